Background: an optimization exercise with open tools, aiming at small area, a short achievable clock period and few clock cycles per item. Do not read the settings as production practice. Only simulation tests tie the RTL to the original design; equivalence was not proved. The runs stand in the order in which they began. Some may have run side by side, so a run need not build on the results above it, and the first need not be the original design. Not every run is shown, and edits may drop behaviour that the tests do not exercise. No activity file was given, so power comes from the tool's default toggle rates.

File: config.mk
export PLATFORM = sky130hd
export DESIGN_NAME = quadratic_root_solver_unit
export DESIGN_NICKNAME = quadratic_root_solver_unit
export VERILOG_FILES = /design/flow/design.v
export SDC_FILE = /design/flow/constraint.sdc
export NUM_CORES = 4
export LEC_CHECK = 0
export CAP_MARGIN = 20
export CORE_MARGIN = 2
export CORE_UTILIZATION = 50
export SLEW_MARGIN = 20
File: constraint.sdc
create_clock -name core_clock -period 10.0 [get_ports {clk}]
set_input_delay 2.0000 -clock core_clock [delete_from_list [all_inputs] [get_ports {clk}]]
set_output_delay 2.0000 -clock core_clock [all_outputs]
set_load 0.01 [all_outputs]
File: design.v
`timescale 1ns / 1ps
`default_nettype none
package qrs_pkg;
    localparam int COEF_W       = 16;
    localparam int OUT_W        = 40;
    localparam int KIND_W       = 3;
    localparam int FRAC_BITS_DF = 16;
    localparam int DISC_W       = 36;   
    localparam int INT_STEPS    = 18;   
    typedef enum logic [KIND_W-1:0] {
        KIND_INVALID = 3'd0,
        KIND_LINEAR  = 3'd1,
        KIND_TWO     = 3'd2,
        KIND_DOUBLE  = 3'd3,
        KIND_COMPLEX = 3'd4
    } kind_t;
endpackage
`default_nettype wire
`timescale 1ns / 1ps
`default_nettype none
import qrs_pkg::*;
module qrs_sqrt_cell
#(
    parameter int RW = 40,    
    parameter int SW = 24,    
    parameter int PW = 72     
)(
    input  wire logic          clk,
    input  wire logic          rst_n,
    input  wire logic          en,
    input  wire logic          vin,
    input  wire logic [RW+1:0] rem_in,
    input  wire logic [RW-1:0] root_in,
    input  wire logic [PW-1:0] pend_in,
    input  wire logic [SW-1:0] side_in,
    output logic               vout,
    output logic [RW+1:0]      rem_out,
    output logic [RW-1:0]      root_out,
    output logic [PW-1:0]      pend_out,
    output logic [SW-1:0]      side_out
);
    logic [RW+1:0] rem_sh;
    logic [RW+1:0] trial;
    logic [RW+1:0] rem_next;
    logic [RW-1:0] root_next;
    logic          v_reg;
    logic [RW+1:0] rem_reg;
    logic [RW-1:0] root_reg;
    logic [PW-1:0] pend_reg;
    logic [SW-1:0] side_reg;
    always_comb
    begin
        rem_sh = {rem_in[RW-1:0], pend_in[PW-1 -: 2]};
        trial  = {root_in, 2'b01};
        if (rem_sh >= trial)
        begin
            rem_next  = rem_sh - trial;
            root_next = {root_in[RW-2:0], 1'b1};
        end
        else
        begin
            rem_next  = rem_sh;
            root_next = {root_in[RW-2:0], 1'b0};
        end
    end
    always_ff @(posedge clk or negedge rst_n)
    begin
        if (!rst_n)
            v_reg <= 1'b0;
        else if (en)
            v_reg <= vin;
    end
    always_ff @(posedge clk)
    begin
        if (en)
        begin
            rem_reg  <= rem_next;
            root_reg <= root_next;
            pend_reg <= {pend_in[PW-3:0], 2'b00};
            side_reg <= side_in;
        end
    end
    assign vout     = v_reg;
    assign rem_out  = rem_reg;
    assign root_out = root_reg;
    assign pend_out = pend_reg;
    assign side_out = side_reg;
endmodule
`default_nettype wire
`timescale 1ns / 1ps
`default_nettype none
import qrs_pkg::*;
module qrs_div_cell
#(
    parameter int NW = 56,    
    parameter int DW = 17,    
    parameter int SW = 8
)(
    input  wire logic          clk,
    input  wire logic          rst_n,
    input  wire logic          en,
    input  wire logic          vin,
    input  wire logic [DW:0]   rem_in,
    input  wire logic [NW-1:0] quo_in,    
    input  wire logic [DW-1:0] den_in,
    input  wire logic [SW-1:0] side_in,
    output logic               vout,
    output logic [DW:0]        rem_out,
    output logic [NW-1:0]      quo_out,
    output logic [DW-1:0]      den_out,
    output logic [SW-1:0]      side_out
);
    logic [DW+1:0] rem_sh;
    logic [DW+1:0] rem_diff;
    logic [DW:0]   rem_next;
    logic          qbit;
    logic          v_reg;
    logic [DW:0]   rem_reg;
    logic [NW-1:0] quo_reg;
    logic [DW-1:0] den_reg;
    logic [SW-1:0] side_reg;
    always_comb
    begin
        rem_sh   = {rem_in, quo_in[NW-1]};
        rem_diff = rem_sh - {2'b00, den_in};
        qbit     = (rem_sh >= {2'b00, den_in});
        if (qbit)
            rem_next = rem_diff[DW:0];
        else
            rem_next = rem_sh[DW:0];
    end
    always_ff @(posedge clk or negedge rst_n)
    begin
        if (!rst_n)
            v_reg <= 1'b0;
        else if (en)
            v_reg <= vin;
    end
    always_ff @(posedge clk)
    begin
        if (en)
        begin
            rem_reg  <= rem_next;
            quo_reg  <= {quo_in[NW-2:0], qbit};
            den_reg  <= den_in;
            side_reg <= side_in;
        end
    end
    assign vout     = v_reg;
    assign rem_out  = rem_reg;
    assign quo_out  = quo_reg;
    assign den_out  = den_reg;
    assign side_out = side_reg;
endmodule
`default_nettype wire
`timescale 1ns / 1ps
`default_nettype none
import qrs_pkg::*;
module quadratic_root_solver_unit
#(
    parameter int FRAC_BITS = FRAC_BITS_DF
)(
    input  wire logic                     clk,
    input  wire logic                     rst_n,
    input  wire logic                     in_valid,
    output logic                          in_ready,
    input  wire logic signed [COEF_W-1:0] coef_a,
    input  wire logic signed [COEF_W-1:0] coef_b,
    input  wire logic signed [COEF_W-1:0] coef_c,
    output logic                          out_valid,
    input  wire logic                     out_ready,
    output logic [KIND_W-1:0]             root_kind,
    output logic signed [OUT_W-1:0]       first_value,
    output logic signed [OUT_W-1:0]       second_value
);
    localparam int SQ_STEPS = INT_STEPS + FRAC_BITS;
    localparam int RW       = SQ_STEPS + 1;             
    localparam int PW       = 2 * SQ_STEPS;             
    localparam int NW       = COEF_W + 2 + FRAC_BITS + 2;  
    localparam int DW       = COEF_W + 1;               
    localparam int SSW      = KIND_W + 2 * NW + DW + 2;
    logic en;
    assign en       = !out_valid || out_ready;
    assign in_ready = en;
    logic                   s1_v_reg;
    logic signed [33:0]     bb_reg;
    logic signed [33:0]     ac4_reg;
    logic signed [COEF_W-1:0] a1_reg, b1_reg, c1_reg;
    always_ff @(posedge clk or negedge rst_n)
    begin
        if (!rst_n)
            s1_v_reg <= 1'b0;
        else if (en)
            s1_v_reg <= in_valid;
    end
    always_ff @(posedge clk)
    begin
        if (en)
        begin
            bb_reg  <= 34'(coef_b * coef_b);
            ac4_reg <= 34'(coef_a * coef_c) <<< 2;
            a1_reg  <= coef_a;
            b1_reg  <= coef_b;
            c1_reg  <= coef_c;
        end
    end
    logic signed [35:0] disc;
    logic               s2_v_reg;
    logic [KIND_W-1:0]  kind_next, kind2_reg;
    logic [DISC_W-1:0]  rad_next, rad2_reg;
    logic signed [NW-1:0] nb_next, nb2_reg;    
    logic signed [DW:0]   den_next, den2_reg;   
    always_comb
    begin
        disc = 36'(bb_reg) - 36'(ac4_reg);
        rad_next = '0;
        if (a1_reg == '0)
        begin
            kind_next = (b1_reg == '0) ? KIND_INVALID : KIND_LINEAR;
            nb_next   = -(NW'(c1_reg) <<< FRAC_BITS);
            den_next  = (DW+1)'(b1_reg);
        end
        else
        begin
            nb_next  = -(NW'(b1_reg) <<< FRAC_BITS);
            den_next = (DW+1)'(a1_reg) <<< 1;
            if (disc > 0)
            begin
                kind_next = KIND_TWO;
                rad_next  = DISC_W'(disc);
            end
            else if (disc == 0)
                kind_next = KIND_DOUBLE;
            else
            begin
                kind_next = KIND_COMPLEX;
                rad_next  = DISC_W'(-disc);
            end
        end
    end
    always_ff @(posedge clk or negedge rst_n)
    begin
        if (!rst_n)
            s2_v_reg <= 1'b0;
        else if (en)
            s2_v_reg <= s1_v_reg;
    end
    always_ff @(posedge clk)
    begin
        if (en)
        begin
            kind2_reg <= kind_next;
            rad2_reg  <= rad_next;
            nb2_reg   <= nb_next;
            den2_reg  <= den_next;
        end
    end
    logic [SQ_STEPS:0]         sv;
    logic [RW+1:0]             srem [SQ_STEPS+1];
    logic [RW-1:0]             sroot[SQ_STEPS+1];
    logic [PW-1:0]             spend[SQ_STEPS+1];
    logic [SSW-1:0]            sside[SQ_STEPS+1];
    assign sv[0]    = s2_v_reg;
    assign srem[0]  = '0;
    assign sroot[0] = '0;
    assign spend[0] = {rad2_reg, (PW-DISC_W)'(0)};
    assign sside[0] = {kind2_reg, nb2_reg, NW'(0), den2_reg[DW-1:0], den2_reg[DW], 1'b0};
    for (genvar g = 0; g < SQ_STEPS; g++)
    begin : g_sq
        qrs_sqrt_cell #(.RW(RW), .SW(SSW), .PW(PW)) u_cell (
            .clk(clk), .rst_n(rst_n), .en(en),
            .vin(sv[g]), .rem_in(srem[g]), .root_in(sroot[g]),
            .pend_in(spend[g]), .side_in(sside[g]),
            .vout(sv[g+1]), .rem_out(srem[g+1]), .root_out(sroot[g+1]),
            .pend_out(spend[g+1]), .side_out(sside[g+1])
        );
    end
    logic [RW-1:0]       s_round;
    logic [KIND_W-1:0]   kq;
    logic signed [NW-1:0] nbq;
    logic [DW-1:0]       dmag_raw;
    logic                dneg;
    logic signed [NW-1:0] n1, n2;
    logic [DW-1:0]       dmag;
    logic                dsign;
    logic                p_v_reg;
    logic [NW-1:0]       m1_reg, m2_reg;
    logic                neg1_reg, neg2_reg;
    logic [DW-1:0]       dv_reg;
    logic [KIND_W-1:0]   kp_reg;
    always_comb
    begin
        kq       = sside[SQ_STEPS][SSW-1 -: KIND_W];
        nbq      = sside[SQ_STEPS][SSW-KIND_W-1 -: NW];
        dmag_raw = sside[SQ_STEPS][DW+1:2];
        dneg     = sside[SQ_STEPS][1];
        s_round  = sroot[SQ_STEPS] + RW'(srem[SQ_STEPS] > (RW+2)'(sroot[SQ_STEPS]));
        dsign = dneg;
        dmag  = dneg ? DW'(-{dneg, dmag_raw}) : dmag_raw;
        n1 = nbq;
        n2 = nbq;
        if (kq == KIND_TWO)
        begin
            n1 = nbq + NW'(s_round);
            n2 = nbq - NW'(s_round);
        end
        else if (kq == KIND_COMPLEX)
        begin
            n2    = NW'(s_round);
        end
    end
    always_ff @(posedge clk or negedge rst_n)
    begin
        if (!rst_n)
            p_v_reg <= 1'b0;
        else if (en)
            p_v_reg <= sv[SQ_STEPS];
    end
    always_ff @(posedge clk)
    begin
        if (en)
        begin
            kp_reg   <= kq;
            dv_reg   <= (dmag == '0) ? DW'(1) : dmag;
            m1_reg   <= (n1 < 0) ? NW'(-n1) : NW'(n1);
            m2_reg   <= (n2 < 0) ? NW'(-n2) : NW'(n2);
            neg1_reg <= (n1 < 0) != dsign;
            neg2_reg <= (kq == KIND_COMPLEX) ? 1'b0 : ((n2 < 0) != dsign);
        end
    end
    localparam int DSW = KIND_W + 2;
    logic [NW:0]    dv1, dv2;
    logic [DW:0]    r1 [NW+1];
    logic [DW:0]    r2 [NW+1];
    logic [NW-1:0]  q1 [NW+1];
    logic [NW-1:0]  q2 [NW+1];
    logic [DW-1:0]  dd1[NW+1];
    logic [DW-1:0]  dd2[NW+1];
    logic [DSW-1:0] ds1[NW+1];
    logic [DSW-1:0] ds2[NW+1];
    assign dv1[0] = p_v_reg;
    assign dv2[0] = p_v_reg;
    assign r1[0]  = '0;
    assign r2[0]  = '0;
    assign q1[0]  = m1_reg + NW'(dv_reg >> 1);
    assign q2[0]  = m2_reg + NW'(dv_reg >> 1);
    assign dd1[0] = dv_reg;
    assign dd2[0] = dv_reg;
    assign ds1[0] = {kp_reg, neg1_reg, neg2_reg};
    assign ds2[0] = {kp_reg, neg1_reg, neg2_reg};
    for (genvar g = 0; g < NW; g++)
    begin : g_dv
        qrs_div_cell #(.NW(NW), .DW(DW), .SW(DSW)) u_d1 (
            .clk(clk), .rst_n(rst_n), .en(en), .vin(dv1[g]),
            .rem_in(r1[g]), .quo_in(q1[g]), .den_in(dd1[g]), .side_in(ds1[g]),
            .vout(dv1[g+1]), .rem_out(r1[g+1]), .quo_out(q1[g+1]),
            .den_out(dd1[g+1]), .side_out(ds1[g+1])
        );
        qrs_div_cell #(.NW(NW), .DW(DW), .SW(DSW)) u_d2 (
            .clk(clk), .rst_n(rst_n), .en(en), .vin(dv2[g]),
            .rem_in(r2[g]), .quo_in(q2[g]), .den_in(dd2[g]), .side_in(ds2[g]),
            .vout(dv2[g+1]), .rem_out(r2[g+1]), .quo_out(q2[g+1]),
            .den_out(dd2[g+1]), .side_out(ds2[g+1])
        );
    end
    logic [KIND_W-1:0]    kf;
    logic signed [OUT_W-1:0] v1_next, v2_next;
    logic                 ov_reg;
    logic [KIND_W-1:0]    kind_reg;
    logic signed [OUT_W-1:0] v1_reg, v2_reg;
    always_comb
    begin
        kf      = ds1[NW][DSW-1 -: KIND_W];
        v1_next = ds1[NW][1] ? -(OUT_W'(q1[NW])) : OUT_W'(q1[NW]);
        v2_next = ds1[NW][0] ? -(OUT_W'(q2[NW])) : OUT_W'(q2[NW]);
        unique case (kf)
            KIND_INVALID:
            begin
                v1_next = '0;
                v2_next = '0;
            end
            KIND_LINEAR:  v2_next = '0;
            default:      ;
        endcase
    end
    always_ff @(posedge clk or negedge rst_n)
    begin
        if (!rst_n)
            ov_reg <= 1'b0;
        else if (en)
            ov_reg <= dv1[NW];
    end
    always_ff @(posedge clk)
    begin
        if (en)
        begin
            kind_reg <= kf;
            v1_reg   <= v1_next;
            v2_reg   <= v2_next;
        end
    end
    assign out_valid    = ov_reg;
    assign root_kind    = kind_reg;
    assign first_value  = v1_reg;
    assign second_value = v2_reg;
endmodule
`default_nettype wire
File: run.sh
#!/bin/bash
# synth_recipe.tcl (not shown) runs the flow's synth.tcl, then flattens the netlist and writes it again
# the make line also repeats each setting of config.mk as NAME=value (left out here)
make -C /OpenROAD-flow-scripts/flow DESIGN_CONFIG=/design/flow/config.mk WORK_HOME=/design/flow/orfs CLKGATE_MAP_FILE= SYNTH_SCRIPT=/design/flow/synth_recipe.tcl finish
==> out/metrics.csv, run 1 <==
metric,value,unit
outcome,"complete, no violations",
min-delay src,g_dv[21].u_d1.quo_reg[2],
Critical Path Sink Type,flop,
CTS buffer count,869,
Detail Route met2 WL,451000,um
Final Max Slew Viols,0,
max-cap violations,0,
post-cts resize count,0,
global placement routability congestion,0.908,
Synth async-reset ratio,0.878,%
largest net degree at the start of global routing,211,
Final Hold Vio Count,0,
Worst Reg-to-Reg Cells,31,
max reg flops,1360,
total design power,117,mW
CP arrival,9.32,ns
number of synthesized flops with an enable pin,8357,
Pwr per Cell Area,265,nW/um2
initial antenna violation count,16,
fin nets,33498,
RSZ-0062 raised after global routing,no,
Max IR drop VDD,0.410,mV
chip width,895,um
highest routed layer,met5,
fin util,55.8,%
post-detail-place hpwl,656000,um
share of cells above drive strength 1,7.28,%
GRT Total Usage,21.7,%
H-tree depth,6,
die footprint,801000,um2
fmax,118,MHz
Post-CTS Setup Bufs,0,
met3 routed WL,28700,um
#FFs+latches synth,8431,
DRC,0,
max incr delay on CP,0.64,ns
WL final,887000,um
"Warnings, synthesis",27,
Sink Count,8431,
Final Skew,0.0879,ns
actual slew at the worst max-slew pin,1.23,ns
hold buffers post-CTS,0,
clk slew on worst S/H paths,0.06,ns
clock root buffer,clkbuf_16,
Vias/cell,5.47,
Setup TNS Final,0,ns
total number of vias,230226,
Port Buffers,136,
post-synthesis instance total,29977,
leakage power,183,nW
Skew-Pair Late Insertion Delay,1.18,ns
Setup Viol. Count Final,0,
Longest Clk Path Bufs,4,
R2R Path Start,g_sq[33].u_cell.root_reg[2],
Post-Syn Area,397000,um2
Hold WC Path Type,flop to flop,
worst r2r dst,m1_reg[8],
most used flip-flop cell after synthesis,edfxtp_1,
First-pass DRT Iterations,6,
Final ANT Viol Nets,0,
Die Y,895,um
I/O pin cnt,137,
core footprint,792000,um2
placed cell area,413000,um2
Tmin final,8.48,ns
Hold Crit Depth,0,
vias in the first global route,228680,
required time of the critical path,10.83,ns
WL per Instance,21.1,um
Worst Hold End,g_dv[22].u_d1.quo_reg[3],
CTS tree,done,
Synth Area per Inst,13.2,um2
grt ovf,0,
r2r setup slk,1.52,ns
Initial Util,50.1,%
Rel. slew slack,18.1,%
final worst path period share,84.8,%
first-pass GRT wire length,1350000,um
area of the multi-input gates,132000,um2
Layout area overhead,11.4,%
register area,253000,um2
cell repeated most along the worst path,o21a_1,
CP Launch Type,flop,
"Slowest-stage cell, CP",edfxtp_1,
row cnt,327,
crit-path max FO,11,
Crit Path Category,flop to flop,
first-iteration detailed-routing DRC count,17000,
WL met1,362000,um
register area share after synthesis,63.7,%
design area,442000,um2
Synth cell types,104,
fillers,64530,
[layout make-up]
type | instances | area share (%)
diodes | 45 | 0.0255
inverters | 2969 | 2.52
repair buffers | 438 | 0.931
multi-input cells | 18040 | 29.8
flip-flops and latches | 8431 | 57.2
clock buffers | 1035 | 5.08
well taps | 10528 | 2.98
clock inverters | 584 | 1.54
[cell families (layout without fill, tap and decap cells)]
family | after synthesis | after routing | synth area share [%]
compound gates | 5732 | 5732 | 9.10
xor+xnor | 1753 | 1753 | 3.87
fa+ha+maj | 2697 | 2697 | 9.61
buf+inv | 3507 | 5026 | 3.32
flops | 8431 | 8431 | 63.7
mux | 543 | 543 | 1.50
other cells | 1 | 47 | 0.000944
simple gates | 7313 | 7313 | 8.94
[Yosys cell counts, types with 138 or more instances]
master	count	area [um2]
or4_1	153	1150
xor2_1	607	5320
nand3_1	530	2650
nor2b_1	303	1900
or3_1	256	1600
nand4_1	339	2120
nand2b_1	303	1900
nor2_1	1635	6140
a21o_1	374	2810
nand2_1	2208	8290
nor3_1	563	2820
xnor2_1	1145	10000
clkbuf_1	488	1830
ha_1	2108	26400
o31ai_1	508	3810
o21ai_0	1629	8150
edfxtp_1	8357	251000
o21a_1	226	1700
mux2_2	407	4580
fa_1	589	11800
and3_1	152	951
inv_1	2957	11100
o21bai_1	227	1700
a31oi_1	138	863
a21boi_0	340	2550
and2_1	259	1620
a21oi_1	1395	6980
nor4_1	257	1610
a211oi_1	239	1790
[worst max-delay path: cells and delay by family, from the launching register on]
family	cells	cell delay (ns)
DFF	1	0.64
adders and majority gates	3	1.01
xor gates and xnor gates	2	0.91
and+or+nand+nor	5	1.94
AOI/OAI and AO/OA	18	3.35
buffers and inverters	3	0.31
[where the power goes]
part | internal, mW | switching [mW] | leakage, nW | total (mW)
logic | 13.9 | 18.9 | 75.6 | 32.9
clock network | 18.8 | 13.8 | 14.1 | 32.7
registers | 47.5 | 3.98 | 93.6 | 51.5
total | 80.3 | 36.7 | 183 | 117
[through the flow]
stage          hold WS (ns)  worst slack, ns  instances
2_1_floorplan         0.400           -14.26      29978
3_3_place_gp          0.400            0.623      40403
3_5_place_dp          0.405            0.549      40403
4_1_cts               0.351             1.52      42022
5_1_grt               0.371            0.828      42065
6_report              0.359             1.52      42070
[worst max-delay path by stage]
stage,start,end,depth (start not counted)
global route,g_sq[33].u_cell.root_reg[2],m2_reg[34],34
floorplan,out_ready,g_dv[24].u_d1.v_reg,5
detailed placement,coef_a[8],ac4_reg[33],22
finish,g_sq[33].u_cell.root_reg[2],m1_reg[8],31
global placement,coef_a[8],ac4_reg[33],22
CTS,g_sq[33].u_cell.root_reg[2],m2_reg[32],34
[layer usage]
layer / vias to the layer above / track usage [%]
met5: - / 0
met4: 2 / 9.78
met3: 1579 / 2.16
met2: 4460 / 38.8
met1: 112245 / 26.7
li1: 111940 / -
[layout by cell type (no fill, tap or decap), types with 147 or more instances in the layout]
master	instances
o21ai_0	1622
a21boi_0	340
a21o_1	374
clkbuf_16	871
nor3_1	556
clkinv_1	183
o21bai_1	227
edfxtp_1	8357
a21oi_1	1368
and3_1	152
or3_1	256
mux2_2	407
xnor2_1	1144
ha_1	2108
nand4_1	339
nand3_1	530
o31ai_1	508
nand2_1	2207
nor2b_1	300
o21a_1	226
nor4_1	252
or4_1	153
xor2_1	607
buf_4	260
a211oi_1	238
inv_1	2957
nor2_1	1634
clkinv_2	147
fa_1	589
and2_1	259
clkbuf_1	159
nand2b_1	302
Testbench counts, summed over its fixed seeds: cycles 12,592, items 12,000.
==> run 2, diff against run 1 <==
==> design.v (replaced) <==
`timescale 1ns / 1ps
`default_nettype none
package qrs_pkg;
    localparam int COEF_W  = 16;
    localparam int OUT_W   = 40;
    localparam int KIND_W  = 3;
    localparam int SQ_N    = 33;   
    localparam int RAD_W   = 34;   
    localparam int SREM_W  = 35;   
    localparam int DV_N    = 32;   
    localparam int DVD_W   = 33;   
    localparam int DIV_W   = 16;   
    localparam int DREM_W  = 15;   
    localparam int NB_W    = 18;   
    localparam int N_W     = 35;   
    typedef enum logic [KIND_W-1:0] {
        KIND_INVALID = 3'd0,
        KIND_LINEAR  = 3'd1,
        KIND_TWO     = 3'd2,
        KIND_DOUBLE  = 3'd3,
        KIND_COMPLEX = 3'd4
    } kind_t;
endpackage
`default_nettype wire
`timescale 1ns / 1ps
`default_nettype none
import qrs_pkg::*;
module qrs_sqrt_cell
#(
    parameter int S = 1
)(
    input  wire logic [SREM_W-1:0] rem_in,
    input  wire logic [SQ_N-1:0]   root_in,
    input  wire logic [RAD_W-1:0]  rad_in,
    output logic [SREM_W-1:0]      rem_out,
    output logic [SQ_N-1:0]        root_out,
    output logic [RAD_W-1:0]       rad_out
);
    localparam int IPAIRS = RAD_W / 2;
    localparam int W      = S + 2;    
    logic [1:0]   pair;
    logic [W-1:0] rem_sh;
    logic [W-1:0] trial;
    logic [W-1:0] diff;
    logic         ge;
    if (S <= IPAIRS)
    begin : g_pair
        assign pair = rad_in[2*(IPAIRS-S) +: 2];
        if (S < IPAIRS)
        begin : g_rest
            assign rad_out = RAD_W'(rad_in[2*(IPAIRS-S)-1:0]);
        end
        else
        begin : g_none
            assign rad_out = '0;
        end
    end
    else
    begin : g_frac
        assign pair    = 2'b00;
        assign rad_out = '0;
    end
    if (S == 1)
    begin : g_first
        assign rem_sh = W'(pair);
        assign trial  = W'(1);
    end
    else
    begin : g_next
        assign rem_sh = {rem_in[S-1:0], pair};
        assign trial  = W'({root_in[S-2:0], 2'b01});
    end
    assign ge       = (rem_sh >= trial);
    assign diff     = rem_sh - trial;
    assign rem_out  = SREM_W'(ge ? diff[S:0] : rem_sh[S:0]);
    if (S == 1)
    begin : g_r1
        assign root_out = SQ_N'(ge);
    end
    else
    begin : g_rn
        assign root_out = SQ_N'({root_in[S-2:0], ge});
    end
endmodule
`default_nettype wire
`timescale 1ns / 1ps
`default_nettype none
import qrs_pkg::*;
module qrs_div_cell
#(
    parameter int S = 1
)(
    input  wire logic [DIV_W-1:0]  dv,
    input  wire logic [DREM_W-1:0] rem1_in,
    input  wire logic [DREM_W-1:0] rem2_in,
    input  wire logic [DVD_W-1:0]  dvd1_in,
    input  wire logic [DVD_W-1:0]  dvd2_in,
    input  wire logic [DV_N-1:0]   quo1_in,
    input  wire logic [DV_N-1:0]   quo2_in,
    output logic [DREM_W-1:0]      rem1_out,
    output logic [DREM_W-1:0]      rem2_out,
    output logic [DVD_W-1:0]       dvd1_out,
    output logic [DVD_W-1:0]       dvd2_out,
    output logic [DV_N-1:0]        quo1_out,
    output logic [DV_N-1:0]        quo2_out
);
    localparam int B = DV_N - S;    
    logic [DREM_W:0] sh1, sh2;
    logic [DREM_W:0] df1, df2;
    logic            ge1, ge2;
    assign sh1 = {rem1_in, dvd1_in[B]};
    assign sh2 = {rem2_in, dvd2_in[B]};
    assign ge1 = (sh1 >= (DREM_W+1)'(dv));
    assign ge2 = (sh2 >= (DREM_W+1)'(dv));
    assign df1 = sh1 - (DREM_W+1)'(dv);
    assign df2 = sh2 - (DREM_W+1)'(dv);
    assign rem1_out = ge1 ? df1[DREM_W-1:0] : sh1[DREM_W-1:0];
    assign rem2_out = ge2 ? df2[DREM_W-1:0] : sh2[DREM_W-1:0];
    if (B > 0)
    begin : g_rest
        assign dvd1_out = DVD_W'(dvd1_in[B-1:0]);
        assign dvd2_out = DVD_W'(dvd2_in[B-1:0]);
    end
    else
    begin : g_none
        assign dvd1_out = '0;
        assign dvd2_out = '0;
    end
    assign quo1_out = quo1_in | (DV_N'(ge1) << B);
    assign quo2_out = quo2_in | (DV_N'(ge2) << B);
endmodule
module qrs_div_cell4
#(
    parameter int S = 1
)(
    input  wire logic [DIV_W-1:0]  dv,
    input  wire logic [DIV_W+1:0]  dv3,       
    input  wire logic [DREM_W-1:0] rem1_in,
    input  wire logic [DREM_W-1:0] rem2_in,
    input  wire logic [DVD_W-1:0]  dvd1_in,
    input  wire logic [DVD_W-1:0]  dvd2_in,
    input  wire logic [DV_N-1:0]   quo1_in,
    input  wire logic [DV_N-1:0]   quo2_in,
    output logic [DREM_W-1:0]      rem1_out,
    output logic [DREM_W-1:0]      rem2_out,
    output logic [DVD_W-1:0]       dvd1_out,
    output logic [DVD_W-1:0]       dvd2_out,
    output logic [DV_N-1:0]        quo1_out,
    output logic [DV_N-1:0]        quo2_out
);
    localparam int B  = DV_N - 2 * S;    
    localparam int SW = DREM_W + 3;      
    function automatic logic [DREM_W+1:0] r4(input logic [DREM_W-1:0] rem, input logic [1:0] bits,
                                            input logic [DIV_W-1:0] d, input logic [DIV_W+1:0] d3);
        logic [SW-1:0] sh, t1, t2, t3;
        logic          g1, g2, g3;
        logic [1:0]    q;
        logic [DREM_W-1:0] r;
        sh = SW'({rem, bits});
        t1 = sh - SW'(d);
        t2 = sh - SW'({d, 1'b0});
        t3 = sh - SW'(d3);
        g1 = !t1[SW-1];
        g2 = !t2[SW-1];
        g3 = !t3[SW-1];
        if (g3)
        begin
            q = 2'd3;
            r = t3[DREM_W-1:0];
        end
        else if (g2)
        begin
            q = 2'd2;
            r = t2[DREM_W-1:0];
        end
        else if (g1)
        begin
            q = 2'd1;
            r = t1[DREM_W-1:0];
        end
        else
        begin
            q = 2'd0;
            r = sh[DREM_W-1:0];
        end
        r4 = {q, r};
    endfunction
    logic [DREM_W+1:0] o1, o2;
    assign o1 = r4(rem1_in, dvd1_in[B +: 2], dv, dv3);
    assign o2 = r4(rem2_in, dvd2_in[B +: 2], dv, dv3);
    assign rem1_out = o1[DREM_W-1:0];
    assign rem2_out = o2[DREM_W-1:0];
    if (B > 0)
    begin : g_rest
        assign dvd1_out = DVD_W'(dvd1_in[B-1:0]);
        assign dvd2_out = DVD_W'(dvd2_in[B-1:0]);
    end
    else
    begin : g_none
        assign dvd1_out = '0;
        assign dvd2_out = '0;
    end
    assign quo1_out = quo1_in | (DV_N'(o1[DREM_W+1:DREM_W]) << B);
    assign quo2_out = quo2_in | (DV_N'(o2[DREM_W+1:DREM_W]) << B);
endmodule
`default_nettype wire
`timescale 1ns / 1ps
`default_nettype none
import qrs_pkg::*;
module quadratic_root_solver_unit
#(
    parameter logic [SQ_N:0] SQ_CUT = 34'b1111111111111111111111111111101001,
    parameter bit              DV_R4  = 1'b1,
    parameter logic [DV_N:0]   DV_CUT = 33'b000000000000000011111111111111111
)(
    input  wire logic                     clk,
    input  wire logic                     rst_n,
    input  wire logic                     in_valid,
    output logic                          in_ready,
    input  wire logic signed [COEF_W-1:0] coef_a,
    input  wire logic signed [COEF_W-1:0] coef_b,
    input  wire logic signed [COEF_W-1:0] coef_c,
    output logic                          out_valid,
    output logic [KIND_W-1:0]             root_kind,
    output logic signed [OUT_W-1:0]       first_value,
    output logic signed [OUT_W-1:0]       second_value,
    input  wire logic                     out_ready
);
    logic adv;         
    logic rdy_reg;     
    logic oq_v;        
    logic sk_v;        
    logic push;        
    logic pop;         
    logic oq_v_next, sk_v_next;
    assign pop = oq_v && out_ready;
    always_comb
    begin
        oq_v_next = oq_v;
        sk_v_next = sk_v;
        if (pop)
        begin
            oq_v_next = sk_v || push;
            sk_v_next = sk_v && push;
        end
        else if (push)
        begin
            oq_v_next = 1'b1;
            sk_v_next = oq_v;
        end
    end
    always_ff @(posedge clk or negedge rst_n)
    begin
        if (!rst_n)
        begin
            oq_v    <= 1'b0;
            sk_v    <= 1'b0;
            adv     <= 1'b1;
            rdy_reg <= 1'b1;
        end
        else
        begin
            oq_v    <= oq_v_next;
            sk_v    <= sk_v_next;
            adv     <= !sk_v_next;
            rdy_reg <= !(sk_v_next && oq_v_next);
        end
    end
    assign in_ready = rdy_reg;
    logic                     v0;
    logic signed [COEF_W-1:0] a0, x0, y0;
    logic [COEF_W-1:0]        ub0, uc0;      
    logic                     sc0, za0, zb0;
    always_ff @(posedge clk or negedge rst_n)
    begin
        if (!rst_n)
            v0 <= 1'b0;
        else if (adv)
            v0 <= in_valid;
    end
    always_ff @(posedge clk)
    begin
        if (adv)
        begin
            a0  <= coef_a;
            ub0 <= coef_b[COEF_W-1] ? COEF_W'(-(17'(coef_b))) : COEF_W'(coef_b);
            uc0 <= coef_c[COEF_W-1] ? COEF_W'(-(17'(coef_c))) : COEF_W'(coef_c);
            sc0 <= coef_c[COEF_W-1];
            za0 <= (coef_a == '0);
            zb0 <= (coef_b == '0);
            x0  <= (coef_a == '0) ? coef_c : coef_b;
            y0  <= (coef_a == '0) ? coef_b : coef_a;
        end
    end
    logic                     v1;
    logic [19:0]              pb1[4];
    logic signed [20:0]       pa1[4];
    logic                     sc1, za1, zb1;
    logic signed [COEF_W-1:0] x1, y1;
    logic signed [4:0]        cn[4];
    always_ff @(posedge clk or negedge rst_n)
    begin
        if (!rst_n)
            v1 <= 1'b0;
        else if (adv)
            v1 <= v0;
    end
    always_comb
    begin
        for (int k = 0; k < 4; k++)
            cn[k] = {1'b0, uc0[4*k +: 4]};
    end
    always_ff @(posedge clk)
    begin
        if (adv)
        begin
            for (int k = 0; k < 4; k++)
            begin
                pb1[k] <= 20'(ub0 * ub0[4*k +: 4]);
                pa1[k] <= 21'(a0 * cn[k]);
            end
            sc1 <= sc0;
            za1 <= za0;
            zb1 <= zb0;
            x1  <= x0;
            y1  <= y0;
        end
    end
    logic                     v2;
    logic [33:0]              bb2;           
    logic signed [33:0]       ac2;           
    logic                     sc2, za2, zb2;
    logic signed [COEF_W-1:0] x2, y2;
    logic [33:0]              bsum;
    logic signed [33:0]       asum;
    always_comb
    begin
        bsum = '0;
        asum = '0;
        for (int k = 0; k < 4; k++)
        begin
            bsum = bsum + (34'(pb1[k]) << (4 * k));
            asum = asum + (34'(pa1[k]) <<< (4 * k + 2));
        end
    end
    always_ff @(posedge clk or negedge rst_n)
    begin
        if (!rst_n)
            v2 <= 1'b0;
        else if (adv)
            v2 <= v1;
    end
    always_ff @(posedge clk)
    begin
        if (adv)
        begin
            bb2 <= bsum;
            ac2 <= asum;
            sc2 <= sc1;
            za2 <= za1;
            zb2 <= zb1;
            x2  <= x1;
            y2  <= y1;
        end
    end
    localparam int SIDE_W = KIND_W + 2 * COEF_W;
    logic signed [33:0] d2, nd2;
    logic [KIND_W-1:0]  kind2;
    logic [RAD_W-1:0]   rad2;
    always_comb
    begin
        d2   = sc2 ? 34'(bb2) + ac2 : 34'(bb2) - ac2;
        nd2  = sc2 ? -(34'(bb2)) - ac2 : ac2 - 34'(bb2);
        rad2 = d2[33] ? RAD_W'(nd2) : RAD_W'(d2);
        if (za2)
            kind2 = zb2 ? KIND_INVALID : KIND_LINEAR;
        else if (!d2[33] && !nd2[33])
            kind2 = KIND_DOUBLE;
        else if (!d2[33])
            kind2 = KIND_TWO;
        else
            kind2 = KIND_COMPLEX;
    end
    logic [SQ_N:0]      sq_v;
    logic [SREM_W-1:0]  sq_rem [SQ_N+1];
    logic [SQ_N-1:0]    sq_root[SQ_N+1];
    logic [RAD_W-1:0]   sq_rad [SQ_N+1];
    logic [SIDE_W-1:0]  sq_side[SQ_N+1];
    for (genvar s = 0; s <= SQ_N; s++)
    begin : g_sq
        logic               vc;
        logic [SREM_W-1:0]  rem_c;
        logic [SQ_N-1:0]    root_c;
        logic [RAD_W-1:0]   rad_c;
        logic [SIDE_W-1:0]  side_c;
        if (s == 0)
        begin : g_src
            assign vc     = v2;
            assign rem_c  = '0;
            assign root_c = '0;
            assign rad_c  = rad2;
            assign side_c = {kind2, x2, y2};
        end
        else
        begin : g_step
            qrs_sqrt_cell #(.S(s)) u_cell (
                .rem_in(sq_rem[s-1]), .root_in(sq_root[s-1]), .rad_in(sq_rad[s-1]),
                .rem_out(rem_c), .root_out(root_c), .rad_out(rad_c)
            );
            assign vc     = sq_v[s-1];
            assign side_c = sq_side[s-1];
        end
        if (SQ_CUT[s])
        begin : g_reg
            always_ff @(posedge clk or negedge rst_n)
            begin
                if (!rst_n)
                    sq_v[s] <= 1'b0;
                else if (adv)
                    sq_v[s] <= vc;
            end
            always_ff @(posedge clk)
            begin
                if (adv)
                begin
                    sq_rem[s]  <= rem_c;
                    sq_root[s] <= root_c;
                    sq_rad[s]  <= rad_c;
                    sq_side[s] <= side_c;
                end
            end
        end
        else
        begin : g_wire
            assign sq_v[s]    = vc;
            assign sq_rem[s]  = rem_c;
            assign sq_root[s] = root_c;
            assign sq_rad[s]  = rad_c;
            assign sq_side[s] = side_c;
        end
    end
    logic [KIND_W-1:0]        kq;
    logic signed [COEF_W-1:0] xq, yq;
    logic signed [NB_W-1:0]   nbq;
    logic [SQ_N-1:0]          rq;
    logic                     incq, cplx_q, real_q;
    logic signed [N_W-1:0]    bq, n1_c, n2_c;
    logic                     e1_c, e2_c;
    always_comb
    begin
        {kq, xq, yq} = sq_side[SQ_N];
        rq     = sq_root[SQ_N];
        incq   = (sq_rem[SQ_N] > SREM_W'(rq));
        cplx_q = (kq == KIND_COMPLEX);
        nbq    = (kq == KIND_LINEAR) ? -(NB_W'(xq) <<< 1) : -(NB_W'(xq));
        bq     = N_W'(nbq) <<< 16;
        real_q = (kq == KIND_TWO) || (kq == KIND_DOUBLE);
        n1_c   = real_q ? bq + N_W'(rq) : bq;
        e1_c   = real_q ? incq : 1'b0;
        n2_c   = cplx_q ? N_W'(rq) : bq + ~(N_W'(rq));
        e2_c   = cplx_q ? incq : !incq;
    end
    logic [DIV_W-1:0]         dvq;
    logic                     dsq;
    logic signed [DIV_W+2:0]  hpq, hnq;
    always_comb
    begin
        dvq = yq[COEF_W-1] ? DIV_W'(-(17'(yq))) : DIV_W'(yq);
        dsq = yq[COEF_W-1];
        hpq = (DIV_W+3)'((kq == KIND_LINEAR) ? {dvq[DIV_W-1:1], 1'b0} : dvq);
        hnq = hpq - (DIV_W+3)'({dvq, 1'b0});
    end
    logic                     ra_v;
    logic [KIND_W-1:0]        ra_k;
    logic [DIV_W-1:0]         ra_dv;
    logic                     ra_ds;
    logic signed [DIV_W+2:0]  ra_hp, ra_hn;
    logic signed [N_W-1:0]    ra_n1, ra_n2;
    logic                     ra_e1, ra_e2;
    always_ff @(posedge clk or negedge rst_n)
    begin
        if (!rst_n)
            ra_v <= 1'b0;
        else if (adv)
            ra_v <= sq_v[SQ_N];
    end
    always_ff @(posedge clk)
    begin
        if (adv)
        begin
            ra_k  <= kq;
            ra_dv <= dvq;
            ra_ds <= dsq;
            ra_hp <= hpq;
            ra_hn <= hnq;
            ra_n1 <= n1_c;
            ra_n2 <= n2_c;
            ra_e1 <= e1_c;
            ra_e2 <= e2_c;
        end
    end
    localparam int DV_ST   = DV_R4 ? DV_N / 2 : DV_N;    
    localparam int D3_W    = DV_R4 ? DIV_W + 2 : 1;      
    localparam int DSIDE_W = KIND_W + DIV_W + D3_W + 4;
    logic [DIV_W-1:0]     dvr;
    logic                 dsr;
    logic signed [DIV_W+2:0] hp, hn;
    logic [DVD_W-1:0]     m1_c, m2_c;
    logic                 ng1_c, ng2_c, z1_c, z2_c;
    logic [D3_W-1:0]      dv3_c;
    function automatic logic [DVD_W+1:0] operand(input logic signed [N_W-1:0] n,
                                                 input logic e, input logic ng,
                                                 input logic signed [DIV_W+2:0] hpos,
                                                 input logic signed [DIV_W+2:0] hneg);
        logic signed [N_W+1:0] t;
        t = (N_W+2)'(n[N_W-1] ? ~n : n) + (N_W+2)'(ng ? hneg : hpos)
            + (N_W+2)'(n[N_W-1] ? !e : e);
        operand = {1'b0, t[N_W+1], DVD_W'(t >>> 1)};
    endfunction
    logic [DVD_W+1:0] op1, op2;
    always_comb
    begin
        dvr    = ra_dv;
        dsr    = ra_ds;
        hp     = ra_hp;
        hn     = ra_hn;
        ng1_c  = ra_n1[N_W-1] ^ dsr;
        ng2_c  = (ra_k == KIND_COMPLEX) ? 1'b0 : (ra_n2[N_W-1] ^ dsr);
        op1    = operand(ra_n1, ra_e1, ng1_c, hp, hn);
        op2    = operand(ra_n2, ra_e2, ng2_c, hp, hn);
        m1_c   = op1[DVD_W-1:0];
        m2_c   = op2[DVD_W-1:0];
        z1_c   = op1[DVD_W];
        z2_c   = op2[DVD_W];
        dv3_c  = D3_W'((DIV_W+2)'(dvr) + (DIV_W+2)'({dvr, 1'b0}));
    end
    logic [DV_ST:0]      dq_v;
    logic [DREM_W-1:0]   dq_r1  [DV_ST+1];
    logic [DREM_W-1:0]   dq_r2  [DV_ST+1];
    logic [DVD_W-1:0]    dq_m1  [DV_ST+1];
    logic [DVD_W-1:0]    dq_m2  [DV_ST+1];
    logic [DV_N-1:0]     dq_q1  [DV_ST+1];
    logic [DV_N-1:0]     dq_q2  [DV_ST+1];
    logic [DSIDE_W-1:0]  dq_side[DV_ST+1];
    for (genvar s = 0; s <= DV_ST; s++)
    begin : g_dv
        logic               vc;
        logic [DREM_W-1:0]  r1_c, r2_c;
        logic [DVD_W-1:0]   m1_s, m2_s;
        logic [DV_N-1:0]    q1_c, q2_c;
        logic [DSIDE_W-1:0] side_c;
        if (s == 0)
        begin : g_src
            assign vc     = ra_v;
            assign r1_c   = DREM_W'(m1_c[DVD_W-1]);
            assign r2_c   = DREM_W'(m2_c[DVD_W-1]);
            assign m1_s   = DVD_W'(m1_c[DVD_W-2:0]);
            assign m2_s   = DVD_W'(m2_c[DVD_W-2:0]);
            assign q1_c   = '0;
            assign q2_c   = '0;
            assign side_c = {ra_k, dvr, dv3_c, ng1_c, ng2_c, z1_c, z2_c};
        end
        else
        begin : g_step
            if (DV_R4)
            begin : g_r4
                qrs_div_cell4 #(.S(s)) u_cell (
                    .dv(dq_side[s-1][DIV_W+D3_W+3:D3_W+4]), .dv3(dq_side[s-1][D3_W+3:4]),
                    .rem1_in(dq_r1[s-1]), .rem2_in(dq_r2[s-1]),
                    .dvd1_in(dq_m1[s-1]), .dvd2_in(dq_m2[s-1]),
                    .quo1_in(dq_q1[s-1]), .quo2_in(dq_q2[s-1]),
                    .rem1_out(r1_c), .rem2_out(r2_c),
                    .dvd1_out(m1_s), .dvd2_out(m2_s),
                    .quo1_out(q1_c), .quo2_out(q2_c)
                );
            end
            else
            begin : g_r2
                qrs_div_cell #(.S(s)) u_cell (
                    .dv(dq_side[s-1][DIV_W+D3_W+3:D3_W+4]),
                    .rem1_in(dq_r1[s-1]), .rem2_in(dq_r2[s-1]),
                    .dvd1_in(dq_m1[s-1]), .dvd2_in(dq_m2[s-1]),
                    .quo1_in(dq_q1[s-1]), .quo2_in(dq_q2[s-1]),
                    .rem1_out(r1_c), .rem2_out(r2_c),
                    .dvd1_out(m1_s), .dvd2_out(m2_s),
                    .quo1_out(q1_c), .quo2_out(q2_c)
                );
            end
            assign vc     = dq_v[s-1];
            assign side_c = dq_side[s-1];
        end
        if (DV_CUT[s])
        begin : g_reg
            always_ff @(posedge clk or negedge rst_n)
            begin
                if (!rst_n)
                    dq_v[s] <= 1'b0;
                else if (adv)
                    dq_v[s] <= vc;
            end
            always_ff @(posedge clk)
            begin
                if (adv)
                begin
                    dq_r1[s]   <= r1_c;
                    dq_r2[s]   <= r2_c;
                    dq_m1[s]   <= m1_s;
                    dq_m2[s]   <= m2_s;
                    dq_q1[s]   <= q1_c;
                    dq_q2[s]   <= q2_c;
                    dq_side[s] <= side_c;
                end
            end
        end
        else
        begin : g_wire
            assign dq_v[s]    = vc;
            assign dq_r1[s]   = r1_c;
            assign dq_r2[s]   = r2_c;
            assign dq_m1[s]   = m1_s;
            assign dq_m2[s]   = m2_s;
            assign dq_q1[s]   = q1_c;
            assign dq_q2[s]   = q2_c;
            assign dq_side[s] = side_c;
        end
    end
    logic [KIND_W-1:0]       kf;
    logic                    ngf1, ngf2, zf1, zf2;
    logic signed [OUT_W-1:0] v1_c, v2_c;
    always_comb
    begin
        kf   = dq_side[DV_ST][DSIDE_W-1 -: KIND_W];
        {ngf1, ngf2, zf1, zf2} = dq_side[DV_ST][3:0];
        v1_c = ngf1 ? {8'hff, ~dq_q1[DV_ST]} : {8'h00, dq_q1[DV_ST]};
        v2_c = ngf2 ? {8'hff, ~dq_q2[DV_ST]} : {8'h00, dq_q2[DV_ST]};
        if (kf == KIND_INVALID || zf1)
            v1_c = '0;
        if (kf == KIND_INVALID || kf == KIND_LINEAR || zf2)
            v2_c = '0;
    end
    assign push = adv && dq_v[DV_ST];
    logic [KIND_W-1:0]       ok_reg, sk_k;
    logic signed [OUT_W-1:0] o1_reg, o2_reg, sk_1, sk_2;
    always_ff @(posedge clk)
    begin
        if (!oq_v || out_ready)
        begin
            if (sk_v)
            begin
                ok_reg <= sk_k;
                o1_reg <= sk_1;
                o2_reg <= sk_2;
            end
            else
            begin
                ok_reg <= kf;
                o1_reg <= v1_c;
                o2_reg <= v2_c;
            end
        end
        if (!sk_v || out_ready)
        begin
            sk_k <= kf;
            sk_1 <= v1_c;
            sk_2 <= v2_c;
        end
    end
    assign out_valid    = oq_v;
    assign root_kind    = ok_reg;
    assign first_value  = o1_reg;
    assign second_value = o2_reg;
endmodule
`default_nettype wire
--- a/config.mk
+++ b/config.mk
@@ -10,2 +10,3 @@
 export CORE_UTILIZATION = 50
+export SETUP_SLACK_MARGIN = 5
 export SLEW_MARGIN = 20
==> run 2 against run 1 <==
Net effect: clock skew down 0.046 ns; synthesized cell count down 16%; critical endpoint is now pa1[1][14]; largest cell class unchanged; cell count down 19%; die area down 25%; sequential cell count down 3136; still clean; fmax up 77%; cell area down 26%; total power up 7.3%; clock-buffer cell count down 340; worst setup slack better by 3.7 ns; critical path type unchanged.
==> out/metrics.csv, run 2 <==
metric,value,unit,change
gr busiest metal,met2,,
post-synthesis instance total,25120,,-16%
post-detail-place hpwl,538000,um,-18%
worst r2r dst,pa1[1][14],,
capture point of the worst path,pa1[1][14],,
number of synthesized flops with an enable pin,5239,,-37%
clock root buffer,clkbuf_16,,
Synth Area per Inst,11.8,um2,-11%
r2r setup slk,5.20,ns,+3.68 ns
register area share after synthesis,53.3,%,-10 points
hold buffers post-CTS,0,,unchanged
vias in the first global route,181170,,-21%
required time of the critical path,10.84,ns,about the same
core footprint,593000,um2,-25%
Critical Path Sink Type,flop,,
First-pass DRT Iterations,8,,+2
fin worst setup slack,5.20,ns,+3.68 ns
Die Y,776,um,-13%
Post-Syn Area,298000,um2,-25%
CP cell instances,buf_4 -> and2_1 -> ha_1 -> inv_1 -> fa_1 -> fa_1 -> inv_1 -> ha_1 -> nor2b_1 -> o21ai_2 -> a21boi_1 -> o21ai_1 -> a21boi_0 -> o21a_1 -> or2_2 -> a21o_1 -> a2111oi_2 -> nor3_1 -> xor2_1,,
RSZ-0062 raised after global routing,yes,,
Sink Count,5295,,-37%
Synth top area share,52.9,%,-10 points
GRT Total Usage,22.9,%,+1.2 points
largest net degree at the start of global routing,189,,-10%
Final Max Slew Viols,0,,unchanged
clk slew on worst S/H paths,0.06,ns,about the same
Longest Clk Path Bufs,4,,unchanged
WHS,0.392,ns,+0.0325 ns
first-pass GRT wire length,1080000,um,-20%
design area,329000,um2,-26%
first-iteration detailed-routing DRC count,13653,,-20%
Max IR drop VDD,0.297,mV,-28%
Synth top cells by count,"edfxtp_1, ha_1, inv_1",,
H-tree depth,6,,unchanged
post-place setup slack,3.92,ns,+3.37 ns
Hold WC Path Type,flop to flop,,
outcome,"complete, no violations",,
max reg flops,1085,,-20%
Critical Path Stages,19,,-39%
Synth async-reset ratio,1.06,%,+0.18 points
initial antenna violation count,29,,+13
I/O pin cnt,137,,unchanged
area of the multi-input gates,129000,um2,-2.2%
Final ANT Viol Nets,0,,unchanged
final worst path period share,48.0,%,-37 points
Initial Util,50.2,%,about the same
fin util,55.4,%,-0.45 points
CP Launch Type,flop,,
routing usage on met2,38.0,%,-0.82 points
CP bufs+invs,3,,unchanged
max-cap violations,0,,unchanged
fmax,208,MHz,+77%
total number of vias,188089,,-18%
CTS tree,done,,
"most common cell after layout, fill and taps aside",edfxtp_1,,
register area,159000,um2,-37%
Setup Viol. Count Final,0,,unchanged
fin nets,28721,,-14%
"Slowest-stage cell, CP",fa_1,,
fillers,49995,,-23%
leakage power,140,nW,-24%
Hold Crit Depth,0,,unchanged
R2R Path Start,a0[1],,
die footprint,602000,um2,-25%
Vias/cell,5.54,,+1.2%
crit path from,a0[1],,
WL final,707000,um,-20%
most used flip-flop cell after synthesis,edfxtp_1,,
Final Skew,0.0420,ns,-0.0459 ns
placed insts,32808,,-19%
placed cell area,309000,um2,-25%
global placement routability congestion,0.909,,+0.12%
DRC,0,,unchanged
Pwr per Cell Area,382,nW/um2,+44%
CP arrival,5.65,ns,-3.67 ns
Synth cell types,104,,unchanged
met3 Resource Use GR,2.32,%,+0.16 points
Setup TNS Final,0,ns,unchanged
#FFs+latches synth,5295,,-37%
WL per Instance,20.8,um,-1.2%
actual slew at the worst max-slew pin,1.08,ns,-0.149 ns
ranking of synthesized cells by area,"edfxtp_1, ha_1, xnor2_1",,
row cnt,283,,-13%
crit-path max FO,17,,+6
"commonest cells after routing, fill and taps aside","edfxtp_1, ha_1, inv_1",,
Tmin final,4.80,ns,-3.68 ns
Port Buffers,136,,unchanged
cell family with most CP delay,adder cells,,
Worst Reg-to-Reg Cells,19,,-39%
"Warnings, synthesis",75,,+180%
chip width,776,um,-13%
Skew-Pair Late Insertion Delay,1.13,ns,-0.05 ns
grt ovf,0,,unchanged
Crit Path Category,flop to flop,,
post-synth top area cell,edfxtp_1,,
total design power,126,mW,+7.3%
Final Hold Vio Count,0,,unchanged
max incr delay on CP,0.56,ns,-0.08 ns
share of cells above drive strength 1,6.77,%,-0.51 points
Final Instance Count excl. Fillers,33960,,-19%
M1 GR Usage,32.4,%,+5.6 points
CTS buffer count,581,,-33%
Layout area overhead,10.4,%,
Rel. slew slack,27.0,%,+9.0 points
"count leader, synth",edfxtp_1,,
[run 2: kinds of logic after synthesis]
family | synth area share [%]
AOI/OAI and AO/OA | 11.9
and+or+nand+nor | 9.01
DFF | 53.3
adders and majority gates | 13.8
buffers and inverters | 3.64
xor gates and xnor gates | 5.65
muxes | 2.68
[run 2: how the worst min path moves through the flow]
stage / from / endpoint / slack (ns)
floorplan: pa1[0][0] / ac2[2] / 0.40
finish: sq_side[9][24] / sq_side[10][24] / 0.39
global placement: sq_side[17][22] / sq_side[18][22] / 0.40
global route: sq_side[9][24] / sq_side[10][24] / 0.40
detailed placement: pb1[0][0] / bb2[0] / 0.40
CTS: sq_side[9][24] / sq_side[10][24] / 0.38
[run 2: layout make-up]
cell class	instances	share of cell area [%]
timing repair buffer	387	1.10
clock inverter	356	1.06
clock buffer	695	4.61
multi-input combinational	16965	39.2
inverter	2401	2.74
antenna	24	0.0183
tap	7837	2.98
sequential	5295	48.3
[run 2: repair_timing]
item                                    in CTS  in global routing
endpoints found under the setup margin      57                 78
gates cloned                                 1                  1
setup buffers                               20                 55
pin swaps                                    1                 12
hold endpoints to repair                     0                  0
resized for setup                           26                 42
[run 2: power breakdown]
part / switching [mW] / internal, mW / total, mW
combinational: 36.5 / 27.5 / 64.0
sequential: 5.43 / 35.3 / 40.7
clock: 8.98 / 12.0 / 20.9
[run 2: per-layer routing]
metal	share of wire (%)	vias up
li1	-	92654
met1	46	90508
met2	47	3961
met3	4.2	962
met4	2.7	4
met5	0.0038	-
Testbench counts for the RTL of run 2, summed over its fixed seeds: cycles 12,424, items 12,000.
==> run 3, diff against run 2 <==
==> flow/run.sh (new file) <==
#!/bin/bash
set -euo pipefail
bash standard.sh SETUP_SLACK_MARGIN=6.0 finish > standard.log 2>&1
==> standard.sh (new file) <==
#!/bin/bash
# synth_recipe.tcl (not shown) runs the flow's synth.tcl, then flattens the netlist and writes it again
# the make line also repeats each setting of config.mk as NAME=value (left out here)
make -C /OpenROAD-flow-scripts/flow DESIGN_CONFIG=/design/flow/config.mk WORK_HOME=/design/flow/orfs CLKGATE_MAP_FILE= SYNTH_SCRIPT=/design/flow/synth_recipe.tcl "${@:-finish}"
--- a/config.mk
+++ b/config.mk
@@ -10,3 +10,2 @@
 export CORE_UTILIZATION = 50
-export SETUP_SLACK_MARGIN = 5
 export SLEW_MARGIN = 20
removed: run.sh
==> run 3 against run 2 <==
Net effect: fmax grew 6.5%; worst setup slack gained 0.29 ns; global-route usage grew 0.50 points; utilization grew 1.7 points; critical path depth grew 2; die area is the same; clock skew grew 0.010 ns; still clean on timing, DRC and antenna.
==> out/metrics.csv, run 3 <==
metric,value,unit,change
leakage power,144,nW,+3.1%
global placement routability congestion,0.909,,unchanged
chip width,776,um,unchanged
#FFs+latches synth,5295,,unchanged
Rel. slew slack,23.6,%,-3.5 points
Synth async-reset ratio,1.06,%,unchanged
Critical Path Sink Type,flop,,
Longest Clk Path Bufs,4,,unchanged
Sink Count,5295,,unchanged
first-iteration detailed-routing DRC count,14413,,+5.6%
share of cells above drive strength 1,11.6,%,+4.8 points
"count leader, synth",edfxtp_1,,
Initial Util,50.2,%,unchanged
Layout area overhead,13.8,%,
post-synthesis instance total,25120,,unchanged
total number of vias,192337,,+2.3%
Final Hold Vio Count,0,,unchanged
Crit Path Category,flop to flop,,
area of the multi-input gates,134000,um2,+3.8%
largest net degree at the start of global routing,189,,unchanged
first-pass GRT wire length,1100000,um,+2.1%
post-synth top area cell,edfxtp_1,,
Final Max Slew Viols,0,,unchanged
vias in the first global route,184661,,+1.9%
required time of the critical path,10.83,ns,about the same
ranking of synthesized cells by area,"edfxtp_1, ha_1, xnor2_1",,
post-detail-place hpwl,538000,um,unchanged
WL final,733000,um,+3.6%
"Warnings, synthesis",75,,unchanged
WL per Instance,21.2,um,+1.9%
outcome,"complete, no violations",,
DRC,0,,unchanged
First-pass DRT Iterations,6,,-2
Setup Viol. Count Final,0,,unchanged
Vias/cell,5.57,,+0.54%
initial antenna violation count,30,,+3.4%
Port Buffers,136,,unchanged
RSZ-0062 raised after global routing,yes,,
register area,159000,um2,about the same
"commonest cells after routing, fill and taps aside","edfxtp_1, ha_1, inv_1",,
CTS tree,done,,
Final ANT Viol Nets,0,,unchanged
Die Y,776,um,unchanged
Skew-Pair Late Insertion Delay,1.12,ns,about the same
clk slew on worst S/H paths,0.06,ns,about the same
crit-path max FO,4,,-13
CP Launch Type,flop,,
H-tree depth,6,,unchanged
clock root buffer,clkbuf_16,,
fin worst setup slack,5.49,ns,+0.292 ns
CTS buffer count,581,,unchanged
CP arrival,5.34,ns,-0.31 ns
Pwr per Cell Area,388,nW/um2,+1.5%
Synth Area per Inst,11.8,um2,unchanged
number of synthesized flops with an enable pin,5239,,unchanged
max-cap violations,0,,unchanged
Setup TNS Final,0,ns,unchanged
post-place setup slack,3.92,ns,unchanged
row cnt,283,,unchanged
core footprint,593000,um2,unchanged
Synth top cells by count,"edfxtp_1, ha_1, inv_1",,
fillers,49221,,-1.5%
total design power,131,mW,+4.7%
GRT Total Usage,23.4,%,+0.50 points
"most common cell after layout, fill and taps aside",edfxtp_1,,
actual slew at the worst max-slew pin,1.15,ns,+0.0670 ns
most used flip-flop cell after synthesis,edfxtp_1,,
Synth cell types,104,,unchanged
I/O pin cnt,137,,unchanged
register area share after synthesis,53.3,%,unchanged
fin nets,29305,,+2.0%
Post-Syn Area,298000,um2,unchanged
final worst path period share,45.1,%,-2.9 points
Synth top area share,52.9,%,unchanged
Tmin final,4.51,ns,-0.292 ns
fmax,222,MHz,+6.5%
Final Skew,0.0520,ns,+0.00999 ns
Hold WC Path Type,flop to flop,,
Max IR drop VDD,0.318,mV,+7.2%
die footprint,602000,um2,unchanged
max reg flops,1085,,unchanged
grt ovf,0,,unchanged
hold buffers post-CTS,0,,unchanged
## run 3: changes by cell type in the layout (fill, tap and decap cells not counted), moves of 56 or more
cell | previous run | this run
clkdlybuf4s50_1 | 135 | 50
a21oi_2 | 8 | 130
inv_2 | 4 | 60
dlygate4sd2_1 | 0 | 74
o21ai_0 | 1341 | 1217
o21ai_2 | 10 | 73
ha_1 | 2638 | 2543
ha_4 | 0 | 77
inv_1 | 2395 | 2335
a21oi_1 | 1656 | 1519
buf_4 | 217 | 593
buf_6 | 4 | 141
## run 3: path summary, 6_finish.rpt
kind | depth (start not counted) | slack, ns | to | start
worst max-delay path | 21 | 5.49 | pa1[0][20] | a0[2]
worst min-delay path | 0 | 0.39 | sq_side[10][24] | sq_side[9][24]
worst max register to register | 21 | 5.49 | pa1[0][20] | a0[2]
worst min register to register | 0 | 0.39 | sq_side[10][24] | sq_side[9][24]
max in group asynchronous | 2 | 8.44 | sk_v | rst_n
min in group asynchronous | 2 | 1.04 | sq_v[32] | rst_n
## run 3: cell families (layout without fill, tap and decap cells)
family,Yosys count,after routing,synth area share (%)
AOI/OAI and AO/OA,5638,5648,11.9
xor gates and xnor gates,1919,1922,5.65
adders and majority gates,3038,3038,13.8
buffers and inverters,2861,4404,3.64
DFF,5295,5295,53.3
muxes,743,743,2.68
other,0,19,0
and+or+nand+nor,5626,5633,9.01
## run 3: cell type report
type / instances / area share [%]
flip-flops and latches: 5295 / 46.8
multi-input cells: 16984 / 39.4
clock buffers: 695 / 4.47
well taps: 7837 / 2.89
inverters: 2401 / 2.67
repair buffers: 952 / 2.63
clock inverters: 356 / 1.03
diodes: 19 / 0.0140
## run 3: worst max-delay path: stages, from the launching register on
cell and delay [ns]:
edfxtp_1 0.41, buf_4 0.16, buf_6 0.11, buf_6 0.12
and2_4 0.16, ha_4 0.26, inv_2 0.03, fa_1 0.48
fa_1 0.53, inv_2 0.05, ha_4 0.26, nor2b_4 0.14
o21ai_2 0.08, a21boi_2 0.15, o21ai_1 0.09, nand2_1 0.15
a21o_1 0.19, a21boi_2 0.08, a311o_1 0.37, o2111ai_2 0.20
a21oi_2 0.08, xor2_1 0.15
## run 3: stage by stage
| step | instance area, um2 | hold WS (ns) | utilization, % | std cells |
|---|---|---|---|---|
| 3_3_place_gp | 309000 | 0.400 | 52.1 | 32808 |
| 3_5_place_dp | 309000 | 0.405 | 52.1 | 32808 |
| 4_1_cts | 334000 | 0.383 | 56.3 | 34277 |
| 2_1_floorplan | 298000 | 0.400 | - | 25120 |
| 5_1_grt | 339000 | 0.401 | 57.1 | 34534 |
| 6_report | 339000 | 0.389 | 57.1 | 34539 |
## run 3: timing repair
item                                    CTS  global route
pin swaps                               314           395
endpoints found under the setup margin  985           970
gates cloned                             21            19
resized for setup                       820           658
setup buffers                           397           224
## run 3: metal layers
layer,GRT usage (%),routed length [um],up-vias
met5,0,13,-
met1,33.0,334000,93223
met3,2.29,31700,1015
met4,5.96,20300,2
li1,-,-,93845
met2,38.9,347000,4252
## run 3: power breakdown
| part | internal (mW) | total, mW | leakage, nW | switching, mW |
|---|---|---|---|---|
| clock network | 12.0 | 21.0 | 8.97 | 9.01 |
| registers | 35.3 | 40.7 | 56.5 | 5.43 |
| logic | 30.7 | 69.8 | 78.6 | 39.1 |
==> run 4, diff against run 3 <==
--- a/design.v
+++ b/design.v
@@ -270,5 +270,7 @@
     logic                     v0;
-    logic signed [COEF_W-1:0] a0, x0, y0;
+    logic signed [COEF_W:0]   a0;            
+    logic signed [COEF_W:0]   x0;
+    logic signed [COEF_W-1:0] y0;
     logic [COEF_W-1:0]        ub0, uc0;      
-    logic                     sc0, za0, zb0;
+    logic                     za0, zb0;
     always_ff @(posedge clk or negedge rst_n)
@@ -284,9 +286,8 @@
         begin
-            a0  <= coef_a;
+            a0  <= coef_c[COEF_W-1] ? -(17'(coef_a)) : 17'(coef_a);
             ub0 <= coef_b[COEF_W-1] ? COEF_W'(-(17'(coef_b))) : COEF_W'(coef_b);
             uc0 <= coef_c[COEF_W-1] ? COEF_W'(-(17'(coef_c))) : COEF_W'(coef_c);
-            sc0 <= coef_c[COEF_W-1];
             za0 <= (coef_a == '0);
             zb0 <= (coef_b == '0);
-            x0  <= (coef_a == '0) ? coef_c : coef_b;
+            x0  <= (coef_a == '0) ? {coef_c, 1'b0} : 17'(coef_b);
             y0  <= (coef_a == '0) ? coef_b : coef_a;
@@ -294,2 +295,19 @@
     end
+    function automatic logic [41:0] csa(input logic [20:0] p, input logic [20:0] q,
+                                        input logic [20:0] r);
+        logic [20:0] sm, cy;
+        sm = p ^ q ^ r;
+        cy = (p & q) | (p & r) | (q & r);
+        csa = {sm, cy[19:0], 1'b0};
+    endfunction
+    function automatic logic [20:0] nib(input logic [20:0] x, input logic [3:0] n);
+        logic [20:0] r0, r1, r2, r3, s1, c1, s2, c2;
+        r0 = n[0] ? x : '0;
+        r1 = n[1] ? (x << 1) : '0;
+        r2 = n[2] ? (x << 2) : '0;
+        r3 = n[3] ? (x << 3) : '0;
+        {s1, c1} = csa(r0, r1, r2);
+        {s2, c2} = csa(s1, c1, r3);
+        nib = s2 + c2;
+    endfunction
     logic                     v1;
@@ -297,5 +315,5 @@
     logic signed [20:0]       pa1[4];
-    logic                     sc1, za1, zb1;
-    logic signed [COEF_W-1:0] x1, y1;
-    logic signed [4:0]        cn[4];
+    logic                     za1, zb1;
+    logic signed [COEF_W:0]   x1;
+    logic signed [COEF_W-1:0] y1;
     always_ff @(posedge clk or negedge rst_n)
@@ -307,7 +325,2 @@
     end
-    always_comb
-    begin
-        for (int k = 0; k < 4; k++)
-            cn[k] = {1'b0, uc0[4*k +: 4]};
-    end
     always_ff @(posedge clk)
@@ -318,6 +331,5 @@
             begin
-                pb1[k] <= 20'(ub0 * ub0[4*k +: 4]);
-                pa1[k] <= 21'(a0 * cn[k]);
+                pb1[k] <= 20'(nib(21'(ub0), ub0[4*k +: 4]));
+                pa1[k] <= nib(21'(a0), uc0[4*k +: 4]);
             end
-            sc1 <= sc0;
             za1 <= za0;
@@ -331,4 +343,5 @@
     logic signed [33:0]       ac2;           
-    logic                     sc2, za2, zb2;
-    logic signed [COEF_W-1:0] x2, y2;
+    logic                     za2, zb2;
+    logic signed [COEF_W:0]   x2;
+    logic signed [COEF_W-1:0] y2;
     logic [33:0]              bsum;
@@ -358,3 +371,2 @@
             ac2 <= asum;
-            sc2 <= sc1;
             za2 <= za1;
@@ -365,3 +377,3 @@
     end
-    localparam int SIDE_W = KIND_W + 2 * COEF_W;
+    localparam int SIDE_W = KIND_W + 2 * COEF_W + 1;
     logic signed [33:0] d2, nd2;
@@ -371,4 +383,4 @@
     begin
-        d2   = sc2 ? 34'(bb2) + ac2 : 34'(bb2) - ac2;
-        nd2  = sc2 ? -(34'(bb2)) - ac2 : ac2 - 34'(bb2);
+        d2   = 34'(bb2) - ac2;
+        nd2  = ac2 - 34'(bb2);
         rad2 = d2[33] ? RAD_W'(nd2) : RAD_W'(d2);
@@ -442,7 +454,8 @@
     logic [KIND_W-1:0]        kq;
-    logic signed [COEF_W-1:0] xq, yq;
-    logic signed [NB_W-1:0]   nbq;
+    logic signed [COEF_W:0]   xq;
+    logic signed [COEF_W-1:0] yq;
+    logic signed [N_W-1:0]    xsq;
     logic [SQ_N-1:0]          rq;
     logic                     incq, cplx_q, real_q;
-    logic signed [N_W-1:0]    bq, n1_c, n2_c;
+    logic signed [N_W-1:0]    n1_c, n2_c;
     logic                     e1_c, e2_c;
@@ -454,8 +467,7 @@
         cplx_q = (kq == KIND_COMPLEX);
-        nbq    = (kq == KIND_LINEAR) ? -(NB_W'(xq) <<< 1) : -(NB_W'(xq));
-        bq     = N_W'(nbq) <<< 16;
         real_q = (kq == KIND_TWO) || (kq == KIND_DOUBLE);
-        n1_c   = real_q ? bq + N_W'(rq) : bq;
+        xsq    = N_W'(xq) <<< 16;
+        n1_c   = real_q ? N_W'(rq) - xsq : -xsq;
         e1_c   = real_q ? incq : 1'b0;
-        n2_c   = cplx_q ? N_W'(rq) : bq + ~(N_W'(rq));
+        n2_c   = cplx_q ? N_W'(rq) : ~(xsq + N_W'(rq));
         e2_c   = cplx_q ? incq : !incq;
==> run 4 against run 3 <==
Net effect: the layout now fails its checks (capacitance limit, slew limit); clock power barely moved; cell count fell by 2.2%; sequential power decreased by 1%; total power shrank 2.6%; cell area down 1.5%; synthesized cell count shrank 2.2%; first-iteration DRC count decreased by 10%; worst hold slack lost 0.0022 ns; critical endpoint is now pb1[3][17]; largest power group unchanged.
==> out/metrics.csv, run 4 <==
metric,value,unit,change
CP arrival,5.25,ns,-0.09 ns
chip width,771,um,-0.60%
Max IR drop VDD,0.306,mV,-3.8%
Port Buffers,136,,unchanged
register area share after synthesis,54.3,%,+0.97 points
Hold WC Path Type,flop to flop,,
CP bufs+invs,1,,-4
clk slew on worst S/H paths,0.06,ns,about the same
row cnt,281,,-0.71%
first-pass GRT wire length,1040000,um,-5.5%
initial antenna violation count,13,,-57%
worst r2r dst,pb1[3][17],,
die footprint,594000,um2,-1.2%
Rel. slew slack,-0.808,%,-24 points
WL per Instance,20.2,um,-4.8%
global placement routability congestion,0.886,,-2.6%
WL final,683000,um,-6.9%
Tmin final,4.43,ns,-0.0871 ns
area of the multi-input gates,129000,um2,-3.7%
Worst Hold End,sq_side[33][33],,
I/O pin cnt,137,,unchanged
post-synth top area cell,edfxtp_1,,
clock root buffer,clkbuf_16,,
share of cells above drive strength 1,10.8,%,-0.77 points
Skew-Pair Late Insertion Delay,1.11,ns,about the same
Vias/cell,5.51,,-1.1%
Layout area overhead,13.5,%,
RSZ-0062 raised after global routing,yes,,
Synth Area per Inst,12.0,um2,+1.1%
crit-path max FO,3,,-1
actual slew at the worst max-slew pin,1.47,ns,+0.327 ns
First-pass DRT Iterations,5,,-1
outcome,finished with violations,,
M1 GR Usage,30.4,%,-2.6 points
r2r setup slk,5.57,ns,+0.09 ns
cell repeated most along the worst path,a21oi_2,,
register area,160000,um2,+0.61%
Post-Syn Area,294000,um2,-1.2%
ranking of synthesized cells by area,"edfxtp_1, ha_1, xnor2_1",,
Setup TNS Final,0,ns,unchanged
fmax,226,MHz,+2.0%
max reg flops,1116,,+2.9%
SO Faults,"capacitance limit, slew limit",,
vias in the first global route,180364,,-2.3%
most used flip-flop cell after synthesis,edfxtp_1,,
CP cell instances,buf_6 -> and2_4 -> fa_1 -> fa_1 -> ha_2 -> fa_2 -> a21o_1 -> a21oi_2 -> o21bai_1 -> a21oi_2 -> o21bai_1 -> a21oi_2 -> o21bai_1 -> a2111o_1 -> a31o_2 -> a21oi_2 -> xnor2_1,,
largest net degree at the start of global routing,187,,-1.1%
Synth cell types,101,,-2.9%
min-delay src,sq_side[32][33],,
GRT Total Usage,22.2,%,-1.2 points
final worst path period share,44.3,%,-0.87 points
Final Max Slew Viols,1,,+1
Critical Path Sink Type,flop,,
"commonest cells after routing, fill and taps aside","edfxtp_1, ha_1, inv_1",,
Initial Util,50.2,%,+0.054 points
Sink Count,5327,,+0.60%
CTS buffer count,579,,-0.34%
Pwr per Cell Area,384,nW/um2,-1.1%
Synth async-reset ratio,1.05,%,-0.0064 points
Longest Clk Path Bufs,4,,unchanged
first-iteration detailed-routing DRC count,12978,,-10%
required time of the critical path,10.82,ns,about the same
Final Hold Vio Count,0,,unchanged
post-detail-place hpwl,499000,um,-7.3%
Die Y,771,um,-0.60%
Final Skew,0.0537,ns,+0.00167 ns
placed insts,32169,,-1.9%
total number of vias,186060,,-3.3%
"Warnings, synthesis",73,,-2.7%
cell family with most CP delay,compound AO/OA/AOI/OAI gates,,
#FFs+latches synth,5327,,+0.60%
Final ANT Viol Nets,0,,unchanged
max-cap violations,1,,+1
H-tree depth,6,,unchanged
Setup Viol. Count Final,0,,unchanged
Final Instance Count excl. Fillers,33791,,-2.2%
fin nets,28473,,-2.8%
CTS tree,done,,
CP Launch Type,flop,,
grt ovf,0,,unchanged
number of synthesized flops with an enable pin,5271,,+0.61%
Worst Reg-to-Reg Cells,17,,-19%
DRC,0,,unchanged
"count leader, synth",edfxtp_1,,
"most common cell after layout, fill and taps aside",edfxtp_1,,
Hold Crit Depth,0,,unchanged
R2R Path Start,ub0[2],,
post-synthesis instance total,24557,,-2.2%
max incr delay on CP,0.49,ns,-0.04 ns
met3 Resource Use GR,2.22,%,-0.077 points
leakage power,141,nW,-2.1%
Crit Path Category,flop to flop,,
Synth top cells by count,"edfxtp_1, ha_1, inv_1",,
"Slowest-stage cell, CP",edfxtp_1,,
fillers,48552,,-1.4%
routing usage on met2,37.4,%,-1.6 points
Synth top area share,53.8,%,+0.97 points
core footprint,586000,um2,-1.3%
gr busiest metal,met2,,
hold buffers post-CTS,0,,unchanged
-- run 4: cell count changes in the layout (fill, tap and decap cells not counted), moves of 58 or more --
cell	previous run	this run
xnor2_1	1264	1147
a21oi_1	1519	1368
buf_4	593	528
and2_1	290	207
nand2b_1	348	290
inv_1	2335	2182
ha_1	2543	2428
nand2_1	1468	1624
-- run 4: area by class of cell --
type / instances / area share, %
timing repair inverter: 1 / 0.00225
clock inverter: 360 / 1.19
clock buffer: 692 / 4.52
tap: 7782 / 2.92
timing repair buffer: 859 / 2.46
antenna: 6 / 0.00450
inverter: 2217 / 2.51
multi-input combinational: 16547 / 38.6
sequential: 5327 / 47.8
-- run 4: logic make-up after synthesis --
family	synth area share [%]
multiplexers	2.65
AO/OA/AOI/OAI	12.0
flip-flops	54.3
XOR/XNOR	5.36
adder cells (fa/ha/maj)	13.3
AND/OR/NAND/NOR	8.92
buffers and inverters	3.48
-- run 4: worst max path at each step --
stage / cells past startpoint / start / end / slack, ns
final: 17 / ub0[2] / pb1[3][17] / 5.57
after global routing: 17 / ub0[1] / pb1[3][17] / 5.44
after CTS: 18 / a0[1] / pa1[3][19] / 5.66
after detailed placement: 19 / ra_n2[34] / dq_m2[0][27] / 4.37
after global placement: 19 / ra_n2[34] / dq_m2[0][27] / 4.45
after floorplan: 0 / adv / a0[0] / -21.56
-- run 4: repair_timing --
item | CTS | global route
pin swaps | 261 | 267
setup endpoints to repair | 903 | 849
setup buffers | 319 | 200
resized for setup | 677 | 589
gates cloned | 20 | 25
-- run 4: stage by stage --
stage	total power, mW	setup slack [ns]	hold WS, ns	util (%)	instance area, um2
floorplan	85.0	-21.56	0.400	-	294000
detailed placement	101	4.37	0.405	52.1	305000
global placement	100	4.45	0.400	52.1	305000
global route	138	5.44	0.367	57.0	334000
finish	128	5.57	0.387	57.0	334000
CTS	126	5.66	0.367	56.3	330000
-- run 4: power by group --
part | switching (mW) | internal (mW) | total (mW)
logic | 37.0 | 29.5 | 66.5
registers | 4.95 | 35.4 | 40.3
clock network | 9.10 | 12.2 | 21.3
total | 51.0 | 77.1 | 128
-- run 4: per-layer routing --
layer	routed length, um	share of wire [%]	up-vias
met3	26800	3.9	1026
li1	-	-	91932
met4	22900	3.4	0
met5	0	0	-
met1	308000	45	89511
met2	325000	48	3591
Testbench counts for the RTL of run 4, summed over its fixed seeds: cycles 12,424, items 12,000.
==> run 5, diff against run 4 <==
--- a/design.v
+++ b/design.v
@@ -269,7 +269,17 @@
     assign in_ready = rdy_reg;
+    function automatic logic [23:0] bdig(input logic [COEF_W-1:0] m);
+        logic [2:0] t;
+        for (int k = 0; k < 8; k++)
+        begin
+            t = {m[2*k+1], m[2*k], (k == 0) ? 1'b0 : m[2*k-1]};
+            bdig[3*k]   = t[1] ^ t[0];                           
+            bdig[3*k+1] = (t == 3'b100) || (t == 3'b011);         
+            bdig[3*k+2] = t[2];                                   
+        end
+    endfunction
     logic                     v0;
-    logic signed [COEF_W:0]   a0;            
+    logic signed [COEF_W-1:0] a0, b0;
+    logic [23:0]              bd0, cd0;      
     logic signed [COEF_W:0]   x0;
     logic signed [COEF_W-1:0] y0;
-    logic [COEF_W-1:0]        ub0, uc0;      
     logic                     za0, zb0;
@@ -286,5 +296,6 @@
         begin
-            a0  <= coef_c[COEF_W-1] ? -(17'(coef_a)) : 17'(coef_a);
-            ub0 <= coef_b[COEF_W-1] ? COEF_W'(-(17'(coef_b))) : COEF_W'(coef_b);
-            uc0 <= coef_c[COEF_W-1] ? COEF_W'(-(17'(coef_c))) : COEF_W'(coef_c);
+            a0  <= coef_a;
+            b0  <= coef_b;
+            bd0 <= bdig(coef_b);
+            cd0 <= bdig(coef_c);
             za0 <= (coef_a == '0);
@@ -295,22 +306,38 @@
     end
-    function automatic logic [41:0] csa(input logic [20:0] p, input logic [20:0] q,
-                                        input logic [20:0] r);
-        logic [20:0] sm, cy;
-        sm = p ^ q ^ r;
-        cy = (p & q) | (p & r) | (q & r);
-        csa = {sm, cy[19:0], 1'b0};
+    localparam int PW = 32;
+    function automatic logic [2*PW-1:0] csa(input logic [PW-1:0] p, input logic [PW-1:0] q,
+                                            input logic [PW-1:0] r);
+        logic [PW-1:0] sm, cy;
+        sm  = p ^ q ^ r;
+        cy  = (p & q) | (p & r) | (q & r);
+        csa = {sm, cy[PW-2:0], 1'b0};
     endfunction
-    function automatic logic [20:0] nib(input logic [20:0] x, input logic [3:0] n);
-        logic [20:0] r0, r1, r2, r3, s1, c1, s2, c2;
-        r0 = n[0] ? x : '0;
-        r1 = n[1] ? (x << 1) : '0;
-        r2 = n[2] ? (x << 2) : '0;
-        r3 = n[3] ? (x << 3) : '0;
-        {s1, c1} = csa(r0, r1, r2);
-        {s2, c2} = csa(s1, c1, r3);
-        nib = s2 + c2;
+    function automatic logic [2*PW-1:0] booth(input logic signed [COEF_W-1:0] x,
+                                              input logic [23:0] dg);
+        logic [PW-1:0] row [9];
+        logic [PW-1:0] mag, l1 [6], l2 [4], l3 [3];
+        logic [PW-1:0] corr;
+        logic          one, two, neg;
+        corr = '0;
+        for (int k = 0; k < 8; k++)
+        begin
+            one  = dg[3*k];
+            two  = dg[3*k+1];
+            neg  = dg[3*k+2];
+            mag  = one ? PW'(x) : (two ? (PW'(x) << 1) : '0);
+            row[k] = (neg ? ~mag : mag) << (2 * k);
+            corr[2*k] = neg;
+        end
+        row[8] = corr;
+        {l1[0], l1[1]} = csa(row[0], row[1], row[2]);
+        {l1[2], l1[3]} = csa(row[3], row[4], row[5]);
+        {l1[4], l1[5]} = csa(row[6], row[7], row[8]);
+        {l2[0], l2[1]} = csa(l1[0], l1[1], l1[2]);
+        {l2[2], l2[3]} = csa(l1[3], l1[4], l1[5]);
+        {l3[0], l3[1]} = csa(l2[0], l2[1], l2[2]);
+        l3[2] = l2[3];
+        booth = csa(l3[0], l3[1], l3[2]);
     endfunction
     logic                     v1;
-    logic [19:0]              pb1[4];
-    logic signed [20:0]       pa1[4];
+    logic [PW-1:0]            bs1, bc1, as1, ac1;    
     logic                     za1, zb1;
@@ -329,7 +356,4 @@
         begin
-            for (int k = 0; k < 4; k++)
-            begin
-                pb1[k] <= 20'(nib(21'(ub0), ub0[4*k +: 4]));
-                pa1[k] <= nib(21'(a0), uc0[4*k +: 4]);
-            end
+            {bs1, bc1} <= booth(b0, bd0);
+            {as1, ac1} <= booth(a0, cd0);
             za1 <= za0;
@@ -346,13 +370,8 @@
     logic signed [COEF_W-1:0] y2;
-    logic [33:0]              bsum;
-    logic signed [33:0]       asum;
+    logic [PW-1:0]            bsum;
+    logic signed [PW-1:0]     asum;
     always_comb
     begin
-        bsum = '0;
-        asum = '0;
-        for (int k = 0; k < 4; k++)
-        begin
-            bsum = bsum + (34'(pb1[k]) << (4 * k));
-            asum = asum + (34'(pa1[k]) <<< (4 * k + 2));
-        end
+        bsum = bs1 + bc1;
+        asum = as1 + ac1;
     end
@@ -369,4 +388,4 @@
         begin
-            bb2 <= bsum;
-            ac2 <= asum;
+            bb2 <= 34'(bsum);
+            ac2 <= 34'(asum) <<< 2;
             za2 <= za1;
@@ -377,5 +396,5 @@
     end
-    localparam int SIDE_W = KIND_W + 2 * COEF_W + 1;
+    localparam int SIDE_W = 2 + 2 * COEF_W + 1;
     logic signed [33:0] d2, nd2;
-    logic [KIND_W-1:0]  kind2;
+    logic [1:0]         kc2;
     logic [RAD_W-1:0]   rad2;
@@ -386,10 +405,3 @@
         rad2 = d2[33] ? RAD_W'(nd2) : RAD_W'(d2);
-        if (za2)
-            kind2 = zb2 ? KIND_INVALID : KIND_LINEAR;
-        else if (!d2[33] && !nd2[33])
-            kind2 = KIND_DOUBLE;
-        else if (!d2[33])
-            kind2 = KIND_TWO;
-        else
-            kind2 = KIND_COMPLEX;
+        kc2  = {za2, za2 ? !zb2 : d2[33]};
     end
@@ -413,3 +425,3 @@
             assign rad_c  = rad2;
-            assign side_c = {kind2, x2, y2};
+            assign side_c = {kc2, x2, y2};
         end
@@ -453,2 +465,3 @@
     end
+    logic [1:0]               kcq;
     logic [KIND_W-1:0]        kq;
@@ -463,7 +476,13 @@
     begin
-        {kq, xq, yq} = sq_side[SQ_N];
+        {kcq, xq, yq} = sq_side[SQ_N];
         rq     = sq_root[SQ_N];
         incq   = (sq_rem[SQ_N] > SREM_W'(rq));
-        cplx_q = (kq == KIND_COMPLEX);
-        real_q = (kq == KIND_TWO) || (kq == KIND_DOUBLE);
+        if (kcq[1])
+            kq = kcq[0] ? KIND_LINEAR : KIND_INVALID;
+        else if (kcq[0])
+            kq = KIND_COMPLEX;
+        else
+            kq = (rq == '0) ? KIND_DOUBLE : KIND_TWO;
+        cplx_q = (kcq == 2'b01);
+        real_q = (kcq == 2'b00);
         xsq    = N_W'(xq) <<< 16;
@@ -477,2 +496,3 @@
     logic signed [DIV_W+2:0]  hpq, hnq;
+    logic signed [DIV_W+2:0]  g10q, g11q, g20q, g21q;
     always_comb
@@ -481,4 +501,8 @@
         dsq = yq[COEF_W-1];
-        hpq = (DIV_W+3)'((kq == KIND_LINEAR) ? {dvq[DIV_W-1:1], 1'b0} : dvq);
+        hpq = (DIV_W+3)'((kcq == 2'b11) ? {dvq[DIV_W-1:1], 1'b0} : dvq);
         hnq = hpq - (DIV_W+3)'({dvq, 1'b0});
+        g10q = dsq ? hnq : hpq;
+        g11q = dsq ? hpq : hnq;
+        g20q = (kcq == 2'b01) ? hpq : g10q;
+        g21q = (kcq == 2'b01) ? hpq : g11q;
     end
@@ -488,3 +512,3 @@
     logic                     ra_ds;
-    logic signed [DIV_W+2:0]  ra_hp, ra_hn;
+    logic signed [DIV_W+2:0]  ra_g10, ra_g11, ra_g20, ra_g21;
     logic signed [N_W-1:0]    ra_n1, ra_n2;
@@ -505,4 +529,6 @@
             ra_ds <= dsq;
-            ra_hp <= hpq;
-            ra_hn <= hnq;
+            ra_g10 <= g10q;
+            ra_g11 <= g11q;
+            ra_g20 <= g20q;
+            ra_g21 <= g21q;
             ra_n1 <= n1_c;
@@ -518,3 +544,2 @@
     logic                 dsr;
-    logic signed [DIV_W+2:0] hp, hn;
     logic [DVD_W-1:0]     m1_c, m2_c;
@@ -523,7 +548,7 @@
     function automatic logic [DVD_W+1:0] operand(input logic signed [N_W-1:0] n,
-                                                 input logic e, input logic ng,
-                                                 input logic signed [DIV_W+2:0] hpos,
-                                                 input logic signed [DIV_W+2:0] hneg);
+                                                 input logic e,
+                                                 input logic signed [DIV_W+2:0] g0,
+                                                 input logic signed [DIV_W+2:0] g1);
         logic signed [N_W+1:0] t;
-        t = (N_W+2)'(n[N_W-1] ? ~n : n) + (N_W+2)'(ng ? hneg : hpos)
+        t = (N_W+2)'(n[N_W-1] ? ~n : n) + (N_W+2)'(n[N_W-1] ? g1 : g0)
             + (N_W+2)'(n[N_W-1] ? !e : e);
@@ -536,8 +561,6 @@
         dsr    = ra_ds;
-        hp     = ra_hp;
-        hn     = ra_hn;
         ng1_c  = ra_n1[N_W-1] ^ dsr;
         ng2_c  = (ra_k == KIND_COMPLEX) ? 1'b0 : (ra_n2[N_W-1] ^ dsr);
-        op1    = operand(ra_n1, ra_e1, ng1_c, hp, hn);
-        op2    = operand(ra_n2, ra_e2, ng2_c, hp, hn);
+        op1    = operand(ra_n1, ra_e1, ra_g10, ra_g11);
+        op2    = operand(ra_n2, ra_e2, ra_g20, ra_g21);
         m1_c   = op1[DVD_W-1:0];
==> flow/run.sh (replaced) <==
#!/bin/bash
set -euo pipefail
bash standard.sh SETUP_SLACK_MARGIN=6.0 SKIP_GATE_CLONING=1 finish > standard.log 2>&1
--- a/config.mk
+++ b/config.mk
@@ -10,2 +10,4 @@
 export CORE_UTILIZATION = 50
+export CTS_CLUSTER_DIAMETER = 100
+export CTS_CLUSTER_SIZE = 20
 export SLEW_MARGIN = 20
==> run 5 against run 4 <==
Net effect: now clean on timing, DRC and antenna; total power shrank 11%; highest routed layer is now met5; worst setup slack better by 0.47 ns; clock skew grew 0.058 ns; register-to-register slack improved by 0.47 ns; die area decreased by 1.2%; fmax is 12% higher; critical path type unchanged; sequential cell count is 2 lower; critical path depth decreased by 3.
==> out/metrics.csv, run 5 <==
metric,value,unit,change
DRC,0,,unchanged
worst r2r dst,dq_r1[9][13],,
actual slew at the worst max-slew pin,1.13,ns,-0.341 ns
Synth top cells by count,"edfxtp_1, ha_1, inv_1",,
most used flip-flop cell after synthesis,edfxtp_1,,
Final Hold Vio Count,0,,unchanged
Worst Reg-to-Reg Cells,14,,-3
Worst Hold End,dq_m1[3][22],,
max reg flops,1085,,-2.8%
CP Launch Type,flop,,
final worst path period share,39.5,%,-4.7 points
Hold WC Path Type,flop to flop,,
post-synth top area cell,edfxtp_1,,
CP arrival,4.75,ns,-0.50 ns
Synth cell types,104,,+3.0%
Final Skew,0.112,ns,+0.0585 ns
Initial Util,50.3,%,about the same
Final ANT Viol Nets,0,,unchanged
grt ovf,0,,unchanged
CTS tree,done,,
clock root buffer,clkbuf_16,,
core footprint,578000,um2,-1.3%
Setup TNS Final,0,ns,unchanged
Sink Count,5325,,-0.038%
Longest Clk Path Bufs,4,,unchanged
Post-Syn Area,290000,um2,-1.2%
total design power,114,mW,-11%
CTS buffer count,318,,-45%
Critical Path Sink Type,flop,,
fin nets,27103,,-4.8%
design area,315000,um2,-5.8%
largest net degree at the start of global routing,187,,unchanged
post-synthesis instance total,24040,,-2.1%
WL per Instance,21.8,um,+7.9%
"count leader, synth",edfxtp_1,,
register area share after synthesis,54.9,%,+0.65 points
Layout area overhead,8.27,%,
number of synthesized flops with an enable pin,5269,,-0.038%
Hold Crit Depth,0,,unchanged
vias in the first global route,174170,,-3.4%
required time of the critical path,10.79,ns,-0.03 ns
Final Max Slew Viols,0,,-1
share of cells above drive strength 1,6.99,%,-3.8 points
Crit Path Category,flop to flop,,
die footprint,587000,um2,-1.2%
WHS,0.363,ns,-0.0235 ns
Tmin final,3.95,ns,-0.474 ns
Pwr per Cell Area,361,nW/um2,-5.8%
Port Buffers,136,,unchanged
fmax,253,MHz,+12%
row cnt,279,,-0.71%
ranking of synthesized cells by area,"edfxtp_1, ha_1, xnor2_1",,
Skew-Pair Late Insertion Delay,1.04,ns,-0.07 ns
placed cell area,301000,um2,-1.3%
crit-path max FO,12,,+9
Synth async-reset ratio,1.05,%,about the same
min-delay src,dq_m1[2][22],,
Synth Area per Inst,12.1,um2,+0.90%
"commonest cells after routing, fill and taps aside","edfxtp_1, ha_1, inv_1",,
Rel. slew slack,24.5,%,+25 points
post-detail-place hpwl,532000,um,+6.7%
First-pass DRT Iterations,6,,+1
I/O pin cnt,137,,unchanged
Die Y,766,um,-0.61%
chip width,766,um,-0.61%
RSZ-0062 raised after global routing,yes,,
"Warnings, synthesis",85,,+16%
max-cap violations,0,,-1
initial antenna violation count,37,,+24
GRT Total Usage,23.1,%,+0.99 points
post-place setup slack,4.79,ns,+0.412 ns
#FFs+latches synth,5325,,-0.038%
H-tree depth,5,,-1
Synth top area share,54.5,%,+0.65 points
R2R Path Start,dq_m1[8][15],,
leakage power,130,nW,-7.9%
"most common cell after layout, fill and taps aside",edfxtp_1,,
r2r setup slk,6.05,ns,+0.47 ns
total number of vias,180026,,-3.2%
first-iteration detailed-routing DRC count,12883,,-0.73%
Vias/cell,5.57,,+1.2%
clk slew on worst S/H paths,0.08,ns,+0.02 ns
Max IR drop VDD,0.239,mV,-22%
first-pass GRT wire length,1060000,um,+1.3%
Setup Viol. Count Final,0,,unchanged
fin worst setup slack,6.05,ns,+0.474 ns
global placement routability congestion,0.893,,+0.87%
outcome,"complete, no violations",,
WL final,704000,um,+3.1%
-- run 5: changes by cell type in the layout (fill, tap and decap cells not counted), sizes merged, moves of 88 or more --
cell,before,now
clkbuf,703,358
buf,715,407
clkinv,237,27
inv,2247,2051
nor2,1568,1385
diode,6,164
and2,223,66
xor2,637,787
a22oi,9,139
mux2i,325,205
o211ai,102,192
nand2,1655,1567
-- run 5: per-layer routing --
| layer | track usage (%) | share of wire [%] | vias up |
|---|---|---|---|
| met3 | 1.70 | 2.9 | 990 |
| li1 | - | - | 88542 |
| met1 | 28.4 | 41 | 87210 |
| met4 | 10.7 | 5.4 | 6 |
| met2 | 41.6 | 51 | 3278 |
| met5 | 0 | 0.0058 | - |
-- run 5: critical path, stage by stage (launching register included) --
cell,delay [ns]
edfxtp_1,0.53
inv_1,0.21
ha_1,0.24
fa_1,0.24
nor2b_1,0.06
o21ai_0,0.21
a21boi_0,0.16
o21ai_0,0.32
a22oi_2,0.16
a311o_1,0.38
a21o_1,0.25
a21o_4,0.29
buf_4,0.20
or3_1,0.37
a31oi_1,0.17
-- run 5: how the worst max path moves through the flow --
stage	endpoint	slack, ns	cells past startpoint	from
6_report	dq_r1[9][13]	6.05	14	dq_m1[8][15]
5_1_grt	dq_r2[8][0]	5.90	13	dq_side[7][24]
4_1_cts	dq_r2[7][0]	5.97	14	dq_side[6][5]
3_5_place_dp	dq_r2[4][13]	4.79	14	dq_m2[3][25]
3_3_place_gp	bb2[30]	4.69	12	bs1[7]
2_1_floorplan	flop	-21.55	0	adv
-- run 5: cell families after synthesis --
family / after synthesis / synth area share (%)
xor gates and xnor gates: 2036 / 6.15
and+or+nand+nor: 5061 / 8.14
AOI/OAI and AO/OA: 5639 / 12.3
adders and majority gates: 2746 / 12.7
buffers and inverters: 2620 / 3.46
DFF: 5325 / 54.9
muxes: 613 / 2.31
-- run 5: power breakdown --
part	switching, mW	total [mW]	internal (mW)
combinational	33.6	59.5	25.9
sequential	5.77	40.9	35.1
clock	7.33	13.3	6.00
total	46.7	114	67.0
-- run 5: repair_timing --
action | CTS | global route
setup endpoints to repair | 889 | 1074
setup buffers | 96 | 127
endpoints found under the hold margin | 0 | 0
resized for setup | 261 | 343
hold buffers | 0 | 0
pin swaps | 29 | 70
-- run 5: metrics by stage --
step,utilization [%],instances
2_1_floorplan,-,24040
3_3_place_gp,52.1,31495
3_5_place_dp,52.1,31498
4_1_cts,53.9,32006
5_1_grt,54.4,32285
6_report,54.4,32298
-- run 5: area by class of cell --
type | instances | area [um2]
fill | 49009 | 264000
inverter | 2028 | 7620
clock buffer | 353 | 8170
sequential | 5325 | 160000
tap | 7727 | 9670
antenna | 164 | 410
timing repair buffer | 547 | 5160
multi-input combinational | 16095 | 123000
clock inverter | 59 | 790
Testbench counts for the RTL of run 5, summed over its fixed seeds: cycles 12,424, items 12,000.
==> run 6, diff against run 5 <==
--- a/config.mk
+++ b/config.mk
@@ -10,4 +10,2 @@
 export CORE_UTILIZATION = 50
-export CTS_CLUSTER_DIAMETER = 100
-export CTS_CLUSTER_SIZE = 20
 export SLEW_MARGIN = 20
==> run 6 against run 5 <==
Net effect: clock power rose by 62%; critical path type unchanged; largest power group unchanged; area after synthesis did not move; non-clock buffer count fell by 2; highest routed layer unchanged; utilization rose by 1.7 points; worst setup slack improved by 0.050 ns; wire length rose by 0.96%; sequential cell count did not move; total power rose by 7.3%.
==> out/metrics.csv, run 6 <==
metric,value,unit,change
XOR/XNOR share of the synthesized area,6.15,%,unchanged
area of the multi-input gates,123000,um2,about the same
total number of vias,182469,,+1.4%
WL final,711000,um,+0.96%
simple-gate area share of the yosys netlist,8.14,%,unchanged
CP arrival,4.72,ns,-0.03 ns
required time of the critical path,10.82,ns,+0.03 ns
row cnt,279,,unchanged
Port Buffers,136,,unchanged
fin nets,27361,,+0.95%
Layout area overhead,11.7,%,
I/O pin cnt,137,,unchanged
leakage power,135,nW,+3.8%
most used flip-flop cell after synthesis,edfxtp_1,,
global placement routability congestion,0.893,,unchanged
grt ovf,0,,unchanged
RSZ-0062 raised after global routing,yes,,
"count leader, synth",edfxtp_1,,
vias in the first global route,177366,,+1.8%
Synth top area share,54.5,%,unchanged
Final Max Slew Viols,0,,unchanged
"commonest cells after routing, fill and taps aside","edfxtp_1, ha_1, inv_1",,
Post-Syn Area,290000,um2,unchanged
max-cap violations,0,,unchanged
Synth cell types,104,,unchanged
post-synthesis mux area share,2.31,%,unchanged
Vias/cell,5.54,,-0.53%
die footprint,587000,um2,unchanged
ranking of synthesized cells by area,"edfxtp_1, ha_1, xnor2_1",,
GRT Total Usage,23.4,%,+0.23 points
post-detail-place hpwl,532000,um,unchanged
Hold WC Path Type,flop to flop,,
post-synthesis instance total,24040,,unchanged
largest net degree at the start of global routing,187,,unchanged
WL per Instance,21.6,um,-0.92%
clock root buffer,clkbuf_16,,
Rel. slew slack,25.1,%,+0.56 points
"most common cell after layout, fill and taps aside",edfxtp_1,,
final worst path period share,39.0,%,-0.50 points
CP Launch Type,flop,,
DRC,0,,unchanged
"Warnings, synthesis",85,,unchanged
Final Skew,0.0754,ns,-0.0368 ns
max reg flops,1085,,unchanged
total design power,122,mW,+7.3%
adder-cell share of the synthesized area,12.7,%,unchanged
Final Hold Vio Count,0,,unchanged
#FFs+latches synth,5325,,unchanged
Final ANT Viol Nets,0,,unchanged
outcome,"complete, no violations",,
Initial Util,50.3,%,unchanged
Synth async-reset ratio,1.05,%,unchanged
fmax,256,MHz,+1.3%
Pwr per Cell Area,376,nW/um2,+4.0%
hold buffers post-CTS,0,,unchanged
first-iteration detailed-routing DRC count,12873,,-0.078%
chip width,766,um,unchanged
Crit Path Category,flop to flop,,
CTS tree,done,,
Critical Path Sink Type,flop,,
First-pass DRT Iterations,6,,unchanged
Skew-Pair Late Insertion Delay,1.07,ns,+0.03 ns
clk slew on worst S/H paths,0.06,ns,-0.02 ns
Die Y,766,um,unchanged
Sink Count,5325,,unchanged
number of synthesized flops with an enable pin,5269,,unchanged
Synth Area per Inst,12.1,um2,unchanged
register area,160000,um2,unchanged
register area share after synthesis,54.9,%,unchanged
Tmin final,3.90,ns,-0.0501 ns
H-tree depth,6,,+1
actual slew at the worst max-slew pin,1.12,ns,-0.0164 ns
core footprint,578000,um2,unchanged
complex-gate fraction of the synthesized area,12.3,%,unchanged
Synth top cells by count,"edfxtp_1, ha_1, inv_1",,
Longest Clk Path Bufs,4,,unchanged
fillers,48159,,-1.7%
Setup Viol. Count Final,0,,unchanged
initial antenna violation count,39,,+5.4%
crit-path max FO,13,,+1
share of cells above drive strength 1,8.65,%,+1.7 points
largest family of logic cells by synthesized area,adder cells,,
CTS buffer count,578,,+82%
post-synth top area cell,edfxtp_1,,
Setup TNS Final,0,ns,unchanged
Max IR drop VDD,0.251,mV,+4.7%
first-pass GRT wire length,1070000,um,+1.1%
## run 6: cell counts after synthesis
Identical to the previous run, type by type.
## run 6: worst max-delay path: stages (launching register included)
cell and delay (ns):
edfxtp_1 0.41, buf_12 0.18, xor2_1 0.17, ha_1 0.31, a21oi_2 0.07, fa_2 0.41
nor2b_2 0.15, o31a_1 0.22, o31ai_4 0.09, a211oi_2 0.33, a2111oi_2 0.12, buf_4 0.18
o21ai_4 0.16, a41oi_2 0.13, a211o_1 0.35, o21a_1 0.22, nor2_1 0.12, a211oi_1 0.05
## run 6: kinds of logic (layout without fill, tap and decap cells)
logic type	after synthesis	count (layout)
simple gates	5061	5061
fa+ha+maj	2746	2746
mux	613	613
other cells	0	154
buf+inv	2620	3610
flops	5325	5325
xor+xnor	2036	2036
compound gates	5639	5639
## run 6: timing repair
| action | 4_1_cts | 5_1_grt |
|---|---|---|
| setup endpoints to repair | 906 | 1091 |
| gates resized for setup | 287 | 340 |
| setup buffers | 93 | 128 |
| pin swaps | 25 | 67 |
| cloned | 0 | 0 |
## run 6: power by group
part           switching [mW]  internal, mW
Combinational            33.6          25.9
Clock                    9.06          12.4
Sequential               5.79          35.2
Total                    48.5          73.5
## run 6: final timing paths
kind	slack, ns	end	startpoint	cells past startpoint
worst min register to register	0.37	sq_side[33][18]	sq_side[32][18]	0
max in group asynchronous	8.32	sk_v	rst_n	2
worst min-delay path	0.37	sq_side[33][18]	sq_side[32][18]	0
worst max register to register	6.10	dq_side[0][0]	ra_n2[34]	17
min in group asynchronous	1.11	sk_v	rst_n	2
worst max-delay path	6.10	dq_side[0][0]	ra_n2[34]	17
## run 6: metal layers
| metal | wire, um | share of wire [%] | track usage, % | vias up |
|---|---|---|---|---|
| li1 | - | - | - | 89524 |
| met1 | 288000 | 41 | 28.5 | 88141 |
| met2 | 360000 | 51 | 41.6 | 3629 |
| met3 | 23900 | 3.4 | 2.15 | 1171 |
| met4 | 38800 | 5.5 | 11.6 | 4 |
| met5 | 20 | 0.0028 | 0 | - |
## run 6: cell type report
| type | count | share of cell area, % |
|---|---|---|
| multi-input cells | 16095 | 37.9 |
| clock inverters | 352 | 1.26 |
| clock buffers | 685 | 4.63 |
| diodes | 154 | 0.119 |
| inverters | 2028 | 2.35 |
| repair buffers | 545 | 1.57 |
| well taps | 7727 | 2.98 |
| flip-flops and latches | 5325 | 49.2 |
## run 6: metrics by stage
stage                     util, %  std cells  area (um2)  hold WS [ns]  setup slack (ns)
after floorplan                 -      24040      290000         0.400            -21.55
after global placement       52.1      31495      301000         0.400              4.69
after detailed placement     52.1      31498      301000         0.405              4.79
after CTS                    55.7      32628      322000         0.346              5.99
after global routing         56.1      32907      325000         0.376              5.92
final                        56.1      32911      325000         0.371              6.10

-- re-timing with driven ports --
The results above use ideal ports. As a check the final layouts listed here were re-extracted and re-timed, cells and wires unchanged. Step 1 sets driving cells, clkbuf_16 on the clock port and buf_2 on the other inputs (assumed; they add their load-dependent delay and slew). Step 2 also shifts input and output timing later by t, the mid clock arrival at the registers, as if the neighbouring blocks saw the same clock. a / b / c = ideal ports / drivers / drivers and shift; a / b = the first two.
run | t, ns | setup slack, ns | worst hold slack (ns) | pins driven straight from the clock port
run 1 | 1.308 | 1.516 / 1.516 / 0.669 | 0.359 / 0.359 / 0.359 | 1
run 2 | 1.223 | 5.196 / 5.196 / 5.133 | 0.392 / 0.392 / 0.392 | 1
run 3 | 1.227 | 5.487 / 5.487 / 5.214 | 0.389 / 0.389 / 0.389 | 1
run 4 | 1.207 | 5.575 / 5.575 / 5.142 | 0.387 / 0.387 / 0.387 | 1
run 5 | 1.121 | 6.049 / 5.969 / 5.652 | 0.363 / 0.363 / 0.363 | 1
run 6 | 1.180 | 6.099 / 5.960 / 5.659 | 0.371 / 0.371 / 0.371 | 1
The setup slack of run 1, which loses most, moves by 0.000 ns with the drivers and by -0.847 ns with both steps.
